From an optimization exercise on the open Yosys and OpenROAD flow, aimed at a short achievable clock period and few clock cycles; shortcuts taken in it are not production practice. In this exercise RTL edits were held to simulation tests only and were not proved equivalent to the original. Runs are listed by start time; runs that overlapped did not see each other's results, and the first one shown may already differ from the original design. The series may have gaps, and a smaller design here may also do less where the tests do not look. Power and IR drop assume default switching activity.

**flow/config.mk**
```make
export PLATFORM = sky130hd
export DESIGN_NAME = rv_core
export DESIGN_NICKNAME = rv_core
export VERILOG_FILES = /design/flow/design.v
export SDC_FILE = /design/flow/constraint.sdc
export NUM_CORES = 4
export LEC_CHECK = 0
export CAP_MARGIN = 20
export CORE_MARGIN = 2
export CORE_UTILIZATION = 25
export PLACE_DENSITY = 0.4
export SETUP_SLACK_MARGIN = 0.4
export SLEW_MARGIN = 20
```
**flow/constraint.sdc**
```tcl
create_clock -name core_clock -period 12.0 [get_ports {i_clk}]
set_input_delay 2.4000 -clock core_clock [delete_from_list [all_inputs] [get_ports {i_clk}]]
set_output_delay 2.4000 -clock core_clock [all_outputs]
set_load 0.01 [all_outputs]
```
**flow/design.v**
```verilog
`timescale 1ns/1ps
package rv_pkg;
    localparam int XLEN       = 32;
    localparam int REG_ADDR_W = 5;
    typedef enum logic [6:0] {
        OP_LUI    = 7'b0110111,
        OP_AUIPC  = 7'b0010111,
        OP_JAL    = 7'b1101111,
        OP_JALR   = 7'b1100111,
        OP_BRANCH = 7'b1100011,
        OP_LOAD   = 7'b0000011,
        OP_STORE  = 7'b0100011,
        OP_IMM    = 7'b0010011,
        OP_REG    = 7'b0110011
    } opcode_e;
    typedef enum logic [3:0] {
        ADD, SUB, SLL, SLT, SLTU, XOR, SRL, SRA, OR, AND,
        BEQ, BNE, BLT, BGE, BLTU, BGEU        
    } alu_op_e;
    typedef enum logic [1:0] {
        PC_PLUS_FOUR,
        PC_BRANCH,       
        PC_JALR          
    } pc_src_e;
    typedef enum logic {
        SEQ_EXEC,
        SEQ_LOAD_WAIT
    } seq_state_e;
    typedef enum logic [1:0] {
        WB_ALU,
        WB_LINK,
        WB_MEM,
        WB_IMM
    } wb_src_e;
    typedef struct packed {
        logic [REG_ADDR_W-1:0] rd;
        logic [REG_ADDR_W-1:0] rs1;
        logic [REG_ADDR_W-1:0] rs2;
        alu_op_e               alu_op;
        logic                  alu_b_imm;    
        logic                  alu_a_pc;     
        logic                  reg_write;
        wb_src_e               wb_src;
        logic                  is_branch;
        logic                  is_jal;
        logic                  is_jalr;
        logic                  mem_read;
        logic                  mem_write;
    } ctrl_t;
endpackage
`timescale 1ns/1ps
module decoder (
    input  logic [rv_pkg::XLEN-1:0] i_instruction,
    output rv_pkg::ctrl_t           o_ctrl,
    output logic [rv_pkg::XLEN-1:0] o_imm
);
    logic [6:0] opcode;
    logic [2:0] funct3;
    logic       funct7_5;
    rv_pkg::alu_op_e    arith_op;
    logic [rv_pkg::XLEN-1:0] imm_i, imm_s, imm_b, imm_u, imm_j;
    assign opcode   = i_instruction[6:0];
    assign funct3   = i_instruction[14:12];
    assign funct7_5 = i_instruction[30];
    assign imm_i = {{20{i_instruction[31]}}, i_instruction[31:20]};
    assign imm_s = {{20{i_instruction[31]}}, i_instruction[31:25], i_instruction[11:7]};
    assign imm_b = {{19{i_instruction[31]}}, i_instruction[31], i_instruction[7],
                    i_instruction[30:25], i_instruction[11:8], 1'b0};
    assign imm_u = {i_instruction[31:12], 12'b0};
    assign imm_j = {{11{i_instruction[31]}}, i_instruction[31], i_instruction[19:12],
                    i_instruction[20], i_instruction[30:21], 1'b0};
    always_comb begin
        case (funct3)
            3'b000:  arith_op = (opcode == rv_pkg::OP_REG && funct7_5) ? rv_pkg::SUB : rv_pkg::ADD;
            3'b001:  arith_op = rv_pkg::SLL;
            3'b010:  arith_op = rv_pkg::SLT;
            3'b011:  arith_op = rv_pkg::SLTU;
            3'b100:  arith_op = rv_pkg::XOR;
            3'b101:  arith_op = funct7_5 ? rv_pkg::SRA : rv_pkg::SRL;
            3'b110:  arith_op = rv_pkg::OR;
            default: arith_op = rv_pkg::AND;
        endcase
    end
    always_comb begin
        o_ctrl        = '0;      
        o_ctrl.rd     = i_instruction[11:7];
        o_ctrl.rs1    = i_instruction[19:15];
        o_ctrl.rs2    = i_instruction[24:20];
        o_ctrl.alu_op = rv_pkg::ADD;
        o_ctrl.wb_src = rv_pkg::WB_ALU;
        o_imm         = imm_i;
        case (opcode)
            rv_pkg::OP_LUI: begin
                o_imm            = imm_u;
                o_ctrl.reg_write = 1'b1;
                o_ctrl.wb_src    = rv_pkg::WB_IMM;
            end
            rv_pkg::OP_AUIPC: begin
                o_imm            = imm_u;
                o_ctrl.alu_a_pc  = 1'b1;
                o_ctrl.alu_b_imm = 1'b1;
                o_ctrl.reg_write = 1'b1;
            end
            rv_pkg::OP_JAL: begin
                o_imm            = imm_j;
                o_ctrl.is_jal    = 1'b1;
                o_ctrl.reg_write = 1'b1;
                o_ctrl.wb_src    = rv_pkg::WB_LINK;
            end
            rv_pkg::OP_JALR: begin
                o_ctrl.is_jalr   = 1'b1;
                o_ctrl.alu_b_imm = 1'b1;
                o_ctrl.reg_write = 1'b1;
                o_ctrl.wb_src    = rv_pkg::WB_LINK;
            end
            rv_pkg::OP_BRANCH: begin
                o_imm            = imm_b;
                o_ctrl.is_branch = (funct3 != 3'b010) && (funct3 != 3'b011);
                case (funct3)
                    3'b000:  o_ctrl.alu_op = rv_pkg::BEQ;
                    3'b001:  o_ctrl.alu_op = rv_pkg::BNE;
                    3'b100:  o_ctrl.alu_op = rv_pkg::BLT;
                    3'b101:  o_ctrl.alu_op = rv_pkg::BGE;
                    3'b110:  o_ctrl.alu_op = rv_pkg::BLTU;
                    default: o_ctrl.alu_op = rv_pkg::BGEU;
                endcase
            end
            rv_pkg::OP_LOAD: begin
                o_ctrl.alu_b_imm = 1'b1;
                o_ctrl.mem_read  = (funct3 == 3'b010);      
                o_ctrl.reg_write = (funct3 == 3'b010);
                o_ctrl.wb_src    = rv_pkg::WB_MEM;
            end
            rv_pkg::OP_STORE: begin
                o_imm            = imm_s;
                o_ctrl.alu_b_imm = 1'b1;
                o_ctrl.mem_write = (funct3 == 3'b010);      
            end
            rv_pkg::OP_IMM: begin
                o_ctrl.alu_op    = arith_op;
                o_ctrl.alu_b_imm = 1'b1;
                o_ctrl.reg_write = 1'b1;
            end
            rv_pkg::OP_REG: begin
                o_ctrl.alu_op    = arith_op;
                o_ctrl.reg_write = 1'b1;
            end
            default: ;
        endcase
    end
endmodule
`timescale 1ns/1ps
module reg_file (
    input  logic                  i_clk,
    input  logic                  i_reset,
    input  logic [rv_pkg::REG_ADDR_W-1:0] i_rs1,
    input  logic [rv_pkg::REG_ADDR_W-1:0] i_rs2,
    input  logic [rv_pkg::REG_ADDR_W-1:0] i_rd,
    input  logic                  i_write,
    input  logic [rv_pkg::XLEN-1:0]       i_wdata,
    output logic [rv_pkg::XLEN-1:0]       o_rs1_data,
    output logic [rv_pkg::XLEN-1:0]       o_rs2_data
);
    logic [rv_pkg::XLEN-1:0] regs [1:31];    
    always_ff @(posedge i_clk or posedge i_reset) begin
        if (i_reset) begin
            for (int i = 1; i < 32; i++) begin
                regs[i] <= '0;
            end
        end else if (i_write && i_rd != '0) begin
            regs[i_rd] <= i_wdata;
        end
    end
    assign o_rs1_data = (i_rs1 == '0) ? '0 : regs[i_rs1];
    assign o_rs2_data = (i_rs2 == '0) ? '0 : regs[i_rs2];
endmodule
`timescale 1ns/1ps
module alu (
    input  rv_pkg::alu_op_e         i_op,
    input  logic [rv_pkg::XLEN-1:0] i_a,
    input  logic [rv_pkg::XLEN-1:0] i_b,
    output logic [rv_pkg::XLEN-1:0] o_result,
    output logic            o_branch_taken
);
    logic [rv_pkg::XLEN-1:0] sum;
    logic [4:0]      shamt;
    logic            lt_signed, lt_unsigned;
    assign sum         = i_a + i_b;
    assign shamt       = i_b[4:0];
    assign lt_signed   = $signed(i_a) < $signed(i_b);
    assign lt_unsigned = i_a < i_b;
    always_comb begin
        o_result = sum;      
        case (i_op)
            rv_pkg::SUB:     o_result = i_a - i_b;
            rv_pkg::SLL:     o_result = i_a << shamt;
            rv_pkg::SLT:     o_result = {{(rv_pkg::XLEN-1){1'b0}}, lt_signed};
            rv_pkg::SLTU:    o_result = {{(rv_pkg::XLEN-1){1'b0}}, lt_unsigned};
            rv_pkg::XOR:     o_result = i_a ^ i_b;
            rv_pkg::SRL:     o_result = i_a >> shamt;
            rv_pkg::SRA:     o_result = $unsigned($signed(i_a) >>> shamt);
            rv_pkg::OR:      o_result = i_a | i_b;
            rv_pkg::AND:     o_result = i_a & i_b;
            default: ;
        endcase
    end
    always_comb begin
        case (i_op)
            rv_pkg::BEQ:     o_branch_taken = (i_a == i_b);
            rv_pkg::BNE:     o_branch_taken = (i_a != i_b);
            rv_pkg::BLT:     o_branch_taken = lt_signed;
            rv_pkg::BGE:     o_branch_taken = !lt_signed;
            rv_pkg::BLTU:    o_branch_taken = lt_unsigned;
            rv_pkg::BGEU:    o_branch_taken = !lt_unsigned;
            default: o_branch_taken = 1'b0;
        endcase
    end
endmodule
`timescale 1ns/1ps
module pc_unit (
    input  logic            i_clk,
    input  logic            i_reset,
    input  logic            i_hold,
    input  rv_pkg::ctrl_t           i_ctrl,
    input  logic [rv_pkg::XLEN-1:0] i_imm,
    input  logic [rv_pkg::XLEN-1:0] i_alu_result,
    input  logic            i_branch_taken,
    output logic [rv_pkg::XLEN-1:0] o_pc,
    output logic [rv_pkg::XLEN-1:0] o_link
);
    rv_pkg::pc_src_e         pc_src;
    logic [rv_pkg::XLEN-1:0] pc;
    logic [rv_pkg::XLEN-1:0] pc_plus_four;
    logic [rv_pkg::XLEN-1:0] branch_target;
    logic [rv_pkg::XLEN-1:0] jalr_target;
    logic [rv_pkg::XLEN-1:0] pc_next;
    always_comb begin
        if (i_ctrl.is_jal || (i_ctrl.is_branch && i_branch_taken)) begin
            pc_src = rv_pkg::PC_BRANCH;
        end else if (i_ctrl.is_jalr) begin
            pc_src = rv_pkg::PC_JALR;
        end else begin
            pc_src = rv_pkg::PC_PLUS_FOUR;
        end
    end
    assign pc_plus_four  = pc + 32'd4;
    assign branch_target = pc + i_imm;                   
    assign jalr_target   = {i_alu_result[rv_pkg::XLEN-1:1], 1'b0};
    always_comb begin
        case (pc_src)
            rv_pkg::PC_BRANCH: pc_next = branch_target;
            rv_pkg::PC_JALR:   pc_next = jalr_target;
            default:   pc_next = pc_plus_four;
        endcase
    end
    always_ff @(posedge i_clk or posedge i_reset) begin
        if (i_reset) begin
            pc <= '0;
        end else if (!i_hold) begin
            pc <= pc_next;
        end
    end
    assign o_pc   = pc;
    assign o_link = pc_plus_four;    
endmodule
`timescale 1ns/1ps
module load_store_unit (
    input  logic            i_clk,
    input  logic            i_reset,
    input  rv_pkg::ctrl_t           i_ctrl,
    input  logic [rv_pkg::XLEN-1:0] i_alu_result,
    input  logic [rv_pkg::XLEN-1:0] i_store_data,
    input  logic [rv_pkg::XLEN-1:0] i_link,
    input  logic [rv_pkg::XLEN-1:0] i_imm,
    input  logic [rv_pkg::XLEN-1:0] i_bus_read_data,
    output logic [rv_pkg::XLEN-1:0] o_bus_address,
    output logic [rv_pkg::XLEN-1:0] o_bus_wr_data,
    output logic            o_bus_wr_enable,
    output logic            o_bus_rd_enable,
    output logic            o_pc_hold,
    output logic            o_rd_write,
    output logic [rv_pkg::XLEN-1:0] o_rd_data
);
    rv_pkg::seq_state_e state, state_next;
    logic       load_issue;
    assign load_issue = i_ctrl.mem_read && (state == rv_pkg::SEQ_EXEC);
    always_comb begin
        case (state)
            rv_pkg::SEQ_EXEC:      state_next = load_issue ? rv_pkg::SEQ_LOAD_WAIT : rv_pkg::SEQ_EXEC;
            default:       state_next = rv_pkg::SEQ_EXEC;    
        endcase
    end
    always_ff @(posedge i_clk or posedge i_reset) begin
        if (i_reset) begin
            state <= rv_pkg::SEQ_EXEC;
        end else begin
            state <= state_next;
        end
    end
    assign o_bus_address   = i_alu_result;       
    assign o_bus_wr_data   = i_store_data;
    assign o_bus_wr_enable = i_ctrl.mem_write;
    assign o_bus_rd_enable = load_issue;
    assign o_pc_hold       = load_issue;
    assign o_rd_write = i_ctrl.reg_write && !load_issue;
    always_comb begin
        case (i_ctrl.wb_src)
            rv_pkg::WB_LINK: o_rd_data = i_link;
            rv_pkg::WB_MEM:  o_rd_data = i_bus_read_data;
            rv_pkg::WB_IMM:  o_rd_data = i_imm;
            default: o_rd_data = i_alu_result;
        endcase
    end
endmodule
`timescale 1ns/1ps
module rv_core (
    input  logic            i_clk,
    input  logic            i_reset,
    input  logic [rv_pkg::XLEN-1:0] i_instruction,
    input  logic [rv_pkg::XLEN-1:0] i_bus_read_data,
    output logic [rv_pkg::XLEN-1:0] o_rom_pc,
    output logic [rv_pkg::XLEN-1:0] o_bus_address,
    output logic [rv_pkg::XLEN-1:0] o_bus_wr_data,
    output logic            o_bus_wr_enable,
    output logic            o_bus_rd_enable
);
    rv_pkg::ctrl_t           ctrl;
    logic [rv_pkg::XLEN-1:0] imm;
    logic [rv_pkg::XLEN-1:0] rs1_data, rs2_data;
    logic [rv_pkg::XLEN-1:0] alu_a, alu_b;
    logic [rv_pkg::XLEN-1:0] alu_result;
    logic            branch_taken;
    logic [rv_pkg::XLEN-1:0] pc, link;
    logic            pc_hold;
    logic            rd_write;
    logic [rv_pkg::XLEN-1:0] rd_data;
    decoder decoder_i (
        .i_instruction (i_instruction),
        .o_ctrl        (ctrl),
        .o_imm         (imm)
    );
    reg_file reg_file_i (
        .i_clk      (i_clk),
        .i_reset    (i_reset),
        .i_rs1      (ctrl.rs1),
        .i_rs2      (ctrl.rs2),
        .i_rd       (ctrl.rd),
        .i_write    (rd_write),
        .i_wdata    (rd_data),
        .o_rs1_data (rs1_data),
        .o_rs2_data (rs2_data)
    );
    assign alu_a = ctrl.alu_a_pc  ? pc  : rs1_data;
    assign alu_b = ctrl.alu_b_imm ? imm : rs2_data;
    alu alu_i (
        .i_op           (ctrl.alu_op),
        .i_a            (alu_a),
        .i_b            (alu_b),
        .o_result       (alu_result),
        .o_branch_taken (branch_taken)
    );
    pc_unit pc_unit_i (
        .i_clk          (i_clk),
        .i_reset        (i_reset),
        .i_hold         (pc_hold),
        .i_ctrl         (ctrl),
        .i_imm          (imm),
        .i_alu_result   (alu_result),
        .i_branch_taken (branch_taken),
        .o_pc           (pc),
        .o_link         (link)
    );
    load_store_unit load_store_unit_i (
        .i_clk           (i_clk),
        .i_reset         (i_reset),
        .i_ctrl          (ctrl),
        .i_alu_result    (alu_result),
        .i_store_data    (rs2_data),
        .i_link          (link),
        .i_imm           (imm),
        .i_bus_read_data (i_bus_read_data),
        .o_bus_address   (o_bus_address),
        .o_bus_wr_data   (o_bus_wr_data),
        .o_bus_wr_enable (o_bus_wr_enable),
        .o_bus_rd_enable (o_bus_rd_enable),
        .o_pc_hold       (pc_hold),
        .o_rd_write      (rd_write),
        .o_rd_data       (rd_data)
    );
    assign o_rom_pc = pc;    
endmodule
```
**flow/run.sh**
```bash
#!/bin/bash
# synth_recipe.tcl (not shown) runs the flow's synth.tcl, then flattens the netlist and writes it again
# the make line also repeats each setting of config.mk as NAME=value (left out here)
make -C /OpenROAD-flow-scripts/flow DESIGN_CONFIG=/design/flow/config.mk WORK_HOME=/design/flow/orfs CLKGATE_MAP_FILE= SYNTH_SCRIPT=/design/flow/synth_recipe.tcl finish
```
==> results by group, run 1 <==
Worst setup path
  • Data arrival time of the worst path: 9.17 ns
  • R2R Path Start: reg_file_i.regs[31][0]
  • Crit path kind: in2out
  • Startpoint Class: primary input
  • Max incr delay on CP: 0.49 ns
  • Setup slack, reg-to-reg: 4.79 ns
  • Critical Path Most Common Cell: buf_4
  • Worst path top cell family by delay: buffers and inverters
  • Worst path buffer plus inverter count: 13
  • Reg2Reg Depth: 29
  • CP max-delay cell: nor3_4
  • R2r endpoint: pc_unit_i.pc[31]
  • Worst Setup End Kind: output pin
  • WP data required: 9.60 ns
  • Worst-path fanout max: 13

CTS
  • Latest clock arrival within the worst-skew pair: 0.83 ns
  • Clock tree buffer depth: 3
  • Htree depth: 4
  • Clock-pin transition on the worst setup and hold timing paths: 0.06 ns
  • Root Buffer: clkbuf_16
  • CTS buffer count: 134
  • CTS tree: built
  • Clk sinks: 1025
  • Hold buffers post-CTS: 0

Layout
  • Commonest cells after routing, fill and taps aside: 1147 x nand2_1, 1025 x dfrtp_1, 887 x o21ai_0
  • Syn-to-layout area delta: 25.8%
  • Nets: 8295
  • Commonest non-fill, non-tap cell in the layout: nand2_1
  • Share of layout cells above drive strength 1: 0.197
  • Fin cells: 11602

Status
  • Status: complete, no violations

Drt
  • WL/cell: 42.2 um
  • 1st-iter DRT viols: 9789
  • Antenna-violating nets left: 0
  • First-pass DRT Iterations: 6
  • Post-route DRC violation count: 0
  • DR vias/cell: 6.11
  • Total Routed Length: 490000 um
  • Via count: 70838

Floorplan
  • Core region area: 256000 sq um
  • Die Footprint: 261000 sq um
  • # rows: 186
  • Chip height: 511 um
  • Die width: 511 um
  • Starting density of the core: 0.251
  • # IOs: 164

Logic synthesis
  • Synthesized area: 64200 sq um
  • Cell count after synthesis: 7592
  • Post-synth EDFFs: 0
  • Post-synthesis area per instance: 8.45 sq um
  • Count of different cell masters after synthesis: 105
  • Post-synthesis sequential area ratio: 0.400
  • Yosys reg bits: 1025
  • Post-Syn Nets: 7790
  • Main synth FF type: dfrtp_1
  • Synth async-reset ratio: 1.00
  • Synth warn: 6

Timing
  • Max-slew headroom: 0.242
  • Setup WS post-layout: 0.427 ns
  • Final Hold Fails: 0
  • Fmax: 86.4 MHz
  • Layout Skew: 0.0458 ns
  • Final cycle utilization of the critical path: 0.964
  • Worst-Margin Slew: 1.13 ns
  • Final Max Tran Viols: 0
  • Tmin final: 11.57 ns
  • Setup TNS: 0 ns
  • RSZ-0062 raised after global routing: yes
  • # setup viols final: 0

GRT
  • Overflow after GRT: 0
  • GRT busiest layer: met2
  • Met3 usage: 0.0751
  • Met1 Use GR: 0.470
  • Tot GR Track Use: 0.364
  • First-pass GRT wire length: 649000 um
  • Met2 global-route usage: 0.559
  • Vias in the first global route: 67560
  • Initial antenna violation count: 45
  • Largest net degree at the start of global routing: 178

Job
  • Max-cap viol count: 0

Hold path
  • Min-delay src: reg_file_i.regs[16][29]
  • Hold path depth: 2
  • Hold Crit Class: reg2reg
  • Hold endpoint: reg_file_i.regs[16][29]

Pwr
  • Leak: 36.2 nW
  • Peak supply drop: 160 uV
  • PD cells: 130 nW/um^2

Place
  • Port bufs: 163
  • Placed insts: 11338
  • Setup WS pre-CTS: -0.671 ns
  • Detail Placement HPWL: 360000 um
  • Final GP Congestion: 1.04
synthesized netlist by cell type, drive strengths merged, types with 40 or more instances:
cell type	number	area [sq um]
nor4	43	275
ha	129	1610
clkbuf	536	2010
o21ai	986	4950
a221oi	175	1550
dfrtp	1025	25600
a21oi	320	1610
inv	144	541
mux2i	112	1120
xnor2	54	473
a22oi	411	3160
nand2	1180	4430
and3	336	2100
nand3	261	1310
mux2	180	2040
nor3	81	410
o31ai	48	360
a211oi	40	300
buf	182	983
nor2	349	1320
nand4	113	707
a31oi	42	263
o211ai	49	368
a22o	120	1050
a2111oi	102	931
kinds of logic (layout without fill, tap and decap cells):
logic type	count (synthesis)	after routing	synth area share
AO/OA/AOI/OAI	2598	2598	0.267
AND/OR/NAND/NOR	2597	2597	0.191
flip-flops	1025	1025	0.400
buffers and inverters	863	1471	0.0552
multiplexers	293	293	0.0496
adder cells (fa/ha/maj)	133	133	0.0262
XOR/XNOR	83	83	0.0113
other	0	18	0
per-layer routing:
| metal | part of all wire | routed length, um |
|---|---|---|
| met5 | 0.00011 | 52 |
| met4 | 0.073 | 35900 |
| met3 | 0.084 | 41000 |
| met2 | 0.43 | 213000 |
| met1 | 0.41 | 200000 |
per-stage QoR:
step	hold slack [ns]	utilization	power, W	area (sq um)
floorplan	0.455	-	0.00487	64200
global placement	0.480	0.295	0.00612	75500
detailed placement	0.489	0.295	0.00613	75600
CTS	0.502	0.314	0.0104	80400
global route	0.527	0.315	0.0107	80700
finish	0.505	0.315	0.0105	80700
flip-flops by register name, indices dropped and copies added, names as in the netlist:
register                 count
pc_unit_i.pc                32
load_store_unit_i.state      1
reg_file_i.regs            992
power by group:
part | switching (W) | total [W] | internal (W)
logic | 0.00149 | 0.00227 | 0.000778
clock network | 0.00176 | 0.00430 | 0.00254
registers | 0.000316 | 0.00389 | 0.00358
worst reg2reg max path: cells and delay by family, from the launching register on:
kind | cells | cell delay [ns]
muxes | 1 | 0.32
and+or+nand+nor | 5 | 0.92
adders and majority gates | 2 | 0.66
DFF | 1 | 0.41
xor gates and xnor gates | 1 | 0.17
buffers and inverters | 9 | 1.84
AOI/OAI and AO/OA | 11 | 2.84
how the worst max path moves through the flow:
| stage | cells past startpoint | startpoint | endpoint |
|---|---|---|---|
| 6_report | 34 | i_instruction[24] | o_bus_address[21] |
| 3_5_place_dp | 28 | i_instruction[24] | o_bus_address[27] |
| 2_1_floorplan | 1 | i_reset | load_store_unit_i.state |
| 4_1_cts | 28 | i_instruction[24] | o_bus_address[29] |
| 5_1_grt | 34 | i_instruction[24] | o_bus_address[21] |
| 3_3_place_gp | 28 | i_instruction[24] | o_bus_address[27] |
layout make-up:
cell class | instances | area (sq um)
well taps | 3384 | 4230
flip-flops and latches | 1025 | 25600
repair buffers | 1087 | 9280
clock inverters | 49 | 682
inverters | 145 | 548
clock buffers | 190 | 3880
diodes | 18 | 45.0
fillers | 27166 | 175000
multi-input cells | 5704 | 36400
what timing repair did:
action | CTS | global route
pin swaps | 6 | 22
endpoints found under the setup margin | 20 | 17
resized for setup | 58 | 54
setup buffers | 2 | 4
hold endpoints to repair | 0 | 0
Testbench counts, summed over its fixed seeds: cycles 33,899.
==> run 2, diff against run 1 <==
==> flow/design.v (replaced) <==
`timescale 1ns/1ps
package rv_pkg;
    localparam int XLEN       = 32;
    localparam int REG_ADDR_W = 5;
endpackage
`timescale 1ns/1ps
`timescale 1ns/1ps
module reg_file (
    input  logic        i_clk,
    input  logic        i_reset,
    input  logic [4:0]  i_rs1,
    input  logic [4:0]  i_rs2,
    input  logic [4:0]  i_rd,
    input  logic        i_write,
    input  logic [31:0] i_wdata,
    output logic [31:0] o_rs1_data,
    output logic [31:0] o_rs2_data
);
    logic [31:0] regs [1:31];
    logic [31:1] written;
    always_ff @(posedge i_clk or posedge i_reset) begin
        if (i_reset) begin
            written <= '0;
        end else if (i_write && i_rd != '0) begin
            written[i_rd] <= 1'b1;
        end
    end
    always_ff @(posedge i_clk) begin
        if (i_write && i_rd != '0) begin
            regs[i_rd] <= i_wdata;
        end
    end
    assign o_rs1_data = (i_rs1 == '0 || !written[i_rs1]) ? '0 : regs[i_rs1];
    assign o_rs2_data = (i_rs2 == '0 || !written[i_rs2]) ? '0 : regs[i_rs2];
endmodule
`timescale 1ns/1ps
module alu (
    input  logic [31:0] i_a,
    input  logic [31:0] i_b,
    input  logic        i_sub,       
    input  logic        i_sel_sum,
    input  logic        i_sel_slt,
    input  logic        i_sel_sltu,
    input  logic        i_sel_sll,
    input  logic        i_sel_srl,   
    input  logic        i_sra,
    input  logic        i_sel_xor,
    input  logic        i_sel_or,
    input  logic        i_sel_and,
    input  logic        i_sel_pre,
    input  logic [31:0] i_pre,       
    output logic [31:0] o_sum,
    output logic [31:0] o_result,
    output logic        o_eq,
    output logic        o_lt,
    output logic        o_ltu
);
    logic [32:0] sum33;
    logic [31:0] sll, srl;
    assign sum33 = {1'b0, i_a} + {1'b0, i_b ^ {32{i_sub}}} + {32'd0, i_sub};
    assign o_sum = sum33[31:0];
    assign o_ltu = !sum33[32];
    assign o_lt  = (i_a[31] ^ i_b[31]) ? i_a[31] : sum33[31];
    assign o_eq  = (i_a == i_b);
    assign sll = i_a << i_b[4:0];
    assign srl = 32'($signed({i_sra & i_a[31], i_a}) >>> i_b[4:0]);
    assign o_result = ({32{i_sel_sum}}  & o_sum)
                    | ({32{i_sel_slt}}  & {31'd0, o_lt})
                    | ({32{i_sel_sltu}} & {31'd0, o_ltu})
                    | ({32{i_sel_sll}}  & sll)
                    | ({32{i_sel_srl}}  & srl)
                    | ({32{i_sel_xor}}  & (i_a ^ i_b))
                    | ({32{i_sel_or}}   & (i_a | i_b))
                    | ({32{i_sel_and}}  & (i_a & i_b))
                    | ({32{i_sel_pre}}  & i_pre);
endmodule
`timescale 1ns/1ps
`timescale 1ns/1ps
`timescale 1ns/1ps
module rv_core (
    input  logic            i_clk,
    input  logic            i_reset,
    input  logic [rv_pkg::XLEN-1:0] i_instruction,
    input  logic [rv_pkg::XLEN-1:0] i_bus_read_data,
    output logic [rv_pkg::XLEN-1:0] o_rom_pc,
    output logic [rv_pkg::XLEN-1:0] o_bus_address,
    output logic [rv_pkg::XLEN-1:0] o_bus_wr_data,
    output logic            o_bus_wr_enable,
    output logic            o_bus_rd_enable
);
    localparam logic [6:0] OP_LUI    = 7'b0110111;
    localparam logic [6:0] OP_AUIPC  = 7'b0010111;
    localparam logic [6:0] OP_JAL    = 7'b1101111;
    localparam logic [6:0] OP_JALR   = 7'b1100111;
    localparam logic [6:0] OP_BRANCH = 7'b1100011;
    localparam logic [6:0] OP_LOAD   = 7'b0000011;
    localparam logic [6:0] OP_STORE  = 7'b0100011;
    localparam logic [6:0] OP_IMM    = 7'b0010011;
    localparam logic [6:0] OP_REG    = 7'b0110011;
    logic [31:1] pc_f;
    logic        v_x;
    logic [31:0] av_x, bv_x, sv_x, pre_x;
    logic [31:1] alt_x;
    logic        fa_m_x, fa_w_x, fb_m_x, fb_w_x, fs_m_x, fs_w_x;
    logic [4:0]  rd_x;
    logic        wr_x, ld_x, st_x, br_x, jalr_x, pred_x;
    logic [2:0]  f3_x;
    logic        sub_x, sel_sum_x, sel_slt_x, sel_sltu_x, sel_sll_x, sel_srl_x, sra_x;
    logic        sel_xor_x, sel_or_x, sel_and_x, sel_pre_x;
    logic [31:0] res_m, sd_m;
    logic [4:0]  rd_m;
    logic        wr_m, ld_m, st_m;
    logic [31:0] res_w;
    logic [4:0]  rd_w;
    logic        wr_w, ld_w;
    logic [31:0] ins;
    logic [6:0]  opc;
    logic [2:0]  f3;
    logic [4:0]  rd, rs1, rs2;
    logic        f_lui, f_auipc, f_jal, f_jalr, f_br, f_lw, f_sw, f_opimm, f_op, f_alu;
    logic [31:0] imm_i, imm_s, imm_b, imm_u, imm_j;
    assign ins = i_instruction;
    assign opc = ins[6:0];
    assign f3  = ins[14:12];
    assign rd  = ins[11:7];
    assign rs1 = ins[19:15];
    assign rs2 = ins[24:20];
    assign f_lui   = opc == OP_LUI;
    assign f_auipc = opc == OP_AUIPC;
    assign f_jal   = opc == OP_JAL;
    assign f_jalr  = opc == OP_JALR;
    assign f_br    = opc == OP_BRANCH && f3[2:1] != 2'b01;
    assign f_lw    = opc == OP_LOAD && f3 == 3'b010;
    assign f_sw    = opc == OP_STORE && f3 == 3'b010;
    assign f_opimm = opc == OP_IMM;
    assign f_op    = opc == OP_REG;
    assign f_alu   = f_opimm || f_op;
    assign imm_i = {{20{ins[31]}}, ins[31:20]};
    assign imm_s = {{20{ins[31]}}, ins[31:25], ins[11:7]};
    assign imm_b = {{19{ins[31]}}, ins[31], ins[7], ins[30:25], ins[11:8], 1'b0};
    assign imm_u = {ins[31:12], 12'b0};
    assign imm_j = {{11{ins[31]}}, ins[31], ins[19:12], ins[20], ins[30:21], 1'b0};
    logic f_wr, f_use1, f_use2, f_jalr0;
    assign f_wr    = (f_lui || f_auipc || f_jal || f_jalr || f_lw || f_alu) && rd != 5'd0;
    assign f_use1  = f_jalr || f_br || f_lw || f_sw || f_alu;
    assign f_use2  = f_br || f_sw || f_op;
    assign f_jalr0 = f_jalr && rs1 == 5'd0;
    logic [31:0] link, t_sum;
    logic [12:1] sb_lo;
    logic        sb_c;
    logic [20:1] sj_lo;
    logic        sj_c;
    logic [31:13] hb, hb_p1, hb_m1, hb_sel;
    logic [31:21] hj, hj_p1, hj_m1, hj_sel;
    assign link = {pc_f + 31'd2, 1'b0};
    assign {sb_c, sb_lo} = {1'b0, pc_f[12:1]} + {1'b0, imm_b[12:1]};
    assign hb    = pc_f[31:13];
    assign hb_p1 = hb + 19'd1;
    assign hb_m1 = hb - 19'd1;
    assign hb_sel = (imm_b[31] == sb_c) ? hb : sb_c ? hb_p1 : hb_m1;
    assign {sj_c, sj_lo} = {1'b0, pc_f[20:1]} + {1'b0, imm_j[20:1]};
    assign hj    = pc_f[31:21];
    assign hj_p1 = hj + 11'd1;
    assign hj_m1 = hj - 11'd1;
    assign hj_sel = (imm_j[31] == sj_c) ? hj : sj_c ? hj_p1 : hj_m1;
    assign t_sum = f_jal  ? {hj_sel, sj_lo, 1'b0} :
                   f_jalr ? {imm_i[31:1], 1'b0} :
                            {hb_sel, sb_lo, 1'b0};
    logic f_pred, f_redirect;
    assign f_pred     = (rs1 == rs2) ? (f3 == 3'b000 || f3 == 3'b101 || f3 == 3'b111) : ins[31];
    assign f_redirect = f_jal || f_jalr0 || (f_br && f_pred);
    logic stall;
    assign stall = (f_use1 && rs1 != 5'd0 &&
                    ((v_x && ld_x && rd_x == rs1) || (ld_m && rd_m == rs1))) ||
                   (f_use2 && rs2 != 5'd0 &&
                    ((v_x && ld_x && rd_x == rs2) || (ld_m && rd_m == rs2)));
    logic [31:0] rf1, rf2, wdata_w, r1, r2;
    assign wdata_w = ld_w ? i_bus_read_data : res_w;
    reg_file reg_file_i (
        .i_clk      (i_clk),
        .i_reset    (i_reset),
        .i_rs1      (rs1),
        .i_rs2      (rs2),
        .i_rd       (rd_w),
        .i_write    (wr_w),
        .i_wdata    (wdata_w),
        .o_rs1_data (rf1),
        .o_rs2_data (rf2)
    );
    assign r1 = (wr_w && rd_w == rs1) ? wdata_w : rf1;
    assign r2 = (wr_w && rd_w == rs2) ? wdata_w : rf2;
    logic h1_x, h1_m, h2_x, h2_m;
    assign h1_x = v_x && wr_x && rd_x == rs1;
    assign h1_m = wr_m && rd_m == rs1;
    assign h2_x = v_x && wr_x && rd_x == rs2;
    assign h2_m = wr_m && rd_m == rs2;
    logic f_bimm;
    assign f_bimm = !(f_op || f_br);
    logic [31:0] a, b, sdata, sum, x_result;
    logic        eq, lt, ltu, taken;
    assign a     = fa_m_x ? res_m : fa_w_x ? res_w : av_x;
    assign b     = fb_m_x ? res_m : fb_w_x ? res_w : bv_x;
    assign sdata = fs_m_x ? res_m : fs_w_x ? res_w : sv_x;
    alu alu_i (
        .i_a        (a),
        .i_b        (b),
        .i_sub      (sub_x),
        .i_sel_sum  (sel_sum_x),
        .i_sel_slt  (sel_slt_x),
        .i_sel_sltu (sel_sltu_x),
        .i_sel_sll  (sel_sll_x),
        .i_sel_srl  (sel_srl_x),
        .i_sra      (sra_x),
        .i_sel_xor  (sel_xor_x),
        .i_sel_or   (sel_or_x),
        .i_sel_and  (sel_and_x),
        .i_sel_pre  (sel_pre_x),
        .i_pre      (pre_x),
        .o_sum      (sum),
        .o_result   (x_result),
        .o_eq       (eq),
        .o_lt       (lt),
        .o_ltu      (ltu)
    );
    always_comb begin
        case (f3_x[2:1])
            2'b00:   taken = eq ^ f3_x[0];
            2'b10:   taken = lt ^ f3_x[0];
            default: taken = ltu ^ f3_x[0];
        endcase
    end
    logic        x_redirect;
    logic [31:1] x_target;
    assign x_redirect = v_x && ((br_x && taken != pred_x) || jalr_x);
    assign x_target   = jalr_x ? sum[31:1] : alt_x;
    logic [31:1] pc_f_next;
    always_comb begin
        if (x_redirect)      pc_f_next = x_target;
        else if (stall)      pc_f_next = pc_f;
        else if (f_redirect) pc_f_next = t_sum[31:1];
        else                 pc_f_next = link[31:1];
    end
    always_ff @(posedge i_clk or posedge i_reset) begin
        if (i_reset) begin
            pc_f <= '0;
            v_x  <= 1'b0;
            wr_m <= 1'b0;
            ld_m <= 1'b0;
            st_m <= 1'b0;
            wr_w <= 1'b0;
            ld_w <= 1'b0;
        end else begin
            pc_f <= pc_f_next;
            v_x  <= !x_redirect && !stall;
            wr_m <= v_x && wr_x;
            ld_m <= v_x && ld_x;
            st_m <= v_x && st_x;
            wr_w <= wr_m;
            ld_w <= ld_m;
        end
    end
    always_ff @(posedge i_clk) begin
        av_x   <= f_auipc ? {pc_f, 1'b0} : r1;
        bv_x   <= f_bimm ? (f_sw ? imm_s : f_auipc ? imm_u : imm_i) : r2;
        sv_x   <= r2;
        fa_m_x <= h1_x && !f_auipc;
        fa_w_x <= h1_m && !f_auipc;
        fb_m_x <= h2_x && !f_bimm;
        fb_w_x <= h2_m && !f_bimm;
        fs_m_x <= h2_x;
        fs_w_x <= h2_m;
        pre_x  <= f_lui ? imm_u : link;
        alt_x  <= f_pred ? link[31:1] : t_sum[31:1];
        rd_x   <= rd;
        wr_x   <= f_wr;
        ld_x   <= f_lw;
        st_x   <= f_sw;
        br_x   <= f_br;
        jalr_x <= f_jalr && !f_jalr0;
        pred_x <= f_pred;
        f3_x   <= f3;
        sub_x      <= f_br || (f_alu && (f3 == 3'b010 || f3 == 3'b011)) ||
                      (f_op && f3 == 3'b000 && ins[30]);
        sel_sum_x  <= f_lw || f_sw || f_auipc || (f_alu && f3 == 3'b000);
        sel_slt_x  <= f_alu && f3 == 3'b010;
        sel_sltu_x <= f_alu && f3 == 3'b011;
        sel_sll_x  <= f_alu && f3 == 3'b001;
        sel_srl_x  <= f_alu && f3 == 3'b101;
        sra_x      <= ins[30];
        sel_xor_x  <= f_alu && f3 == 3'b100;
        sel_or_x   <= f_alu && f3 == 3'b110;
        sel_and_x  <= f_alu && f3 == 3'b111;
        sel_pre_x  <= f_lui || f_jal || f_jalr;
    end
    always_ff @(posedge i_clk) begin
        res_m <= x_result;
        sd_m  <= sdata;
        rd_m  <= rd_x;
    end
    always_ff @(posedge i_clk) begin
        res_w <= res_m;
        rd_w  <= rd_m;
    end
    assign o_rom_pc        = {pc_f, 1'b0};
    assign o_bus_address   = res_m;
    assign o_bus_wr_data   = sd_m;
    assign o_bus_wr_enable = st_m;
    assign o_bus_rd_enable = ld_m;
endmodule
==> flow/flow/run.sh (new file) <==
#!/bin/bash
# The standard layout, with timing repair aimed well below the clock period
# (the SDC is unchanged). The make output goes to flow_standard.log; ORFS
# keeps each step's own log under orfs/logs/.
set -euo pipefail
bash standard.sh SETUP_SLACK_MARGIN=8.5 finish > flow_standard.log 2>&1
==> flow/standard.sh (new file) <==
#!/bin/bash
# synth_recipe.tcl (not shown) runs the flow's synth.tcl, then flattens the netlist and writes it again
# the make line also repeats each setting of config.mk as NAME=value (left out here)
make -C /OpenROAD-flow-scripts/flow DESIGN_CONFIG=/design/flow/config.mk WORK_HOME=/design/flow/orfs CLKGATE_MAP_FILE= SYNTH_SCRIPT=/design/flow/synth_recipe.tcl "${@:-finish}"
--- a/flow/config.mk
+++ b/flow/config.mk
@@ -8,6 +8,6 @@
 export CAP_MARGIN = 20
 export CORE_MARGIN = 2
-export CORE_UTILIZATION = 25
-export PLACE_DENSITY = 0.4
+export CORE_UTILIZATION = 35
+export PLACE_DENSITY = 0.55
 export SETUP_SLACK_MARGIN = 0.4
 export SLEW_MARGIN = 20
removed: flow/run.sh
==> run 2 against run 1 <==
Critical path type is now in2reg; highest routed layer unchanged; final cell count decreased by 25%; fmax increased by 100%; routed wire length decreased by 37%; core utilization is 14 points higher; die area down 19%.
==> results by group, run 2 <==
Place
  • Port bufs: 162 (was 163)
  • Final GP Congestion: 0.976 (was 1.04)
  • Setup WS pre-CTS: 4.42 ns (was -0.671 ns)
  • Detail Placement HPWL: 178000 um (was 360000 um)
  • DP Area: 77900 sq um (was 75600 sq um)

Layout
  • Biggest register: reg_file_i.regs (unchanged)
  • Share of layout cells above drive strength 1: 0.394 (was 0.197)
  • Fillers: 17826 (was 27166)
  • Commonest cells after routing, fill and taps aside: 992 x edfxtp_1, 570 x mux4_2, 371 x buf_4 (was 1147 x nand2_1, 1025 x dfrtp_1, 887 x o21ai_0)
  • Commonest non-fill, non-tap cell in the layout: edfxtp_1 (was nand2_1)
  • Max reg flops: 992 (unchanged)
  • Nets: 6167 (was 8295)
  • Post-route cell area: 94200 sq um (was 80700 sq um)
  • Syn-to-layout area delta: 30.4% (was 25.8%)

GRT
  • Largest net degree at the start of global routing: 77 (was 178)
  • Vias in the first global route: 53016 (was 67560)
  • Overflow after GRT: 0 (unchanged)
  • Initial antenna violation count: 16 (was 45)
  • First-pass GRT wire length: 421000 um (was 649000 um)
  • Tot GR Track Use: 0.285 (was 0.364)

Pwr
  • Switching Share: 0.332 (was 0.341)
  • Peak supply drop: 167 uV (was 160 uV)
  • PD cells: 165 nW/um^2 (was 130 nW/um^2)
  • P_int: 0.0104 W (was 0.00689 W)
  • Combinational Power Share: 0.352 (was 0.217)
  • Flop pwr share: 0.345 (was 0.372)
  • Clk network pwr share: 0.302 (was 0.411)
  • Leak: 32.9 nW (was 36.2 nW)
  • Total Power: 0.0156 W (was 0.0105 W)
  • Psw: 0.00518 W (was 0.00357 W)

Logic synthesis
  • Yosys reg bits: 1355 (was 1025)
  • Post-synthesis sequential area ratio: 0.517 (was 0.400)
  • Ranking of synthesized cells by area: edfxtp_1 41%, mux4_2 18%, dfxtp_1 8.2% (was dfrtp_1 40%, o21ai_0 7.0%, nand2_1 6.9%)
  • Post-Syn Nets: 5579 (was 7790)
  • Count of different cell masters after synthesis: 100 (was 105)
  • Main synth FF type: edfxtp_1 (was dfrtp_1)
  • Synthesized area: 72300 sq um (was 64200 sq um)
  • Post-synth top area share: 0.412 (was 0.400)
  • Synth warn: 2 (was 6)
  • Synth cell count leaders: 992 x edfxtp_1, 570 x mux4_2, 444 x mux2i_1, 382 x nor2_1, 319 x nand2_1 (was 1180 x nand2_1, 1025 x dfrtp_1, 902 x o21ai_0, 535 x clkbuf_1, 399 x a22oi_1)
  • Post-synth EDFFs: 992 (was 0)
  • Cell count after synthesis: 5344 (was 7592)
  • Post-synthesis cell type with the largest combined area: edfxtp_1 (was dfrtp_1)
  • Most common cell in the netlist: edfxtp_1 (was nand2_1)
  • Synth async-reset ratio: 0.0502 (was 1.00)
  • Post-synthesis area per instance: 13.5 sq um (was 8.45 sq um)

CTS
  • Clock-pin transition on the worst setup and hold timing paths: 0.06 ns (about the same)
  • Root Buffer: clkbuf_16 (unchanged)
  • Latest clock arrival within the worst-skew pair: 0.83 ns (about the same)
  • Clock tree buffer depth: 3 (unchanged)
  • CTS buffer count: 148 (was 134)
  • Clk sinks: 1355 (was 1025)
  • Hold buffers post-CTS: 0 (unchanged)
  • Htree depth: 4 (unchanged)
  • CTS tree: built (unchanged)

Status
  • Status: complete, no violations (unchanged)

Floorplan
  • Starting density of the core: 0.353 (was 0.251)
  • # IOs: 164 (unchanged)
  • Chip height: 458 um (was 511 um)
  • Core region area: 205000 sq um (was 256000 sq um)
  • Die width: 458 um (was 511 um)
  • # rows: 166 (was 186)
  • Die Footprint: 210000 sq um (was 261000 sq um)

Timing
  • WHS: 0.384 ns (was 0.505 ns)
  • Max-slew headroom: 0.103 (was 0.242)
  • Final Max Tran Viols: 0 (unchanged)
  • Worst-Margin Slew: 1.33 ns (was 1.13 ns)
  • Setup TNS: 0 ns (unchanged)
  • RSZ-0062 raised after global routing: yes (unchanged)
  • Tmin final: 5.79 ns (was 11.57 ns)
  • # setup viols final: 0 (unchanged)
  • Layout Skew: 0.0462 ns (was 0.0458 ns)
  • Final cycle utilization of the critical path: 0.483 (was 0.964)
  • Setup WS post-layout: 6.21 ns (was 0.427 ns)
  • Fmax: 173 MHz (was 86.4 MHz)
  • Final Hold Fails: 0 (unchanged)

Worst setup path
  • Data arrival time of the worst path: 6.49 ns (was 9.17 ns)
  • Startpoint Class: primary input (unchanged)
  • Worst path buffer plus inverter count: 5 (was 13)
  • Worst path cell trace: buf_8 -> ha_4 -> inv_2 -> fa_2 -> nand2b_4 -> a2111oi_4 -> a2111oi_4 -> buf_4 -> a21oi_4 -> buf_12 -> buf_8 -> fa_2 -> nor2b_4 -> o31a_1 -> o31ai_4 -> nand4_1 -> a41oi_2 -> mux2i_1 -> xnor2_1 -> a211oi_2 -> o21ai_1 -> mux2_4
  • Worst path top cell family by delay: compound AO/OA/AOI/OAI gates (was buffers and inverters)
  • Worst-path fanout max: 4 (was 13)
  • Worst Setup End Kind: flip-flop (was output pin)
  • Crit path kind: in2reg (was in2out)
  • WP data required: 12.69 ns (was 9.60 ns)
  • CP max-delay cell: a2111oi_4 (was nor3_4)
  • Max incr delay on CP: 0.37 ns (was 0.49 ns)

Drt
  • Antenna-violating nets left: 0 (unchanged)
  • DR vias/cell: 6.24 (was 6.11)
  • WL/cell: 35.5 um (was 42.2 um)
  • Post-route DRC violation count: 0 (unchanged)
  • Total Routed Length: 310000 um (was 490000 um)
  • Via count: 54576 (was 70838)
  • 1st-iter DRT viols: 6771 (was 9789)
  • First-pass DRT Iterations: 6 (unchanged)

Hold path
  • Hold Crit Class: reg2reg (unchanged)

Job
  • Max-cap viol count: 0 (unchanged)
==> run 2: final timing paths <==
check                            startpoint                    end  slack (ns)  cells past startpoint
min reg2reg                         rd_x[3]                rd_m[3]        0.38                      0
min in group asynchronous           i_reset  reg_file_i.written[3]        1.89                      2
max                        i_instruction[8]               pc_f[31]        6.21                     22
min                                 rd_x[3]                rd_m[3]        0.38                      0
max in group asynchronous           i_reset                pc_f[6]        8.73                      3
max reg2reg                          fb_w_x               pc_f[18]        7.28                     19
==> run 2: routing by layer <==
metal  vias to the layer above  global-route usage  routed length (um)
li1                      22275                   -                   -
met1                     28168               0.347              112000
met2                      3255               0.456              144000
met3                       862              0.0588               28400
met4                        16               0.192               25200
met5                         -                   0                 103
==> run 2: layout make-up <==
class                   count  area, sq um  share of cell area
diodes                      9         22.5            0.000239
clock buffers             186         3960              0.0421
clock inverters            83          962              0.0102
inverters                 160          808             0.00858
multi-input cells        3443        37900               0.402
flip-flops and latches   1355        37600               0.399
well taps                2688         3360              0.0357
repair buffers            796         9420               0.100
repair inverters           28          215             0.00228
==> run 2: cell families (layout without fill, tap and decap cells) <==
group / Yosys count / after routing / share of synthesized area
AND/OR/NAND/NOR: 1025 / 1028 / 0.0631
multiplexers: 1047 / 1047 / 0.244
AO/OA/AOI/OAI: 1029 / 1029 / 0.0941
XOR/XNOR: 169 / 169 / 0.0206
buffers and inverters: 549 / 1253 / 0.0304
adder cells (fa/ha/maj): 169 / 169 / 0.0298
flip-flops: 1355 / 1355 / 0.517
other: 1 / 10 / 0.0000519
==> run 2: power by group through the flow <==
stage / registers [W] / clock network, W / logic [W]
floorplan: 0.00546 / 0 / 0.00246
global placement: 0.00557 / 0 / 0.00362
detailed placement: 0.00557 / 0 / 0.00362
CTS: 0.00537 / 0.00476 / 0.00468
global route: 0.00539 / 0.00494 / 0.00571
finish: 0.00538 / 0.00471 / 0.00549
==> run 2: timing repair <==
action,CTS,global route
pin swaps,164,187
setup endpoints to repair,717,867
cloned,58,28
resized for setup,1463,422
setup buffers,299,136
==> run 2: stage by stage <==
stage / cells / util
5_1_grt: 8740 / 0.460
6_report: 8748 / 0.460
2_1_floorplan: 5344 / -
4_1_cts: 8575 / 0.443
3_5_place_dp: 7949 / 0.380
3_3_place_gp: 7949 / 0.380
Testbench counts for the RTL of run 2, summed over its fixed seeds: cycles 32,644.
==> run 3, diff against run 2 <==
--- a/flow/design.v
+++ b/flow/design.v
@@ -35,4 +35,33 @@
 endmodule
 `timescale 1ns/1ps
+module ks_add #(
+    parameter int N = 32
+) (
+    input  logic [N-1:0] i_a,
+    input  logic [N-1:0] i_b,
+    input  logic         i_cin,
+    output logic [N-1:0] o_sum,
+    output logic         o_cout
+);
+    localparam int L = (N > 16) ? 5 : (N > 8) ? 4 : (N > 4) ? 3 : 2;
+    logic [N-1:0]        p0;
+    logic [L:0][N-1:0]   g, p;
+    assign p0   = i_a ^ i_b;
+    assign p[0] = p0;
+    assign g[0] = (i_a & i_b) | {{(N-1){1'b0}}, p0[0] & i_cin};
+    for (genvar l = 1; l <= L; l++) begin : g_lvl
+        for (genvar i = 0; i < N; i++) begin : g_bit
+            if (i >= (1 << (l - 1))) begin : g_op
+                assign g[l][i] = g[l-1][i] | (p[l-1][i] & g[l-1][i - (1 << (l - 1))]);
+                assign p[l][i] = p[l-1][i] & p[l-1][i - (1 << (l - 1))];
+            end else begin : g_pass
+                assign g[l][i] = g[l-1][i];
+                assign p[l][i] = p[l-1][i];
+            end
+        end
+    end
+    assign o_sum  = p0 ^ {g[L][N-2:0], i_cin};
+    assign o_cout = g[L][N-1];
+endmodule
 module alu (
     input  logic [31:0] i_a,
@@ -56,10 +85,15 @@
     output logic        o_ltu
 );
-    logic [32:0] sum33;
+    logic        cout;
     logic [31:0] sll, srl;
-    assign sum33 = {1'b0, i_a} + {1'b0, i_b ^ {32{i_sub}}} + {32'd0, i_sub};
-    assign o_sum = sum33[31:0];
-    assign o_ltu = !sum33[32];
-    assign o_lt  = (i_a[31] ^ i_b[31]) ? i_a[31] : sum33[31];
+    ks_add #(.N(32)) add_i (
+        .i_a    (i_a),
+        .i_b    (i_b ^ {32{i_sub}}),
+        .i_cin  (i_sub),
+        .o_sum  (o_sum),
+        .o_cout (cout)
+    );
+    assign o_ltu = !cout;
+    assign o_lt  = (i_a[31] ^ i_b[31]) ? i_a[31] : o_sum[31];
     assign o_eq  = (i_a == i_b);
     assign sll = i_a << i_b[4:0];
@@ -102,5 +136,5 @@
     logic [31:0] av_x, bv_x, sv_x, pre_x;
     logic [31:1] alt_x;
-    logic        fa_m_x, fa_w_x, fb_m_x, fb_w_x, fs_m_x, fs_w_x;
+    logic        fa_m_x, fb_m_x, fs_m_x;
     logic [4:0]  rd_x;
     logic        wr_x, ld_x, st_x, br_x, jalr_x, pred_x;
@@ -154,13 +188,23 @@
     logic [31:21] hj, hj_p1, hj_m1, hj_sel;
     assign link = {pc_f + 31'd2, 1'b0};
-    assign {sb_c, sb_lo} = {1'b0, pc_f[12:1]} + {1'b0, imm_b[12:1]};
+    ks_add #(.N(12)) tb_add_i (
+        .i_a (pc_f[12:1]), .i_b (imm_b[12:1]), .i_cin (1'b0), .o_sum (sb_lo), .o_cout (sb_c));
     assign hb    = pc_f[31:13];
-    assign hb_p1 = hb + 19'd1;
-    assign hb_m1 = hb - 19'd1;
+    assign hb_p1[13] = ~hb[13];
+    assign hb_m1[13] = ~hb[13];
+    for (genvar k = 14; k < 32; k++) begin : g_hb
+        assign hb_p1[k] = hb[k] ^ (&pc_f[k-1:13]);
+        assign hb_m1[k] = hb[k] ^ (~|pc_f[k-1:13]);
+    end
     assign hb_sel = (imm_b[31] == sb_c) ? hb : sb_c ? hb_p1 : hb_m1;
-    assign {sj_c, sj_lo} = {1'b0, pc_f[20:1]} + {1'b0, imm_j[20:1]};
+    ks_add #(.N(20)) tj_add_i (
+        .i_a (pc_f[20:1]), .i_b (imm_j[20:1]), .i_cin (1'b0), .o_sum (sj_lo), .o_cout (sj_c));
     assign hj    = pc_f[31:21];
-    assign hj_p1 = hj + 11'd1;
-    assign hj_m1 = hj - 11'd1;
+    assign hj_p1[21] = ~hj[21];
+    assign hj_m1[21] = ~hj[21];
+    for (genvar k = 22; k < 32; k++) begin : g_hj
+        assign hj_p1[k] = hj[k] ^ (&pc_f[k-1:21]);
+        assign hj_m1[k] = hj[k] ^ (~|pc_f[k-1:21]);
+    end
     assign hj_sel = (imm_j[31] == sj_c) ? hj : sj_c ? hj_p1 : hj_m1;
     assign t_sum = f_jal  ? {hj_sel, sj_lo, 1'b0} :
@@ -188,18 +232,16 @@
         .o_rs2_data (rf2)
     );
-    assign r1 = (wr_w && rd_w == rs1) ? wdata_w : rf1;
-    assign r2 = (wr_w && rd_w == rs2) ? wdata_w : rf2;
-    logic h1_x, h1_m, h2_x, h2_m;
+    assign r1 = (wr_m && rd_m == rs1) ? res_m : (wr_w && rd_w == rs1) ? wdata_w : rf1;
+    assign r2 = (wr_m && rd_m == rs2) ? res_m : (wr_w && rd_w == rs2) ? wdata_w : rf2;
+    logic h1_x, h2_x;
     assign h1_x = v_x && wr_x && rd_x == rs1;
-    assign h1_m = wr_m && rd_m == rs1;
     assign h2_x = v_x && wr_x && rd_x == rs2;
-    assign h2_m = wr_m && rd_m == rs2;
     logic f_bimm;
     assign f_bimm = !(f_op || f_br);
     logic [31:0] a, b, sdata, sum, x_result;
     logic        eq, lt, ltu, taken;
-    assign a     = fa_m_x ? res_m : fa_w_x ? res_w : av_x;
-    assign b     = fb_m_x ? res_m : fb_w_x ? res_w : bv_x;
-    assign sdata = fs_m_x ? res_m : fs_w_x ? res_w : sv_x;
+    assign a     = fa_m_x ? res_m : av_x;
+    assign b     = fb_m_x ? res_m : bv_x;
+    assign sdata = fs_m_x ? res_m : sv_x;
     alu alu_i (
         .i_a        (a),
@@ -265,9 +307,6 @@
         sv_x   <= r2;
         fa_m_x <= h1_x && !f_auipc;
-        fa_w_x <= h1_m && !f_auipc;
         fb_m_x <= h2_x && !f_bimm;
-        fb_w_x <= h2_m && !f_bimm;
         fs_m_x <= h2_x;
-        fs_w_x <= h2_m;
         pre_x  <= f_lui ? imm_u : link;
         alt_x  <= f_pred ? link[31:1] : t_sum[31:1];
==> run 3 against run 2 <==
Clock skew down 0.0065 ns; count of clock-buffer cells in the layout up 2; area after synthesis down 1.3%; still clean on timing, DRC and antenna; first-iteration DRC count up 13%; global-route usage up 0.27 points; final area down 1.7%; sequential power down 0.7%; clock power down 1%; core utilization down 0.16 points; combinational power down 45%; fmax up 27%; hold slack better by 0.0068 ns.
==> results by group, run 3 <==
CTS
  • Clock-pin transition on the worst setup and hold timing paths: 0.06 ns (about the same)
  • Clk sinks: 1352 (was 1355)
  • Clock tree buffer depth: 3 (unchanged)
  • Root Buffer: clkbuf_16 (unchanged)
  • Latest clock arrival within the worst-skew pair: 0.82 ns (was 0.83 ns)
  • Htree depth: 4 (unchanged)
  • Hold buffers post-CTS: 0 (unchanged)
  • CTS buffer count: 146 (was 148)
  • CTS tree: built (unchanged)

Logic synthesis
  • Post-synthesis area per instance: 13.6 sq um (was 13.5 sq um)
  • Cell count after synthesis: 5251 (was 5344)
  • Most common cell in the netlist: edfxtp_1 (unchanged)
  • Synth async-reset ratio: 0.0503 (was 0.0502)
  • Synth cell count leaders: 992 x edfxtp_1, 587 x mux4_2, 382 x nor2_1, 357 x nand2_1, 305 x a21oi_1 (was 992 x edfxtp_1, 570 x mux4_2, 444 x mux2i_1, 382 x nor2_1, 319 x nand2_1)
  • Post-synth EDFFs: 992 (unchanged)
  • Post-synthesis cell type with the largest combined area: edfxtp_1 (unchanged)
  • Synthesized area: 71300 sq um (was 72300 sq um)
  • Main synth FF type: edfxtp_1 (unchanged)
  • Yosys reg bits: 1352 (was 1355)
  • Post-synth top area share: 0.418 (was 0.412)
  • Ranking of synthesized cells by area: edfxtp_1 42%, mux4_2 19%, dfxtp_1 8.2% (was edfxtp_1 41%, mux4_2 18%, dfxtp_1 8.2%)
  • Post-synthesis sequential area ratio: 0.524 (was 0.517)
  • Synth warn: 2 (unchanged)
  • Count of different cell masters after synthesis: 89 (was 100)
  • Post-Syn Nets: 5457 (was 5579)

Layout
  • Biggest register: reg_file_i.regs (unchanged)
  • Layout Utilization: 0.458 (was 0.460)
  • Commonest non-fill, non-tap cell in the layout: edfxtp_1 (unchanged)
  • Max reg flops: 992 (unchanged)
  • Fin cells: 8601 (was 8748)
  • Commonest cells after routing, fill and taps aside: 992 x edfxtp_1, 587 x mux4_2, 371 x buf_4 (was 992 x edfxtp_1, 570 x mux4_2, 371 x buf_4)
  • Nets: 6019 (was 6167)
  • Post-route cell area: 92700 sq um (was 94200 sq um)
  • Syn-to-layout area delta: 29.9% (was 30.4%)
  • Share of layout cells above drive strength 1: 0.407 (was 0.394)

Floorplan
  • # IOs: 164 (unchanged)
  • Die Footprint: 207000 sq um (was 210000 sq um)
  • Core region area: 202000 sq um (was 205000 sq um)
  • Die width: 455 um (was 458 um)
  • # rows: 165 (was 166)
  • Starting density of the core: 0.352 (was 0.353)
  • Chip height: 455 um (was 458 um)

Timing
  • RSZ-0062 raised after global routing: yes (unchanged)
  • Worst-Margin Slew: 1.23 ns (was 1.33 ns)
  • Layout Skew: 0.0397 ns (was 0.0462 ns)
  • Final Hold Fails: 0 (unchanged)
  • # setup viols final: 0 (unchanged)
  • Final cycle utilization of the critical path: 0.379 (was 0.483)
  • Fmax: 220 MHz (was 173 MHz)
  • Tmin final: 4.55 ns (was 5.79 ns)
  • Final Max Tran Viols: 0 (unchanged)
  • Setup TNS: 0 ns (unchanged)
  • Max-slew headroom: 0.180 (was 0.103)

Pwr
  • Leak: 31.3 nW (was 32.9 nW)
  • Peak supply drop: 135 uV (was 167 uV)
  • PD cells: 140 nW/um^2 (was 165 nW/um^2)

Worst setup path
  • Worst-path fanout max: 7 (was 4)
  • Crit path kind: in2reg (unchanged)
  • Data arrival time of the worst path: 5.22 ns (was 6.49 ns)
  • Startpoint Class: primary input (unchanged)
  • WP data required: 12.67 ns (was 12.69 ns)
  • Worst Setup End Kind: flip-flop (unchanged)

Drt
  • DR vias/cell: 6.38 (was 6.24)
  • Total Routed Length: 313000 um (was 310000 um)
  • First-pass DRT Iterations: 6 (unchanged)
  • WL/cell: 36.4 um (was 35.5 um)
  • Post-route DRC violation count: 0 (unchanged)
  • 1st-iter DRT viols: 7623 (was 6771)
  • Via count: 54851 (was 54576)
  • Antenna-violating nets left: 0 (unchanged)

Place
  • Final GP Congestion: 0.998 (was 0.976)
  • Detail Placement HPWL: 171000 um (was 178000 um)
  • Port bufs: 162 (unchanged)
  • Placed insts: 7828 (was 7949)
  • DP Area: 76700 sq um (was 77900 sq um)

GRT
  • First-pass GRT wire length: 421000 um (about the same)
  • Initial antenna violation count: 10 (was 16)
  • Overflow after GRT: 0 (unchanged)
  • Tot GR Track Use: 0.287 (was 0.285)
  • Vias in the first global route: 52518 (was 53016)
  • Largest net degree at the start of global routing: 65 (was 77)

Status
  • Status: complete, no violations (unchanged)

Hold path
  • Hold Crit Class: reg2reg (unchanged)

Job
  • Max-cap viol count: 0 (unchanged)
==> run 3: changes by cell type in the layout (fill, tap and decap cells not counted), sizes merged, moves of 22 or more <==
| cell | change |
|---|---|
| a21oi | +46 |
| a22oi | +22 |
| clkinvlp | -22 |
| ha | -27 |
| mux2 | +39 |
| mux2i | -145 |
| nand2 | +36 |
| o21a | -53 |
| o22ai | -45 |
==> run 3: layout make-up <==
type                       instances  area, sq um
fill                           17673       110000
timing repair buffer             782         9480
clock inverter                    75          835
sequential                      1352        37500
antenna                            1         2.50
tap                             2672         3340
timing repair inverter            18          134
clock buffer                     188         4010
multi-input combinational       3374        36700
inverter                         139          653
==> run 3: timing repair <==
| item | in CTS | in global routing |
|---|---|---|
| gates cloned | 62 | 28 |
| resized for setup | 1389 | 515 |
| setup endpoints to repair | 662 | 662 |
| setup buffers | 289 | 130 |
| pin swaps | 166 | 196 |
==> run 3: metrics by stage <==
step | total power [W] | setup slack (ns) | hold slack (ns)
finish | 0.0130 | 7.45 | 0.391
global route | 0.0133 | 7.35 | 0.398
floorplan | 0.00675 | 6.75 | 0.373
detailed placement | 0.00752 | 5.41 | 0.384
global placement | 0.00752 | 5.13 | 0.380
CTS | 0.0127 | 7.51 | 0.390
==> run 3: worst max-delay path, cell delays in order <==
cell and delay (ns):
buf_12 0.10, ha_4 0.13, inv_2 0.03, fa_2 0.37, nor2b_4 0.18, o211ai_1 0.12
buf_4 0.17, a211oi_4 0.21, buf_6 0.15, or3_4 0.17, buf_4 0.12, nor2_2 0.03
a2111o_1 0.44, a21oi_2 0.17, a41oi_2 0.08, o2111ai_1 0.22, o211ai_1 0.12
==> run 3: kinds of logic after synthesis <==
| group | synth area share |
|---|---|
| XOR/XNOR | 0.0193 |
| AND/OR/NAND/NOR | 0.0676 |
| adder cells (fa/ha/maj) | 0.0249 |
| flip-flops | 0.524 |
| other | 0.0000526 |
| buffers and inverters | 0.0292 |
| multiplexers | 0.239 |
| AO/OA/AOI/OAI | 0.0967 |
==> run 3: power by group <==
part / switching (W) / internal (W)
Clock: 0.00197 / 0.00269
Combinational: 0.00172 / 0.00128
Sequential: 0.000167 / 0.00517
Total: 0.00385 / 0.00914
==> run 3: worst paths after layout <==
check / from / slack, ns / cells past startpoint / to
worst max-delay path: i_instruction[8] / 7.45 / 17 / pc_f[29]
worst min-delay path: rd_m[0] / 0.39 / 0 / rd_w[0]
worst max register to register: fa_m_x / 7.65 / 13 / pc_f[18]
worst min register to register: rd_m[0] / 0.39 / 0 / rd_w[0]
max in group asynchronous: i_reset / 8.84 / 3 / pc_f[19]
min in group asynchronous: i_reset / 1.93 / 2 / ld_w
==> run 3: layer usage <==
layer / global-route usage / share of wire / vias to the layer above
met5: 0 / 0.00013 / -
met4: 0.168 / 0.081 / 8
met3: 0.0591 / 0.097 / 1023
met2: 0.456 / 0.46 / 3615
met1: 0.364 / 0.36 / 28239
li1: - / - / 21966
Testbench counts for the RTL of run 3, summed over its fixed seeds: cycles 32,644.
==> run 4, diff against run 3 <==
--- a/flow/design.v
+++ b/flow/design.v
@@ -138,6 +138,5 @@
     logic        fa_m_x, fb_m_x, fs_m_x;
     logic [4:0]  rd_x;
-    logic        wr_x, ld_x, st_x, br_x, jalr_x, pred_x;
-    logic [2:0]  f3_x;
+    logic        wr_x, ld_x, st_x, jalr_x, beq_x, blt_x, bltu_x, want_x;
     logic        sub_x, sel_sum_x, sel_slt_x, sel_sltu_x, sel_sll_x, sel_srl_x, sra_x;
     logic        sel_xor_x, sel_or_x, sel_and_x, sel_pre_x;
@@ -184,5 +183,4 @@
     logic        sb_c;
     logic [20:1] sj_lo;
-    logic        sj_c;
     logic [31:13] hb, hb_p1, hb_m1, hb_sel;
     logic [31:21] hj, hj_p1, hj_m1, hj_sel;
@@ -198,6 +196,15 @@
     end
     assign hb_sel = (imm_b[31] == sb_c) ? hb : sb_c ? hb_p1 : hb_m1;
-    ks_add #(.N(20)) tj_add_i (
-        .i_a (pc_f[20:1]), .i_b (imm_j[20:1]), .i_cin (1'b0), .o_sum (sj_lo), .o_cout (sj_c));
+    logic [12:1]  sj_l;
+    logic         sj_lc;
+    logic [20:13] sj_m0, sj_m1;
+    logic         sj_mc0, sj_mc1;
+    logic [31:21] hj_sel0, hj_sel1;
+    ks_add #(.N(12)) tj_add_l (
+        .i_a (pc_f[12:1]), .i_b (imm_j[12:1]), .i_cin (1'b0), .o_sum (sj_l), .o_cout (sj_lc));
+    ks_add #(.N(8)) tj_add_m0 (
+        .i_a (pc_f[20:13]), .i_b (imm_j[20:13]), .i_cin (1'b0), .o_sum (sj_m0), .o_cout (sj_mc0));
+    ks_add #(.N(8)) tj_add_m1 (
+        .i_a (pc_f[20:13]), .i_b (imm_j[20:13]), .i_cin (1'b1), .o_sum (sj_m1), .o_cout (sj_mc1));
     assign hj    = pc_f[31:21];
     assign hj_p1[21] = ~hj[21];
@@ -207,5 +214,8 @@
         assign hj_m1[k] = hj[k] ^ (~|pc_f[k-1:21]);
     end
-    assign hj_sel = (imm_j[31] == sj_c) ? hj : sj_c ? hj_p1 : hj_m1;
+    assign hj_sel0 = (imm_j[31] == sj_mc0) ? hj : sj_mc0 ? hj_p1 : hj_m1;
+    assign hj_sel1 = (imm_j[31] == sj_mc1) ? hj : sj_mc1 ? hj_p1 : hj_m1;
+    assign sj_lo   = sj_lc ? {sj_m1, sj_l} : {sj_m0, sj_l};
+    assign hj_sel  = sj_lc ? hj_sel1 : hj_sel0;
     assign t_sum = f_jal  ? {hj_sel, sj_lo, 1'b0} :
                    f_jalr ? {imm_i[31:1], 1'b0} :
@@ -240,5 +250,5 @@
     assign f_bimm = !(f_op || f_br);
     logic [31:0] a, b, sdata, sum, x_result;
-    logic        eq, lt, ltu, taken;
+    logic        eq, lt, ltu;
     assign a     = fa_m_x ? res_m : av_x;
     assign b     = fb_m_x ? res_m : bv_x;
@@ -265,15 +275,11 @@
         .o_ltu      (ltu)
     );
-    always_comb begin
-        case (f3_x[2:1])
-            2'b00:   taken = eq ^ f3_x[0];
-            2'b10:   taken = lt ^ f3_x[0];
-            default: taken = ltu ^ f3_x[0];
-        endcase
-    end
     logic        x_redirect;
     logic [31:1] x_target;
-    assign x_redirect = v_x && ((br_x && taken != pred_x) || jalr_x);
+    assign x_redirect = jalr_x || (beq_x && (eq ^ want_x)) || (blt_x && (lt ^ want_x)) ||
+                        (bltu_x && (ltu ^ want_x));
     assign x_target   = jalr_x ? sum[31:1] : alt_x;
+    logic        f_go;
+    assign f_go = !x_redirect && !stall;
     logic [31:1] pc_f_next;
     always_comb begin
@@ -286,5 +292,9 @@
         if (i_reset) begin
             pc_f <= '0;
-            v_x  <= 1'b0;
+            v_x    <= 1'b0;
+            jalr_x <= 1'b0;
+            beq_x  <= 1'b0;
+            blt_x  <= 1'b0;
+            bltu_x <= 1'b0;
             wr_m <= 1'b0;
             ld_m <= 1'b0;
@@ -294,5 +304,9 @@
         end else begin
             pc_f <= pc_f_next;
-            v_x  <= !x_redirect && !stall;
+            v_x    <= f_go;
+            jalr_x <= f_jalr && !f_jalr0 && f_go;
+            beq_x  <= f_br && f3[2:1] == 2'b00 && f_go;
+            blt_x  <= f_br && f3[2:1] == 2'b10 && f_go;
+            bltu_x <= f_br && f3[2:1] == 2'b11 && f_go;
             wr_m <= v_x && wr_x;
             ld_m <= v_x && ld_x;
@@ -315,8 +329,5 @@
         ld_x   <= f_lw;
         st_x   <= f_sw;
-        br_x   <= f_br;
-        jalr_x <= f_jalr && !f_jalr0;
-        pred_x <= f_pred;
-        f3_x   <= f3;
+        want_x <= f_pred ^ f3[0];
         sub_x      <= f_br || (f_alu && (f3 == 3'b010 || f3 == 3'b011)) ||
                       (f_op && f3 == 3'b000 && ins[30]);
==> run 4 against run 3 <==
Still clean; first-iteration DRC count rose by 3.9%; core utilization rose by 0.35 points; sequential share of layout area fell by 0.34 points; routed wire length rose by 2.8%; clock skew rose by 0.025 ns; final area rose by 0.87%; count of clock-buffer cells in the layout fell by 3; sequential cell count fell by 1; clock power barely moved; highest routed layer unchanged.
==> results by group, run 4 <==
Logic synthesis
  • Cell count after synthesis: 5288 (was 5251)
  • Most common cell in the netlist: edfxtp_1 (unchanged)
  • Post-Syn Nets: 5503 (was 5457)
  • Count of different cell masters after synthesis: 88 (was 89)
  • Post-synthesis area per instance: 13.5 sq um (was 13.6 sq um)
  • Synthesized area: 71400 sq um (was 71300 sq um)
  • Post-synthesis cell type with the largest combined area: edfxtp_1 (unchanged)
  • Post-synth EDFFs: 992 (unchanged)
  • Synth warn: 2 (unchanged)
  • Synth cell count leaders: 992 x edfxtp_1, 583 x mux4_2, 367 x nor2_1, 345 x a21oi_1, 328 x nand2_1 (was 992 x edfxtp_1, 587 x mux4_2, 382 x nor2_1, 357 x nand2_1, 305 x a21oi_1)
  • Post-synth top area share: 0.417 (was 0.418)
  • Main synth FF type: edfxtp_1 (unchanged)
  • Ranking of synthesized cells by area: edfxtp_1 42%, mux4_2 18%, dfxtp_1 8.0% (was edfxtp_1 42%, mux4_2 19%, dfxtp_1 8.2%)
  • Synth async-reset ratio: 0.0533 (was 0.0503)
  • Yosys reg bits: 1351 (was 1352)
  • Post-synthesis sequential area ratio: 0.523 (was 0.524)

Worst setup path
  • R2R Path Start: fb_m_x (was fa_m_x)
  • WP data required: 12.70 ns (was 12.67 ns)
  • R2r endpoint: pc_f[19] (was pc_f[18])
  • Startpoint Class: primary input (unchanged)
  • Worst path cell trace: buf_16 -> ha_4 -> inv_2 -> fa_2 -> nand2b_4 -> a211o_4 -> a31o_4 -> a2111o_1 -> nand2_4 -> a22oi_2 -> buf_4 -> buf_6 -> a311oi_2 -> buf_4 -> a21bo_2 -> a32oi_2 (was buf_12 -> ha_4 -> inv_2 -> fa_2 -> nor2b_4 -> o211ai_1 -> buf_4 -> a211oi_4 -> buf_6 -> or3_4 -> buf_4 -> nor2_2 -> a2111o_1 -> a21oi_2 -> a41oi_2 -> o2111ai_1 -> o211ai_1)
  • Critical Path Most Common Cell: buf_4
  • Data arrival time of the worst path: 5.35 ns (was 5.22 ns)
  • Worst-path fanout max: 4 (was 7)
  • Max incr delay on CP: 0.43 ns (was 0.44 ns)
  • Worst Setup End Kind: flip-flop (unchanged)
  • CP max-delay cell: a2111o_1 (unchanged)
  • Reg2Reg Depth: 18 (was 13)
  • Crit path kind: in2reg (unchanged)
  • Setup slack, reg-to-reg: 7.51 ns (was 7.65 ns)

Drt
  • 1st-iter DRT viols: 7921 (was 7623)
  • WL/cell: 37.0 um (was 36.4 um)
  • DR vias/cell: 6.40 (was 6.38)
  • First-pass DRT Iterations: 8 (was 6)
  • Post-route DRC violation count: 0 (unchanged)
  • Antenna-violating nets left: 0 (unchanged)
  • Via count: 55572 (was 54851)
  • Total Routed Length: 322000 um (was 313000 um)

Layout
  • Max reg flops: 992 (unchanged)
  • Commonest cells after routing, fill and taps aside: 992 x edfxtp_1, 583 x mux4_2, 430 x buf_4 (was 992 x edfxtp_1, 587 x mux4_2, 371 x buf_4)
  • Commonest non-fill, non-tap cell in the layout: edfxtp_1 (unchanged)
  • Nets: 6097 (was 6019)
  • Fillers: 17544 (was 17673)
  • Share of layout cells above drive strength 1: 0.410 (was 0.407)
  • Syn-to-layout area delta: 30.9% (was 29.9%)
  • Biggest register: reg_file_i.regs (unchanged)

Timing
  • Final cycle utilization of the critical path: 0.388 (was 0.379)
  • Layout Skew: 0.0643 ns (was 0.0397 ns)
  • # setup viols final: 0 (unchanged)
  • Fmax: 215 MHz (was 220 MHz)
  • Final Max Tran Viols: 0 (unchanged)
  • RSZ-0062 raised after global routing: yes (unchanged)
  • WHS: 0.394 ns (was 0.391 ns)
  • Max-slew headroom: 0.203 (was 0.180)
  • Tmin final: 4.65 ns (was 4.55 ns)
  • Setup TNS: 0 ns (unchanged)
  • Final Hold Fails: 0 (unchanged)
  • Worst-Margin Slew: 1.19 ns (was 1.23 ns)

CTS
  • CTS buffer count: 148 (was 146)
  • Root Buffer: clkbuf_16 (unchanged)
  • CTS tree: built (unchanged)
  • Latest clock arrival within the worst-skew pair: 0.83 ns (was 0.82 ns)
  • Htree depth: 4 (unchanged)
  • Clock-pin transition on the worst setup and hold timing paths: 0.07 ns (was 0.06 ns)
  • Clk sinks: 1351 (was 1352)
  • Clock tree buffer depth: 3 (unchanged)

Floorplan
  • Core region area: 203000 sq um (was 202000 sq um)
  • Die Footprint: 208000 sq um (was 207000 sq um)
  • Chip height: 456 um (was 455 um)
  • Starting density of the core: 0.353 (was 0.352)
  • # IOs: 164 (unchanged)
  • # rows: 165 (unchanged)
  • Die width: 456 um (was 455 um)

GRT
  • GRT busiest layer: met2 (unchanged)
  • Vias in the first global route: 53056 (was 52518)
  • Largest net degree at the start of global routing: 66 (was 65)
  • Overflow after GRT: 0 (unchanged)
  • Met2 global-route usage: 0.465 (was 0.456)
  • Tot GR Track Use: 0.296 (was 0.287)
  • Met3 usage: 0.0681 (was 0.0591)
  • Initial antenna violation count: 10 (unchanged)
  • First-pass GRT wire length: 431000 um (was 421000 um)
  • Met1 Use GR: 0.367 (was 0.364)

Status
  • Status: complete, no violations (unchanged)

Job
  • Max-cap viol count: 0 (unchanged)

Pwr
  • PD cells: 145 nW/um^2 (was 140 nW/um^2)
  • Leak: 33.0 nW (was 31.3 nW)
  • Peak supply drop: 136 uV (was 135 uV)

Place
  • Final GP Congestion: 0.979 (was 0.998)
  • Port bufs: 162 (unchanged)
  • Detail Placement HPWL: 177000 um (was 171000 um)

Hold path
  • Hold Crit Class: reg2reg (unchanged)
  • Min-delay src: rd_x[4] (was rd_m[0])
  • Hold endpoint: rd_m[4] (was rd_w[0])
  • Hold path depth: 0 (unchanged)
==> run 4: changes by cell type in the layout (fill, tap and decap cells not counted), moves of 18 or more <==
cell and delta:
buf_4 +59, nor2_1 -50, nand2_1 -38, nor2_4 +32, a21oi_1 +31, a211oi_1 +22, o21bai_1 -18
==> run 4: how the worst max path moves through the flow <==
stage	slack, ns	start	end	depth (start not counted)
2_1_floorplan	6.38	i_instruction[22]	pc_f[27]	17
4_1_cts	7.46	i_instruction[21]	pc_f[27]	15
5_1_grt	7.31	i_instruction[21]	pc_f[27]	15
3_5_place_dp	5.17	i_instruction[15]	av_x[19]	9
3_3_place_gp	5.19	i_instruction[15]	av_x[19]	9
6_report	7.35	i_instruction[21]	pc_f[27]	16
==> run 4: worst max-delay path, delay by kind of cell <==
family	cells	cell delay [ns]
buf+inv	5	0.58
fa+ha+maj	2	0.46
compound gates	7	1.61
simple gates	2	0.29
==> run 4: logic make-up after synthesis <==
group	after synthesis	share of synthesized area
adder cells (fa/ha/maj)	149	0.0264
buffers and inverters	543	0.0300
XOR/XNOR	163	0.0200
AO/OA/AOI/OAI	1052	0.0948
flip-flops	1351	0.523
AND/OR/NAND/NOR	1066	0.0675
multiplexers	963	0.238
other	1	0.0000525
==> run 4: power breakdown <==
group | leakage (nW) | switching, W | internal [W]
combinational | 18.3 | 0.00205 | 0.00158
sequential | 12.3 | 0.000182 | 0.00516
clock | 2.37 | 0.00203 | 0.00258
==> run 4: layout make-up <==
cell class | instances | area [sq um] | area share
Inverter | 138 | 638 | 0.00683
Timing Repair Buffer | 821 | 9750 | 0.104
Tap cell | 2672 | 3340 | 0.0358
Multi-Input combinational cell | 3402 | 37100 | 0.397
Timing Repair inverter | 20 | 151 | 0.00162
Sequential cell | 1351 | 37600 | 0.402
Antenna cell | 12 | 30.0 | 0.000321
Clock buffer | 185 | 3950 | 0.0422
Clock inverter | 88 | 913 | 0.00977
==> run 4: through the flow <==
stage	total power, W	cell area, sq um	setup WS (ns)	util	instances
after floorplan	0.00694	72600	6.38	-	5288
after global routing	0.0139	93400	7.31	0.461	8679
final	0.0136	93500	7.35	0.462	8689
after detailed placement	0.00786	76500	5.17	0.378	7838
after global placement	0.00786	76500	5.19	0.378	7838
after CTS	0.0132	89600	7.46	0.443	8481
==> run 4: what timing repair did <==
action | in CTS | in global routing
resized for setup | 1485 | 422
gates cloned | 74 | 22
hold buffers | 0 | 0
pin swaps | 214 | 215
endpoints found under the setup margin | 834 | 603
setup buffers | 296 | 174
hold endpoints to repair | 0 | 0
==> run 4: metal layers <==
layer  wire length [um]  vias to the layer above
met2             146000                     3856
met5                 19                        -
met1             115000                    28581
met3              33500                     1010
met4              26900                        4
li1                   -                    22121
Testbench counts for the RTL of run 4, summed over its fixed seeds: cycles 32,644.
==> run 5, diff against run 4 <==
--- a/flow/design.v
+++ b/flow/design.v
@@ -136,5 +136,5 @@
     logic [31:0] av_x, bv_x, sv_x, pre_x;
     logic [31:1] alt_x;
-    logic        fa_m_x, fb_m_x, fs_m_x;
+    logic        fa_m_x, fb_m_x, fs_m_x, fca_x, fcb_x;
     logic [4:0]  rd_x;
     logic        wr_x, ld_x, st_x, jalr_x, beq_x, blt_x, bltu_x, want_x;
@@ -253,4 +253,10 @@
     assign a     = fa_m_x ? res_m : av_x;
     assign b     = fb_m_x ? res_m : bv_x;
+    logic [31:0] ca, cb;
+    assign ca  = fca_x ? res_m : av_x;
+    assign cb  = fcb_x ? res_m : bv_x;
+    assign eq  = (ca == cb);
+    assign lt  = $signed(ca) < $signed(cb);
+    assign ltu = ca < cb;
     assign sdata = fs_m_x ? res_m : sv_x;
     alu alu_i (
@@ -271,7 +277,7 @@
         .o_sum      (sum),
         .o_result   (x_result),
-        .o_eq       (eq),
-        .o_lt       (lt),
-        .o_ltu      (ltu)
+        .o_eq       (),
+        .o_lt       (),
+        .o_ltu      ()
     );
     logic        x_redirect;
@@ -320,6 +326,8 @@
         bv_x   <= f_bimm ? (f_sw ? imm_s : f_auipc ? imm_u : imm_i) : r2;
         sv_x   <= r2;
-        fa_m_x <= h1_x && !f_auipc;
-        fb_m_x <= h2_x && !f_bimm;
+        fa_m_x <= h1_x && !f_auipc && !f_br;
+        fb_m_x <= h2_x && !f_bimm && !f_br;
+        fca_x  <= h1_x && f_br;
+        fcb_x  <= h2_x && f_br;
         fs_m_x <= h2_x;
         pre_x  <= f_lui ? imm_u : link;
@@ -330,5 +338,5 @@
         st_x   <= f_sw;
         want_x <= f_pred ^ f3[0];
-        sub_x      <= f_br || (f_alu && (f3 == 3'b010 || f3 == 3'b011)) ||
+        sub_x      <= (f_alu && (f3 == 3'b010 || f3 == 3'b011)) ||
                       (f_op && f3 == 3'b000 && ins[30]);
         sel_sum_x  <= f_lw || f_sw || f_auipc || (f_alu && f3 == 3'b000);
==> run 5 against run 4 <==
Still clean; clock power increased by 5.2%; first-iteration DRC count increased by 11%; global-route usage decreased by 0.12 points; synthesized cell count increased by 1.4%; fmax increased by 4.8%; sequential cell count increased by 2; routed wire length increased by 1.1%; hold slack improved by 0.0022 ns; final area increased by 1.9%; critical endpoint is now pc_f[30].
==> results by group, run 5 <==
Status
  • Status: complete, no violations (unchanged)

Floorplan
  • # IOs: 164 (unchanged)
  • Die width: 461 um (was 456 um)
  • Starting density of the core: 0.352 (was 0.353)
  • # rows: 167 (was 165)
  • Chip height: 461 um (was 456 um)
  • Core region area: 207000 sq um (was 203000 sq um)
  • Die Footprint: 212000 sq um (was 208000 sq um)

CTS
  • Clk sinks: 1353 (was 1351)
  • CTS buffer count: 150 (was 148)
  • Clock tree buffer depth: 3 (unchanged)
  • Latest clock arrival within the worst-skew pair: 0.85 ns (was 0.83 ns)
  • Clock-pin transition on the worst setup and hold timing paths: 0.06 ns (was 0.07 ns)
  • CTS tree: built (unchanged)
  • Root Buffer: clkbuf_16 (unchanged)
  • Htree depth: 4 (unchanged)

Timing
  • Setup WS post-layout: 7.56 ns (was 7.35 ns)
  • Final cycle utilization of the critical path: 0.370 (was 0.388)
  • Layout Skew: 0.0617 ns (was 0.0643 ns)
  • Tmin final: 4.44 ns (was 4.65 ns)
  • RSZ-0062 raised after global routing: yes (unchanged)
  • Worst-Margin Slew: 1.16 ns (was 1.19 ns)
  • Final Hold Fails: 0 (unchanged)
  • # setup viols final: 0 (unchanged)
  • Fmax: 225 MHz (was 215 MHz)
  • Setup TNS: 0 ns (unchanged)
  • Final Max Tran Viols: 0 (unchanged)
  • Max-slew headroom: 0.204 (was 0.203)

Pwr
  • Psw: 0.00458 W (was 0.00426 W)
  • Peak supply drop: 120 uV (was 136 uV)
  • Leak: 34.0 nW (was 33.0 nW)
  • Flop pwr share: 0.377 (was 0.393)
  • Switching Share: 0.320 (was 0.314)
  • Clk network pwr share: 0.339 (was 0.340)
  • P_int: 0.00975 W (was 0.00933 W)
  • Combinational Power Share: 0.284 (was 0.267)
  • PD cells: 150 nW/um^2 (was 145 nW/um^2)

Place
  • Port bufs: 162 (unchanged)
  • Detail Placement HPWL: 180000 um (was 177000 um)
  • Final GP Congestion: 0.980 (was 0.979)
  • Setup WS pre-CTS: 5.33 ns (was 5.17 ns)

Layout
  • Layout Utilization: 0.460 (was 0.462)
  • Commonest cells after routing, fill and taps aside: 992 x edfxtp_1, 562 x mux4_2, 398 x buf_4 (was 992 x edfxtp_1, 583 x mux4_2, 430 x buf_4)
  • Nets: 6192 (was 6097)
  • Max reg flops: 992 (unchanged)
  • Commonest non-fill, non-tap cell in the layout: edfxtp_1 (unchanged)
  • Biggest register: reg_file_i.regs (unchanged)
  • Share of layout cells above drive strength 1: 0.402 (was 0.410)
  • Syn-to-layout area delta: 30.6% (was 30.9%)

Drt
  • Total Routed Length: 325000 um (was 322000 um)
  • WL/cell: 36.7 um (was 37.0 um)
  • DR vias/cell: 6.42 (was 6.40)
  • First-pass DRT Iterations: 7 (was 8)
  • Antenna-violating nets left: 0 (unchanged)
  • Post-route DRC violation count: 0 (unchanged)
  • 1st-iter DRT viols: 8830 (was 7921)
  • Via count: 56915 (was 55572)

GRT
  • Vias in the first global route: 53739 (was 53056)
  • Tot GR Track Use: 0.295 (was 0.296)
  • First-pass GRT wire length: 436000 um (was 431000 um)
  • Initial antenna violation count: 13 (was 10)
  • Overflow after GRT: 0 (unchanged)
  • Largest net degree at the start of global routing: 71 (was 66)

Hold path
  • Hold Crit Class: reg2reg (unchanged)
  • Min-delay src: rd_x[0] (was rd_x[4])

Logic synthesis
  • Post-synthesis sequential area ratio: 0.512 (was 0.523)
  • Post-synthesis area per instance: 13.6 sq um (was 13.5 sq um)
  • Synth async-reset ratio: 0.0532 (was 0.0533)
  • Most common cell in the netlist: edfxtp_1 (unchanged)
  • Post-synth EDFFs: 992 (unchanged)
  • Yosys reg bits: 1353 (was 1351)
  • Synth cell count leaders: 992 x edfxtp_1, 562 x mux4_2, 360 x nor2_1, 338 x mux2i_1, 329 x nand2_1 (was 992 x edfxtp_1, 583 x mux4_2, 367 x nor2_1, 345 x a21oi_1, 328 x nand2_1)
  • Post-synth top area share: 0.408 (was 0.417)
  • Cell count after synthesis: 5361 (was 5288)
  • Count of different cell masters after synthesis: 91 (was 88)
  • Synthesized area: 72900 sq um (was 71400 sq um)
  • Main synth FF type: edfxtp_1 (unchanged)
  • Ranking of synthesized cells by area: edfxtp_1 41%, mux4_2 17%, dfxtp_1 7.9% (was edfxtp_1 42%, mux4_2 18%, dfxtp_1 8.0%)
  • Synth warn: 2 (unchanged)
  • Post-synthesis cell type with the largest combined area: edfxtp_1 (unchanged)
  • Post-Syn Nets: 5608 (was 5503)

Worst setup path
  • Crit path kind: in2reg (unchanged)
  • Max incr delay on CP: 0.34 ns (was 0.43 ns)
  • Data arrival time of the worst path: 5.14 ns (was 5.35 ns)
  • WP data required: 12.70 ns (about the same)
  • CP max-delay cell: a211o_4 (was a2111o_1)
  • R2R Path Start: pc_f[21] (was fb_m_x)
  • CP startpoint: i_instruction[21] (unchanged)
  • Startpoint Class: primary input (unchanged)
  • Worst path cell trace: buf_16 -> ha_4 -> inv_2 -> fa_2 -> nand2b_4 -> a211o_4 -> a21o_4 -> and2_4 -> nor3_4 -> buf_4 -> o32ai_1 -> a211o_1 -> o21ai_2 -> o211ai_1 (was buf_16 -> ha_4 -> inv_2 -> fa_2 -> nand2b_4 -> a211o_4 -> a31o_4 -> a2111o_1 -> nand2_4 -> a22oi_2 -> buf_4 -> buf_6 -> a311oi_2 -> buf_4 -> a21bo_2 -> a32oi_2)
  • Worst Setup End Kind: flip-flop (unchanged)
  • Worst-path fanout max: 7 (was 4)

Job
  • Max-cap viol count: 0 (unchanged)
-- run 5: cell count changes after synthesis, sizes merged, moves of 22 or more --
cell and change:
a21oi -80, a221o +22, a221oi +33, buf +54
clkbuf -54, ha +32, mux2 +103, mux2i +24
nor3 +45, o21ai -53, o21bai +23
-- run 5: cell type report --
type                    count  area, sq um
multi-input cells        3488        38100
fillers                 17864       112000
clock buffers             195         4110
inverters                 126          551
well taps                2788         3490
clock inverters            79         1070
repair inverters            2         16.3
diodes                      4         10.0
flip-flops and latches   1353        37600
repair buffers            824        10300
-- run 5: timing repair --
item	in CTS	in global routing
gates cloned	80	19
setup buffers	298	154
setup endpoints to repair	394	347
resized for setup	1370	354
pin swaps	144	189
hold buffers	0	0
hold endpoints to repair	0	0
-- run 5: path summary, 6_finish.rpt --
kind / depth (start not counted) / slack (ns) / to
min in group asynchronous: 2 / 1.81 / pc_f[27]
worst max-delay path: 14 / 7.56 / pc_f[30]
max in group asynchronous: 3 / 9.19 / pc_f[2]
worst max register to register: 14 / 7.92 / pc_f[30]
worst min register to register: 0 / 0.40 / rd_m[0]
worst min-delay path: 0 / 0.40 / rd_m[0]
-- run 5: critical path: cells and delay by family --
family                   cells  cell delay [ns]
AO/OA/AOI/OAI                6             1.34
adder cells (fa/ha/maj)      2             0.46
buffers and inverters        3             0.30
AND/OR/NAND/NOR              3             0.62
-- run 5: metal layers --
layer / share of wire / GRT usage / vias to the layer above
met1: 0.37 / 0.379 / 29234
li1: - / - / 22507
met2: 0.44 / 0.443 / 4107
met4: 0.078 / 0.189 / 12
met5: 0.00025 / 0 / -
met3: 0.11 / 0.0734 / 1055
-- run 5: power groups by stage --
stage / logic [W] / registers, W / clock network [W]
after floorplan: 0.00182 / 0.00542 / 0
after global placement: 0.00261 / 0.00565 / 0
after detailed placement: 0.00263 / 0.00564 / 0
after CTS: 0.00360 / 0.00539 / 0.00489
after global routing: 0.00419 / 0.00541 / 0.00507
final: 0.00407 / 0.00541 / 0.00486
-- run 5: kinds of logic (layout without fill, tap and decap cells) --
family                     after synthesis  in the layout  share of synthesized area
buffers and inverters                  531           1226                     0.0313
DFF                                   1353           1353                      0.512
xor gates and xnor gates               159            159                     0.0193
AOI/OAI and AO/OA                      985            991                     0.0920
and+or+nand+nor                       1082           1087                     0.0676
muxes                                 1069           1069                      0.246
other                                    1              5                  0.0000514
adders and majority gates              181            181                     0.0314
-- run 5: through the flow --
| step | total power, W | hold slack, ns | instance area, sq um | instances |
|---|---|---|---|---|
| floorplan | 0.00723 | 0.373 | 74400 | 5361 |
| global route | 0.0147 | 0.408 | 95300 | 8855 |
| finish | 0.0143 | 0.397 | 95300 | 8859 |
| global placement | 0.00826 | 0.380 | 78400 | 8030 |
| CTS | 0.0139 | 0.392 | 91700 | 8682 |
| detailed placement | 0.00828 | 0.382 | 78400 | 8030 |
Testbench counts for the RTL of run 5, summed over its fixed seeds: cycles 32,644.
==> run 6, diff against run 5 <==
--- a/flow/design.v
+++ b/flow/design.v
@@ -135,5 +135,6 @@
     logic        v_x;
     logic [31:0] av_x, bv_x, sv_x, pre_x;
-    logic [31:1] alt_x;
+    logic [31:1] link_x, tgt_x;
+    logic        predt_x, fix_x;
     logic        fa_m_x, fb_m_x, fs_m_x, fca_x, fcb_x;
     logic [4:0]  rd_x;
@@ -221,4 +222,10 @@
                    f_jalr ? {imm_i[31:1], 1'b0} :
                             {hb_sel, sb_lo, 1'b0};
+    logic [31:1] pt;
+    logic        b_exact, j_exact, t_exact;
+    assign pt      = f_jalr ? imm_i[31:1] : {pc_f[31:13], f_jal ? sj_l : sb_lo};
+    assign b_exact = imm_b[31] == sb_c;
+    assign j_exact = imm_j[31] == sj_lc && imm_j[20:13] == {8{imm_j[31]}};
+    assign t_exact = f_jal ? j_exact : f_jalr ? 1'b1 : b_exact;
     logic f_pred, f_redirect;
     assign f_pred     = (rs1 == rs2) ? (f3 == 3'b000 || f3 == 3'b101 || f3 == 3'b111) : ins[31];
@@ -283,7 +290,9 @@
     logic        x_redirect;
     logic [31:1] x_target;
-    assign x_redirect = jalr_x || (beq_x && (eq ^ want_x)) || (blt_x && (lt ^ want_x)) ||
+    logic        mis;
+    assign mis        = (beq_x && (eq ^ want_x)) || (blt_x && (lt ^ want_x)) ||
                         (bltu_x && (ltu ^ want_x));
-    assign x_target   = jalr_x ? sum[31:1] : alt_x;
+    assign x_redirect = jalr_x || fix_x || mis;
+    assign x_target   = jalr_x ? sum[31:1] : (predt_x && mis) ? link_x : tgt_x;
     logic        f_go;
     assign f_go = !x_redirect && !stall;
@@ -292,5 +301,5 @@
         if (x_redirect)      pc_f_next = x_target;
         else if (stall)      pc_f_next = pc_f;
-        else if (f_redirect) pc_f_next = t_sum[31:1];
+        else if (f_redirect) pc_f_next = pt;
         else                 pc_f_next = link[31:1];
     end
@@ -300,4 +309,6 @@
             v_x    <= 1'b0;
             jalr_x <= 1'b0;
+            fix_x  <= 1'b0;
+            predt_x <= 1'b0;
             beq_x  <= 1'b0;
             blt_x  <= 1'b0;
@@ -312,4 +323,6 @@
             v_x    <= f_go;
             jalr_x <= f_jalr && !f_jalr0 && f_go;
+            fix_x  <= (f_jal || (f_br && f_pred)) && !t_exact && f_go;
+            predt_x <= f_br && f_pred;
             beq_x  <= f_br && f3[2:1] == 2'b00 && f_go;
             blt_x  <= f_br && f3[2:1] == 2'b10 && f_go;
@@ -332,5 +345,6 @@
         fs_m_x <= h2_x;
         pre_x  <= f_lui ? imm_u : link;
-        alt_x  <= f_pred ? link[31:1] : t_sum[31:1];
+        link_x <= link[31:1];
+        tgt_x  <= t_sum[31:1];
         rd_x   <= rd;
         wr_x   <= f_wr;
==> run 6 against run 5 <==
Sequential cell count increased by 33; sequential power grew 3%; final cell count grew 0.28%; worst setup slack improved by 0.083 ns; first-iteration DRC count shrank 9.8%; largest power group unchanged; routed wire length down 3.0%; die area rose by 0.80%; fmax is 1.9% higher; still clean.
==> results by group, run 6 <==
CTS
  • Root Buffer: clkbuf_16 (unchanged)
  • Clock-pin transition on the worst setup and hold timing paths: 0.07 ns (was 0.06 ns)
  • CTS buffer count: 149 (was 150)
  • Htree depth: 4 (unchanged)
  • Clk sinks: 1386 (was 1353)
  • CTS tree: built (unchanged)
  • Clock tree buffer depth: 3 (unchanged)
  • Latest clock arrival within the worst-skew pair: 0.84 ns (was 0.85 ns)

Layout
  • Post-route cell area: 95700 sq um (was 95300 sq um)
  • Nets: 6192 (unchanged)
  • Fin cells: 8884 (was 8859)
  • Syn-to-layout area delta: 30.2% (was 30.6%)
  • Commonest cells after routing, fill and taps aside: 992 x edfxtp_1, 591 x mux4_2, 360 x buf_4 (was 992 x edfxtp_1, 562 x mux4_2, 398 x buf_4)
  • Fillers: 18198 (was 17864)
  • Biggest register: reg_file_i.regs (unchanged)
  • Commonest non-fill, non-tap cell in the layout: edfxtp_1 (unchanged)
  • Share of layout cells above drive strength 1: 0.403 (was 0.402)
  • Max reg flops: 992 (unchanged)

GRT
  • Tot GR Track Use: 0.287 (was 0.295)
  • First-pass GRT wire length: 433000 um (was 436000 um)
  • Overflow after GRT: 0 (unchanged)
  • Largest net degree at the start of global routing: 64 (was 71)
  • Vias in the first global route: 54292 (was 53739)
  • Initial antenna violation count: 13 (unchanged)

Pwr
  • Total Power: 0.0138 W (was 0.0143 W)
  • Leak: 34.5 nW (was 34.0 nW)
  • Peak supply drop: 124 uV (was 120 uV)
  • Combinational Power Share: 0.256 (was 0.284)
  • Psw: 0.00428 W (was 0.00458 W)
  • Flop pwr share: 0.402 (was 0.377)
  • Clk network pwr share: 0.342 (was 0.339)
  • P_int: 0.00954 W (was 0.00975 W)
  • Switching Share: 0.310 (was 0.320)
  • PD cells: 144 nW/um^2 (was 150 nW/um^2)

Floorplan
  • Starting density of the core: 0.352 (about the same)
  • Core region area: 209000 sq um (was 207000 sq um)
  • Die Footprint: 214000 sq um (was 212000 sq um)
  • # IOs: 164 (unchanged)
  • Chip height: 462 um (was 461 um)
  • # rows: 168 (was 167)
  • Die width: 462 um (was 461 um)

Logic synthesis
  • Synthesized area: 73500 sq um (was 72900 sq um)
  • Post-synthesis area per instance: 13.7 sq um (was 13.6 sq um)
  • Most common cell in the netlist: edfxtp_1 (unchanged)
  • Post-synthesis xor/xnor area fraction: 0.0191 (was 0.0193)
  • Post-synth top area share: 0.405 (was 0.408)
  • Count of different cell masters after synthesis: 95 (was 91)
  • Area share of and/or/nand/nor cells after synthesis: 0.0656 (was 0.0676)
  • Synth warn: 2 (unchanged)
  • Synth cell count leaders: 992 x edfxtp_1, 591 x mux4_2, 359 x nor2_1, 339 x nand2_1, 327 x mux2i_1 (was 992 x edfxtp_1, 562 x mux4_2, 360 x nor2_1, 338 x mux2i_1, 329 x nand2_1)
  • Ranking of synthesized cells by area: edfxtp_1 41%, mux4_2 18%, dfxtp_1 8.7% (was edfxtp_1 41%, mux4_2 17%, dfxtp_1 7.9%)
  • Post-synthesis sequential area ratio: 0.517 (was 0.512)
  • Cell count after synthesis: 5371 (was 5361)
  • Yosys reg bits: 1386 (was 1353)
  • Post-synthesis cell type with the largest combined area: edfxtp_1 (unchanged)
  • Post-synth EDFFs: 992 (unchanged)
  • Main synth FF type: edfxtp_1 (unchanged)
  • Adder-Cell Fraction of Synth Area: 0.0311 (was 0.0314)
  • Mux cell area share after synthesis: 0.247 (was 0.246)
  • Largest family of logic cells by synthesized area: multiplexers (unchanged)
  • Post-Syn Nets: 5618 (was 5608)
  • Synth async-reset ratio: 0.0534 (was 0.0532)
  • Post-synthesis compound-gate area fraction: 0.0899 (was 0.0920)

Place
  • Placed insts: 8063 (was 8030)
  • DP Area: 79000 sq um (was 78400 sq um)
  • Port bufs: 162 (unchanged)
  • Detail Placement HPWL: 180000 um (about the same)
  • Final GP Congestion: 0.949 (was 0.980)

Worst setup path
  • Worst-path fanout max: 24 (was 7)
  • Crit path kind: in2reg (unchanged)
  • Worst Setup End Kind: flip-flop (unchanged)
  • Startpoint Class: primary input (unchanged)
  • WP data required: 12.73 ns (was 12.70 ns)
  • Data arrival time of the worst path: 5.09 ns (was 5.14 ns)

Timing
  • Final Hold Fails: 0 (unchanged)
  • Max-slew headroom: 0.275 (was 0.204)
  • Final cycle utilization of the critical path: 0.363 (was 0.370)
  • Tmin final: 4.36 ns (was 4.44 ns)
  • # setup viols final: 0 (unchanged)
  • Final Max Tran Viols: 0 (unchanged)
  • Fmax: 229 MHz (was 225 MHz)
  • RSZ-0062 raised after global routing: yes (unchanged)
  • Layout Skew: 0.0451 ns (was 0.0617 ns)
  • Worst-Margin Slew: 1.09 ns (was 1.16 ns)
  • Setup TNS: 0 ns (unchanged)

Drt
  • DR vias/cell: 6.26 (was 6.42)
  • Total Routed Length: 316000 um (was 325000 um)
  • Via count: 55599 (was 56915)
  • Post-route DRC violation count: 0 (unchanged)
  • First-pass DRT Iterations: 6 (was 7)
  • Antenna-violating nets left: 0 (unchanged)
  • 1st-iter DRT viols: 7969 (was 8830)
  • WL/cell: 35.5 um (was 36.7 um)

Hold path
  • Hold Crit Class: reg2reg (unchanged)

Job
  • Max-cap viol count: 0 (unchanged)

Status
  • Status: complete, no violations (unchanged)
-- run 6: path summary, 6_finish.rpt --
path                                   start         to  slack (ns)  depth (start not counted)
min                                  rd_m[4]    rd_w[4]        0.39                          0
min reg2reg                          rd_m[4]    rd_w[4]        0.39                          0
max reg2reg                            fca_x   pc_f[19]        7.91                         16
max                        i_instruction[19]  tgt_x[28]        7.64                         12
min in group asynchronous            i_reset   pc_f[14]        2.12                          2
max in group asynchronous            i_reset       ld_w        8.88                          3
-- run 6: layout make-up --
| cell class | count | area, sq um | area share |
|---|---|---|---|
| diodes | 7 | 17.5 | 0.000183 |
| clock buffers | 195 | 4010 | 0.0419 |
| clock inverters | 83 | 938 | 0.00980 |
| inverters | 138 | 582 | 0.00608 |
| multi-input cells | 3469 | 38300 | 0.401 |
| flip-flops and latches | 1386 | 38300 | 0.400 |
| well taps | 2805 | 3510 | 0.0367 |
| repair buffers | 801 | 10000 | 0.105 |
-- run 6: cells by family after synthesis --
family,after synthesis
flip-flops,1386
AND/OR/NAND/NOR,1066
multiplexers,1059
AO/OA/AOI/OAI,985
buffers and inverters,533
adder cells (fa/ha/maj),181
XOR/XNOR,160
other,1
-- run 6: power by group through the flow --
| stage | clock network, W | registers [W] | logic [W] |
|---|---|---|---|
| after floorplan | 0 | 0.00557 | 0.00165 |
| after global placement | 0 | 0.00581 | 0.00234 |
| after detailed placement | 0 | 0.00581 | 0.00235 |
| after CTS | 0.00476 | 0.00554 | 0.00324 |
| after global routing | 0.00494 | 0.00556 | 0.00367 |
| final | 0.00473 | 0.00556 | 0.00353 |
-- run 6: through the flow --
| step | worst slack, ns | util | hold WS (ns) |
|---|---|---|---|
| 2_1_floorplan | 6.90 | - | 0.373 |
| 3_3_place_gp | 4.40 | 0.378 | 0.377 |
| 3_5_place_dp | 4.36 | 0.378 | 0.385 |
| 4_1_cts | 7.70 | 0.446 | 0.387 |
| 5_1_grt | 7.58 | 0.458 | 0.395 |
| 6_report | 7.64 | 0.458 | 0.386 |
-- run 6: routing by layer --
| metal | wire length (um) | track usage | share of wire |
|---|---|---|---|
| met2 | 146000 | 0.455 | 0.46 |
| met3 | 28600 | 0.0524 | 0.091 |
| met4 | 26700 | 0.193 | 0.084 |
| met1 | 115000 | 0.357 | 0.36 |
| met5 | 44 | 0 | 0.00014 |
-- run 6: critical path, cell delays in order --
cell and delay (ns):
buf_8 0.34, ha_1 0.39, a21o_1 0.18, a21o_1 0.23, a21oi_4 0.16, o211ai_1 0.18
a21boi_4 0.20, buf_12 0.14, buf_6 0.11, o311a_1 0.31, a211oi_1 0.22, o21ba_2 0.19
-- run 6: repair_timing --
item | in CTS | in global routing
gates resized for setup | 1441 | 323
setup endpoints to repair | 378 | 319
endpoints found under the hold margin | 0 | 0
setup buffers | 350 | 98
pin swaps | 211 | 196
hold buffers | 0 | 0
gates cloned | 84 | 4
Testbench counts for the RTL of run 6, summed over its fixed seeds: cycles 32,644.

-- afterwards: timing with drivers on the ports --
In the flow no input, the clock included, has a driving cell. The finished layouts below were timed again as built, in two steps.
Step 1, drivers: a clkbuf_16 drives i_clk and a buf_2 each remaining input, both assumed.
Step 2 also shifts input and output timing later by t, the mid clock arrival at the registers, as if the neighbouring blocks saw the same clock.
Slacks: ideal ports / drivers / drivers and shift; pairs: ideal ports / drivers.
| run | t (ns) | setup slack, ns | clock arrival spread, ns | worst slew at a driven data input, ns | cell pins on the clock port's net |
|---|---|---|---|---|---|
| run 1 | 0.904 | 0.427 / 0.392 / 0.392 | 0.046 / 0.046 | 0.20 | 1 |
| run 2 | 0.904 | 6.205 / 6.198 / 5.294 | 0.048 / 0.048 | 0.34 | 1 |
| run 3 | 0.895 | 7.448 / 7.324 / 6.429 | 0.041 / 0.041 | 0.42 | 1 |
| run 4 | 0.893 | 7.346 / 7.176 / 6.282 | 0.071 / 0.071 | 0.40 | 1 |
| run 5 | 0.910 | 7.558 / 7.380 / 6.470 | 0.072 / 0.072 | 0.38 | 1 |
| run 6 | 0.919 | 7.641 / 7.409 / 6.489 | 0.047 / 0.047 | 0.38 | 1 |
After both steps every run listed still meets setup and hold. For run 6, which loses most, drivers alone change the setup slack by -0.232 ns; drivers and shift together by -1.152 ns.
